Context: an optimization exercise on an open-source flow, tuned for small area and a short achievable clock period. The choices shown serve that exercise and are no tape-out recipe.
Only simulation tests tie the RTL to the original design; equivalence was not proved.
Order is by start time. A run may have started before the one above it ended, and the first run may already hold edits.
The series may have gaps, and a smaller design here may also do less where the tests do not look.
Power figures rest on the tool's default switching activity, not on a simulated workload.

<file path="design.v">
package tag_mem_pkg;
    localparam logic [1:0] RW_IDLE    = 2'b00;
    localparam logic [1:0] RW_READ    = 2'b01;
    localparam logic [1:0] RW_WRITE   = 2'b10;
    localparam logic [1:0] RW_ILLEGAL = 2'b11;
    localparam logic [1:0] ERR_NONE = 2'b00;
    localparam logic [1:0] ERR_SEL  = 2'b01;
    localparam logic [1:0] ERR_ADDR = 2'b10;
    localparam logic [1:0] ERR_SEQ  = 2'b11;
endpackage
module tag_mem_bank #(
    parameter int DEPTH = 48
) (
    input  logic             clk,
    input  logic             we,
    input  logic [DEPTH-1:0] wsel,
    input  logic [DEPTH-1:0] rsel,
    input  logic [15:0]      wr_dat,
    output logic [15:0]      rd_dat
);
    logic [DEPTH-1:0][15:0] mem;
    for (genvar i = 0; i < DEPTH; i++) begin : g_word
        always_ff @(posedge clk) begin
            if (we && wsel[i]) begin
                mem[i] <= wr_dat;
            end
        end
    end
    always_comb begin
        rd_dat = '0;
        for (int i = 0; i < DEPTH; i++) begin
            rd_dat = rd_dat | (mem[i] & {16{rsel[i]}});
        end
    end
endmodule
module tag_mem_bank_responder #(
    parameter int DEPTH   = 48,
    parameter int TIMEOUT = 8
) (
    input  logic        clk,
    input  logic        reset,
    input  logic [2:0]  mem_sel,
    input  logic [1:0]  RorW,
    input  logic [5:0]  mem_address,
    input  logic        PC_B,
    input  logic        SE,
    input  logic        WE,
    input  logic [15:0] mem_data_out,
    output logic [15:0] mem_read_in,
    output logic        mem_busy,
    output logic        mem_err,
    output logic [1:0]  err_code
);
    localparam int            CW       = (TIMEOUT > 2) ? $clog2(TIMEOUT) : 1;
    localparam logic [CW-1:0] TMO_LAST = CW'(TIMEOUT - 1);
    logic            busy, acc;
    logic [CW-1:0]   tmo_cnt;
    logic            lat_rd;
    logic [2:0]      lat_sel;
    logic [5:0]      lat_addr;
    logic [15:0]     rd_q;
    logic [1:0]      err_q;
    logic            err_flag;
    logic [DEPTH-1:0] rsel, wsel;
    logic [15:0]      bank_rd [3];
    logic [15:0]      rd_word;
    logic sel_ok, req, bad_req, rw_acc, addr_oob, start, rd_go, addr_err;
    assign sel_ok   = (mem_sel == 3'b001) || (mem_sel == 3'b010) || (mem_sel == 3'b100);
    assign req      = !busy && !PC_B;
    assign bad_req  = !sel_ok || (RorW == tag_mem_pkg::RW_ILLEGAL);
    assign rw_acc   = (RorW == tag_mem_pkg::RW_READ) || (RorW == tag_mem_pkg::RW_WRITE);
    assign addr_oob = {1'b0, mem_address} >= 7'(DEPTH);
    assign addr_err = req && !bad_req && rw_acc && addr_oob;
    assign start    = req && !bad_req && rw_acc && !addr_oob;
    assign rd_go    = start && (RorW == tag_mem_pkg::RW_READ);
    logic waiting, tmo, rd_done, wr_go, seq_err;
    assign waiting = !PC_B || (!SE && !WE);
    assign tmo     = acc && waiting && (tmo_cnt == TMO_LAST);
    assign rd_done = acc && PC_B && SE && !WE && lat_rd;
    assign wr_go   = acc && PC_B && WE && !SE && !lat_rd;
    assign seq_err = tmo || (acc && !waiting && !rd_done && !wr_go);
    logic rec_done;
    assign rec_done = (RorW == tag_mem_pkg::RW_IDLE) && !SE && !WE;
    logic busy_nxt, acc_nxt, set_err;
    logic [1:0] err_nxt;
    always_comb begin
        if (!busy) begin
            busy_nxt = req && (bad_req || rw_acc);
            acc_nxt  = start;
        end else if (acc) begin
            busy_nxt = 1'b1;
            acc_nxt  = waiting && !tmo;
        end else begin
            busy_nxt = !rec_done;
            acc_nxt  = 1'b0;
        end
        set_err = (req && bad_req) || addr_err || seq_err;
        if (!busy)
            err_nxt = bad_req ? tag_mem_pkg::ERR_SEL : tag_mem_pkg::ERR_ADDR;
        else
            err_nxt = tag_mem_pkg::ERR_SEQ;
    end
    always_ff @(posedge clk or posedge reset) begin
        if (reset) begin
            busy     <= 1'b0;
            acc      <= 1'b0;
            err_flag <= 1'b0;
            err_q    <= tag_mem_pkg::ERR_NONE;
            rd_q     <= '0;
        end else begin
            busy <= busy_nxt;
            acc  <= acc_nxt;
            if (set_err) begin
                err_flag <= 1'b1;
                err_q    <= err_nxt;
            end
            if (rd_go) begin
                rd_q <= rd_word;
            end
        end
    end
    always_ff @(posedge clk) begin
        if (!busy) begin
            lat_rd   <= (RorW == tag_mem_pkg::RW_READ);
            lat_sel  <= mem_sel;
            lat_addr <= mem_address;
        end
        tmo_cnt <= acc ? tmo_cnt + 1'b1 : '0;
    end
    function automatic logic [DEPTH-1:0] word_dec(input logic [5:0] a);
        for (int i = 0; i < DEPTH; i++) begin
            if (i >= 32)
                word_dec[i] = a[5] && (a[3:0] == 4'(i));
            else
                word_dec[i] = !a[5] && (a[4:0] == 5'(i));
        end
    endfunction
    assign rsel = word_dec(mem_address);
    assign wsel = word_dec(lat_addr);
    for (genvar b = 0; b < 3; b++) begin : g_bank
        tag_mem_bank #(
            .DEPTH (DEPTH)
        ) u_bank (
            .clk    (clk),
            .we     (wr_go && lat_sel[b]),
            .wsel   (wsel),
            .rsel   (rsel),
            .wr_dat (mem_data_out),
            .rd_dat (bank_rd[b])
        );
    end
    assign rd_word = (bank_rd[0] & {16{mem_sel[0]}}) |
                     (bank_rd[1] & {16{mem_sel[1]}}) |
                     (bank_rd[2] & {16{mem_sel[2]}});
    assign mem_read_in = rd_q;
    assign mem_busy    = busy;
    assign mem_err     = err_flag;
    assign err_code    = err_q;
endmodule
</file>
<file path="run.sh">
#!/bin/bash
# synth_recipe.tcl (not shown) runs the flow's synth.tcl, then flattens the netlist and writes it again
# the make line also repeats each setting of config.mk as NAME=value (left out here)
make -C /OpenROAD-flow-scripts/flow DESIGN_CONFIG=/design/flow/config.mk WORK_HOME=/design/flow/orfs CLKGATE_MAP_FILE= SYNTH_SCRIPT=/design/flow/synth_recipe.tcl finish
</file>
<file path="config.mk">
export PLATFORM = sky130hd
export DESIGN_NAME = tag_mem_bank_responder
export DESIGN_NICKNAME = tag_mem_bank_responder
export VERILOG_FILES = /design/flow/design.v
export SDC_FILE = /design/flow/constraint.sdc
export NUM_CORES = 4
export LEC_CHECK = 0
export CAP_MARGIN = 20
export CORE_MARGIN = 2
export CORE_UTILIZATION = 40
export SETUP_SLACK_MARGIN = 1.5
export SLEW_MARGIN = 20
</file>
<file path="constraint.sdc">
create_clock -name core_clock -period 4.0 [get_ports {clk}]
set_input_delay 0.8000 -clock core_clock [delete_from_list [all_inputs] [get_ports {clk}]]
set_output_delay 0.8000 -clock core_clock [all_outputs]
set_load 0.01 [all_outputs]
</file>
==> results of run 1 <==
[critical path, delay by kind of cell]
kind | cells | cell delay [ns]
and+or+nand+nor | 4 | 1.34
AOI/OAI and AO/OA | 3 | 0.74
buffers and inverters | 5 | 0.68
[placed cells by master, fill, tap and decap left out, types with 51 or more instances in the layout]
master,Yosys,final
nand4_1,164,164
mux2i_1,91,88
a221oi_1,127,82
a22oi_1,502,457
buf_4,20,626
nor2_4,0,118
buf_6,9,137
nor2_2,10,82
nand3_1,95,83
buf_12,0,204
a22o_1,115,112
nand2_1,123,110
a21oi_1,58,51
edfxtp_1,2314,2314
and3_1,262,245
clkbuf_1,168,60
clkbuf_16,0,241
[final timing paths]
path,from,endpoint,slack (ns),cells past startpoint
min in group asynchronous,reset,err_q[1]$_DFFE_PP0P_,0.46,3
hold reg to reg,tmo_cnt[0]$_SDFF_PN0_,tmo_cnt[0]$_SDFF_PN0_,0.42,1
setup / recovery,mem_address[3],rd_q[15]$_DFFE_PP0P_,1.15,12
max in group asynchronous,reset,busy$_DFF_PP0_,2.93,3
setup reg to reg,g_bank[0].u_bank.mem[431]$_DFFE_PP_,rd_q[15]$_DFFE_PP0P_,1.29,7
hold / removal,mem_data_out[0],g_bank[1].u_bank.mem[624]$_DFFE_PP_,0.36,1
[timing repair]
item / CTS / global route
gates resized for setup: 490 / 266
pin swaps: 123 / 133
hold buffers: 0 / 0
setup buffers: 199 / 112
gates cloned: 20 / 12
endpoints found under the setup margin: 1088 / 1724
[metal layers]
| layer | vias to the layer above | share of wire (%) | GRT usage [%] |
|---|---|---|---|
| met2 | 7053 | 41 | 51.8 |
| li1 | 22800 | - | - |
| met1 | 32200 | 33 | 46.9 |
| met5 | - | 0.17 | 0.281 |
| met3 | 1769 | 18 | 16.0 |
| met4 | 32 | 8.9 | 24.9 |
[state kept, by name, indices dropped and copies added, names as in the netlist]
register,count
err_q,2
busy,1
err_flag,1
rd_q,16
acc,1
lat_sel,3
tmo_cnt,3
lat_rd,1
g_bank.u_bank.mem,2304
lat_addr,6
[layout make-up]
class	instances	area (um^2)
Multi-Input combinational cell	2305	19500
Antenna cell	27	67.6
Sequential cell	2338	70100
Timing Repair Buffer	1061	12100
Inverter	13	51.3
Fill cell	17300	104000
Tap cell	2854	3570
Clock inverter	135	1410
Clock buffer	293	6030
[stage by stage]
| stage | std cells | instance area (um^2) |
|---|---|---|
| floorplan | 4981 | 88800 |
| detailed placement | 8228 | 98200 |
| global route | 9004 | 113000 |
| CTS | 8875 | 110000 |
| finish | 9026 | 113000 |
| global placement | 8228 | 98200 |
[cell families (layout without fill, tap and decap cells)]
kind of cell	count (synthesis)	in the layout	share of synthesized area [%]
flops	2338	2338	80.0
compound gates	1109	1109	9.96
simple gates	1072	1072	6.76
buf+inv	338	1502	1.79
mux	118	118	1.40
fa+ha+maj	5	5	0.0714
xor+xnor	1	1	0.0100
other cells	0	27	0
[report_power, final]
part / total (uW) / switching, uW / internal [uW] / leakage (uW)
clock: 21700 / 9590 / 12100 / 0.00359
sequential: 27000 / 91.2 / 27000 / 0.0211
combinational: 3050 / 2040 / 1010 / 0.0130
==> reports/metrics.csv, run 1 <==
metric,value,unit
ir_drop,0.000519,V
dp_hpwl,252000,um
cp_common_cell,buf_12,
clk_latency,0.91,ns
drtIter0Drc,13800,
cp.required,4.76,ns
power_leakage,0.0376,uW
cts_buffers,227,
seq_area_frac_synth,80.0,%
cts.path.max_buffers,3,
pin_count,52,
worstSetupStartpointType,primary input,
syn_to_final_growth,28.9,%
postLayoutCoreUtil,51.9,%
path_class,in2reg,
rsz0062_at_grt,yes,
place_ws,-0.622,ns
max_freq,0.351,GHz
end_kind,flop,
netlist_top_cells_count,"edfxtp_1, a22oi_1, and3_1",
io_buffers,51,
synth_most_common_cell,edfxtp_1,
grt_pass1_vias,57300,
synthCells,4981,
critPathMaxFanout,7,
ys_seq_elements,2338,
drive_gt1_share,31.4,%
tns,0,ns
pwr_density_cell,459,nW/um^2
yosysTopAreaCell,edfxtp_1,
synth_top_area_share,79.3,%
async_flop_share,0.898,%
cpPeakStageDelay,0.67,ns
avgSynthCellArea,17.6,um^2
row_count,171,
die_w,472,um
max-slew-margin-rel,29.1,%
hp-class,in2reg,
yosysUniqueCellTypes,89,
status,"complete, no violations",
first_pass_iters,10,
syn_nets,5018,
fin_ws,1.15,ns
place_congestion,0.992,
die_y,472,um
grt_max_degree,129,
synth_warnings,3,
cts_tree,built,
hold_ws,0.360,ns
netlist_area,87600,um^2
path_cells,buf_16 > buf_12 > nor4bb_4 > buf_12 > buf_8 > buf_12 > and3_4 > a2111oi_4 > nand4_1 > nor4_4 > o22a_1 > a31oi_1,
path_clk_slew,0.06,ns
final_hold_viol_count,0,
fin_skew,0.0479,ns
cp_slowest_cell,nor4_4,
die_area,223000,um^2
cap_violations,0,
arrival,3.61,ns
final_net_count,5983,
root_buffer,clkbuf_16,
route.antenna.remaining_nets,0,
synth_edf_count,2314,
setup_viol,0,
totalPowerFinal,51800,uW
layout_min_cycle_time,2.85,ns
synth_ff_type,edfxtp_1,
synth_area_leaders,"edfxtp_1, a22oi_1, and3_1",
cts_num_sinks,2338,
drc,0,
grt_usage,37.2,%
start_util,40.3,%
wl_per_cell,47.4,um
num_vias,63900,
wl,428000,um
min_period_over_period,71.3,%
grt_pass1_wl,547000,um
worstMarginPinSlew,1.05,ns
globalRouteOverflowTotal,0,
htreeDepth,4,
vias_per_cell,7.08,
antenna_found_initial,42,
slew_violations,0,
core_area,217000,um^2
==> run 2, diff against run 1 <==
--- a/config.mk
+++ b/config.mk
@@ -8,5 +8,7 @@
 export CAP_MARGIN = 20
 export CORE_MARGIN = 2
 export CORE_UTILIZATION = 40
+export CTS_CLUSTER_DIAMETER = 70
+export CTS_CLUSTER_SIZE = 24
 export SETUP_SLACK_MARGIN = 1.5
 export SLEW_MARGIN = 20
==> reports/metrics.csv, run 2 <==
metric,value,unit
die_y,472,um
final_hold_viol_count,0,
ir_drop,0.000481,V
globalRouteOverflowTotal,0,
fin_ws,1.13,ns
worst-path-buf-inv,4,
power_leakage,0.0356,uW
ys_seq_elements,2338,
synth_ff_type,edfxtp_1,
critPathLaunch,mem_address[3],
first_pass_iters,6,
fin_skew,0.0486,ns
grt_usage,36.9,%
cp.required,4.74,ns
yosysUniqueCellTypes,89,
final_net_count,5805,
cp_slowest_cell,nor4_4,
hp-start,mem_data_out[0],
status,"complete, no violations",
cpPeakStageDelay,0.67,ns
yosysTopAreaCell,edfxtp_1,
cts.path.max_buffers,3,
synth_area_leaders,"edfxtp_1, a22oi_1, and3_1",
antenna_found_initial,42,
grt_pass1_vias,55700,
cap_violations,0,
root_buffer,clkbuf_16,
start_util,40.3,%
final_cell_area,108000,um^2
max-slew-margin-rel,28.7,%
wl,422000,um
die_area,223000,um^2
end_kind,flop,
wl_per_cell,48.3,um
syn_nets,5018,
netlist_area,87600,um^2
drive_gt1_share,28.4,%
r2r_start,g_bank[0].u_bank.mem[447]$_DFFE_PP_,
pin_count,52,
pwr_density_cell,424,nW/um^2
place_ws,-0.622,ns
cts_tree,built,
layout_min_cycle_time,2.87,ns
min_period_over_period,71.7,%
place_congestion,0.992,
num_vias,62800,
placed_area,98200,um^2
drc,0,
path_class,in2reg,
path_clk_slew,0.10,ns
mostFrequentLayoutCells,"edfxtp_1, buf_4, a22oi_1",
largest_reg_flops,2304,
worstMarginPinSlew,1.07,ns
clk_latency,0.86,ns
arrival,3.61,ns
rsz0062_at_grt,yes,
synth_most_common_cell,edfxtp_1,
final_common_cell,edfxtp_1,
path_cells,buf_16 > buf_12 > nor4bb_4 > buf_4 > buf_6 > and3_1 > a2111oi_4 > nand4_1 > nor4_4 > o22a_1 > a31oi_1,
vias_per_cell,7.18,
synthCells,4981,
cts_buffers,135,
largestRegisters,"g_bank.u_bank.mem: 2304 flops, rd_q: 16 flops, lat_addr: 6 flops",
netlist_top_cells_count,"edfxtp_1, a22oi_1, and3_1",
cts_num_sinks,2338,
synth_top_area_share,79.3,%
route.antenna.remaining_nets,0,
row_count,171,
core_area,217000,um^2
tns,0,ns
hp-class,in2reg,
synth_warnings,3,
slew_violations,0,
io_buffers,51,
avgSynthCellArea,17.6,um^2
max_freq,0.349,GHz
dp_hpwl,252000,um
synth_edf_count,2314,
setup_viol,0,
grt_max_degree,129,
htreeDepth,4,
dp_cells,8228,
top_register,g_bank.u_bank.mem,
critPathMaxFanout,7,
async_flop_share,0.898,%
drtIter0Drc,13600,
grt_pass1_wl,541000,um
instances_no_fill,8751,
die_w,472,um
worstSetupStartpointType,primary input,
cp_top_family,simple AND/OR/NAND/NOR gates,
seq_area_frac_synth,80.0,%
syn_to_final_growth,23.8,%
hold_ws,0.397,ns
## run 2: cell types whose count changed in the layout (fill, tap and decap cells not counted), moves of 13 or more
cell and change:
clkbuf_1 -44, clkbuf_16 -97, buf_6 -35, clkinv_1 -40, bufinv_16 -13, clkinv_2 -30, buf_12 -18, buf_4 -29
a2111oi_4 -15
## run 2: final cells by class
type / instances / area, um^2
diodes: 35 / 87.6
clock buffers: 157 / 3570
clock inverters: 74 / 965
fillers: 17700 / 109000
inverters: 13 / 48.8
multi-input cells: 2305 / 18900
flip-flops and latches: 2338 / 70100
well taps: 2854 / 3570
repair buffers: 975 / 11100
## run 2: logic make-up after synthesis
kind of cell             after synthesis  synth area share (%)
AO/OA/AOI/OAI                       1109                  9.96
AND/OR/NAND/NOR                     1072                  6.76
multiplexers                         118                  1.40
XOR/XNOR                               1                0.0100
flip-flops                          2338                  80.0
buffers and inverters                338                  1.79
adder cells (fa/ha/maj)                5                0.0714
## run 2: final timing paths
kind	end	slack (ns)	cells past startpoint
max	rd_q[15]$_DFFE_PP0P_	1.13	11
min	g_bank[1].u_bank.mem[624]$_DFFE_PP_	0.40	1
max reg2reg	rd_q[15]$_DFFE_PP0P_	1.28	7
min reg2reg	tmo_cnt[0]$_SDFF_PN0_	0.42	1
max in group asynchronous	rd_q[9]$_DFFE_PP0P_	2.90	3
min in group asynchronous	rd_q[1]$_DFFE_PP0P_	0.49	3
## run 2: through the flow
step                util [%]  total power (uW)
floorplan                  -             28200
global placement        45.2             29900
detailed placement      45.2             29900
CTS                     49.2             45500
global route            49.8             46500
finish                  49.9             45900
## run 2: what timing repair did
action                                  in CTS  in global routing
endpoints found under the setup margin    1127               1282
resized for setup                          431                139
setup buffers                              169                 61
pin swaps                                  117                 71
hold buffers                                 0                  0
gates cloned                                22                  5
endpoints found under the hold margin        0                  0
## run 2: power breakdown
group	internal (uW)	switching, uW
combinational	942	1970
sequential	26900	91.3
clock	7330	8690
## run 2: layer usage
| metal | track usage [%] | up-vias | wire (um) |
|---|---|---|---|
| li1 | - | 22300 | - |
| met1 | 46.3 | 31900 | 137000 |
| met2 | 51.6 | 6981 | 173000 |
| met3 | 15.6 | 1645 | 75300 |
| met4 | 25.1 | 34 | 36800 |
| met5 | 0.735 | - | 352 |
## run 2: worst reg2reg max path, delay by kind of cell (launching register included)
family | cells | cell delay (ns)
AOI/OAI and AO/OA | 3 | 0.76
muxes | 1 | 0.30
and+or+nand+nor | 3 | 1.20
DFF | 1 | 0.36
==> run 3, diff against run 2 <==
--- a/design.v
+++ b/design.v
@@ -26,12 +26,48 @@
             end
         end
     end
-    always_comb begin
-        rd_dat = '0;
-        for (int i = 0; i < DEPTH; i++) begin
-            rd_dat = rd_dat | (mem[i] & {16{rsel[i]}});
-        end
-    end
+    for (genvar j = 0; j < 16; j++) begin : g_bit
+        logic [15:0] l1;    
+        logic [3:0]  l2;    
+        logic [1:0]  l3;    
+        for (genvar k = 0; k < 16; k++) begin : g_l1
+            tag_mem_aoi222 u_aoi (.a1(mem[3*k][j]), .a2(rsel[3*k]),
+                                  .b1(mem[3*k+1][j]), .b2(rsel[3*k+1]),
+                                  .c1(mem[3*k+2][j]), .c2(rsel[3*k+2]), .y(l1[k]));
+        end
+        for (genvar m = 0; m < 4; m++) begin : g_l2
+            tag_mem_nand4 u_nand (.a(l1[4*m]), .b(l1[4*m+1]), .c(l1[4*m+2]), .d(l1[4*m+3]),
+                                  .y(l2[m]));
+        end
+        for (genvar n = 0; n < 2; n++) begin : g_l3
+            tag_mem_nor2 u_nor (.a(l2[2*n]), .b(l2[2*n+1]), .y(l3[n]));
+        end
+        tag_mem_nand2 u_out (.a(l3[0]), .b(l3[1]), .y(rd_dat[j]));
+    end
+endmodule
+module tag_mem_aoi222 (
+    input  logic a1, a2, b1, b2, c1, c2,
+    output logic y
+);
+    assign y = !((a1 && a2) || (b1 && b2) || (c1 && c2));
+endmodule
+module tag_mem_nand4 (
+    input  logic a, b, c, d,
+    output logic y
+);
+    assign y = !(a && b && c && d);
+endmodule
+module tag_mem_nor2 (
+    input  logic a, b,
+    output logic y
+);
+    assign y = !(a || b);
+endmodule
+module tag_mem_nand2 (
+    input  logic a, b,
+    output logic y
+);
+    assign y = !(a && b);
 endmodule
 module tag_mem_bank_responder #(
     parameter int DEPTH   = 48,
@@ -56,12 +92,13 @@
     logic            busy, acc;
     logic [CW-1:0]   tmo_cnt;
     logic            lat_rd;
-    logic [2:0]      lat_sel;
-    logic [5:0]      lat_addr;
+    logic [8:0]      lat_bh;
+    logic [3:0]      lat_mid, lat_lo;
     logic [15:0]     rd_q;
     logic [1:0]      err_q;
     logic            err_flag;
-    logic [DEPTH-1:0] rsel, wsel;
+    logic [DEPTH-1:0] rsel;
+    logic [DEPTH-1:0] wsel [3];
     logic [15:0]      bank_rd [3];
     logic [15:0]      rd_word;
     logic sel_ok, req, bad_req, rw_acc, addr_oob, start, rd_go, addr_err;
@@ -121,9 +158,16 @@
     end
     always_ff @(posedge clk) begin
         if (!busy) begin
-            lat_rd   <= (RorW == tag_mem_pkg::RW_READ);
-            lat_sel  <= mem_sel;
-            lat_addr <= mem_address;
+            lat_rd  <= (RorW == tag_mem_pkg::RW_READ);
+            for (int b = 0; b < 3; b++) begin
+                lat_bh[3*b + 0] <= mem_sel[b] && !mem_address[5] && !mem_address[4];
+                lat_bh[3*b + 1] <= mem_sel[b] && !mem_address[5] &&  mem_address[4];
+                lat_bh[3*b + 2] <= mem_sel[b] &&  mem_address[5];
+            end
+            for (int k = 0; k < 4; k++) begin
+                lat_mid[k] <= (mem_address[3:2] == 2'(k));
+                lat_lo[k]  <= (mem_address[1:0] == 2'(k));
+            end
         end
         tmo_cnt <= acc ? tmo_cnt + 1'b1 : '0;
     end
@@ -136,14 +180,18 @@
         end
     endfunction
     assign rsel = word_dec(mem_address);
-    assign wsel = word_dec(lat_addr);
+    always_comb begin
+        for (int b = 0; b < 3; b++)
+            for (int i = 0; i < DEPTH; i++)
+                wsel[b][i] = lat_bh[3*b + i/16] && lat_mid[(i/4)%4] && lat_lo[i%4];
+    end
     for (genvar b = 0; b < 3; b++) begin : g_bank
         tag_mem_bank #(
             .DEPTH (DEPTH)
         ) u_bank (
             .clk    (clk),
-            .we     (wr_go && lat_sel[b]),
-            .wsel   (wsel),
+            .we     (wr_go),
+            .wsel   (wsel[b]),
             .rsel   (rsel),
             .wr_dat (mem_data_out),
             .rd_dat (bank_rd[b])
--- a/config.mk
+++ b/config.mk
@@ -12,3 +12,5 @@
 export CTS_CLUSTER_SIZE = 24
 export SETUP_SLACK_MARGIN = 1.5
 export SLEW_MARGIN = 20
+export SYNTH_HIERARCHICAL = 1
+export SYNTH_MINIMUM_KEEP_SIZE = 0
==> reports/metrics.csv, run 3 <==
metric,value,unit
ir_drop,0.000373,V
clk_latency,0.83,ns
cp_slowest_cell,a222oi_1,
syn_to_final_growth,19.5,%
top_usage_layer,met2,
root_buffer,clkbuf_16,
globalRouteOverflowTotal,0,
synth_most_common_cell,edfxtp_1,
num_vias,48900,
syn_nets,4018,
vias_per_cell,6.38,
avgSynthCellArea,20.8,um^2
cp.required,4.65,ns
largest_reg_flops,2304,
yosysUniqueCellTypes,33,
min_period_over_period,72.9,%
cts.path.max_buffers,3,
mostFrequentLayoutCells,"edfxtp_1, a222oi_1, buf_4",
cts_tree,built,
ys_seq_elements,2346,
htreeDepth,3,
yosysTopAreaCell,edfxtp_1,
place_congestion,0.883,
cts_buffers,121,
worstMarginPinSlew,1.19,ns
grt_usage,23.8,%
async_flop_share,0.895,%
final_common_cell,edfxtp_1,
rrSetupSlack,1.55,ns
grtUsageMet3,4.22,%
wl_per_cell,33.6,um
drive_gt1_share,24.2,%
worst-path-buf-inv,7,
fin_ws,1.08,ns
end_kind,flop,
path_cells,buf_6 > buf_12 > buf_8 > nor2_4 > buf_6 > nand2_2 > buf_12 > nor2_4 > buf_4 > a222oi_1 > nand4_1 > nor2_4 > buf_6 > nand2_1 > a222oi_1 > a21oi_1,
cp_top_family,compound AO/OA/AOI/OAI gates,
synth_top_area_share,84.1,%
arrival,3.57,ns
power_leakage,0.0322,uW
hold_ws,0.393,ns
dp_hpwl,154000,um
grtUsageMet1,33.1,%
gr-usage-met2,37.1,%
netlist_top_cells_count,"edfxtp_1, a222oi_1, nand4_1",
path_class,in2reg,
synth_warnings,11,
path_clk_slew,0.09,ns
largestRegisters,"g_bank.u_bank.mem: 2304 flops, rd_q: 16 flops, lat_bh: 9 flops",
grt_pass1_wl,358000,um
pwr_density_cell,437,nW/um^2
pin_count,52,
die_area,211000,um^2
synth_ff_type,edfxtp_1,
grt_pass1_vias,46800,
synth_area_leaders,"edfxtp_1, a222oi_1, nand4_1",
cts_num_sinks,2346,
cap_violations,0,
io_buffers,51,
status,"complete, no violations",
synthCells,3981,
top_register,g_bank.u_bank.mem,
final_net_count,4918,
regArea,70300,um^2
timing.rr.end,g_bank[2].u_bank.mem[74]$_DFFE_PP_,
slew_violations,0,
synth_edf_count,2322,
hp-start,mem_data_out[15],
multi_input_area,13200,um^2
core_area,207000,um^2
rsz0062_at_grt,yes,
hold_path_end,g_bank[0].u_bank.mem[607]$_DFFE_PP_,
setup_viol,0,
drc,0,
start_util,40.1,%
fin_skew,0.0699,ns
max-slew-margin-rel,20.5,%
seq_area_frac_synth,84.8,%
layout_min_cycle_time,2.92,ns
drtIter0Drc,10300,
final_hold_viol_count,0,
r2r_start,lat_mid[1]$_DFFE_PN_,
place_ws,-0.761,ns
worstSetupStartpointType,primary input,
antenna_found_initial,6,
hold_depth,1,
wl,258000,um
row_count,167,
first_pass_iters,13,
route.antenna.remaining_nets,0,
critPathMaxFanout,6,
max_freq,0.343,GHz
grt_max_degree,129,
die_y,459,um
tns,0,ns
cpPeakStageDelay,0.57,ns
hp-class,in2reg,
ff2ff_path_depth,4,
netlist_area,82900,um^2
die_w,459,um
fillers,16800,
run 3: cell count changes in the layout (fill, tap and decap cells not counted), sizes merged, moves of 42 or more:
cell,change
a221oi,-127
a222oi,+780
mux2i,-91
a22o,-115
nor2,-55
and2,+145
nand2,-58
a21oi,-42
and3,-118
buf,-136
nand3,-93
a2111oi,-86
a22oi,-503
run 3: worst max-delay path by stage:
stage          slack (ns)      startpoint  depth (start not counted)                    to
5_1_grt              1.10  mem_address[4]                         15   rd_q[1]$_DFFE_PP0P_
3_3_place_gp        -0.82  mem_address[1]                         13   rd_q[1]$_DFFE_PP0P_
4_1_cts              1.20  mem_address[4]                         15   rd_q[2]$_DFFE_PP0P_
2_1_floorplan        0.97  mem_address[1]                         11  rd_q[14]$_DFFE_PP0P_
3_5_place_dp        -0.76  mem_address[1]                         13   rd_q[1]$_DFFE_PP0P_
6_report             1.08  mem_address[4]                         16  rd_q[11]$_DFFE_PP0P_
run 3: layout make-up:
cell class | instances | share of cell area (%)
antenna | 4 | 0.0101
clock inverter | 51 | 0.629
clock buffer | 153 | 3.22
sequential | 2346 | 71.0
multi-input combinational | 1574 | 13.4
timing repair buffer | 824 | 8.31
tap | 2704 | 3.41
inverter | 14 | 0.0594
run 3: stage by stage:
step	instances	cell area [um^2]	total power (uW)	util, %
after floorplan	3981	83400	28100	-
after global placement	7320	93000	29500	45.0
after detailed placement	7320	93000	29500	45.0
after CTS	7649	98700	43300	47.7
after global routing	7667	99100	44300	47.9
final	7670	99100	43200	47.9
run 3: routing by layer:
metal  wire (um)  vias up
li1            -    20000
met1       98800    25500
met2      118000     3132
met3       28200      378
met4       12600        0
met5           0        -
run 3: per-module statistics from Yosys, one instance, submodules excluded, a selection:
module	area, um^2	cells inside	times used
tag_mem_nand4	6.26	1	192
tag_mem_bank_responder	3200	414	1
tag_mem_nor2	3.75	1	96
tag_mem_aoi222	10.0	1	768
tag_mem_nand2	3.75	1	48
run 3: what timing repair did:
item | in CTS | in global routing
hold buffers | 0 | 0
setup buffers | 104 | 14
cloned | 21 | 0
endpoints found under the setup margin | 36 | 42
pin swaps | 134 | 86
gates resized for setup | 236 | 44
run 3: cell families after synthesis:
group,after synthesis,share of synthesized area [%]
fa+ha+maj,5,0.0754
xor+xnor,1,0.0106
simple gates,741,4.98
buf+inv,77,0.450
flops,2346,84.8
compound gates,811,9.69
run 3: report_power, final:
group | internal, uW | switching, uW | leakage (uW)
logic | 634 | 1380 | 0.00925
clock network | 6150 | 7930 | 0.00185
registers | 27000 | 134 | 0.0211
total | 33800 | 9440 | 0.0322
==> run 4, diff against run 3 <==
--- a/design.v
+++ b/design.v
@@ -94,13 +94,12 @@
     logic            lat_rd;
     logic [8:0]      lat_bh;
     logic [3:0]      lat_mid, lat_lo;
-    logic [15:0]     rd_q;
+    logic [15:0]     rd_qn [3];
     logic [1:0]      err_q;
     logic            err_flag;
     logic [DEPTH-1:0] rsel;
     logic [DEPTH-1:0] wsel [3];
     logic [15:0]      bank_rd [3];
-    logic [15:0]      rd_word;
     logic sel_ok, req, bad_req, rw_acc, addr_oob, start, rd_go, addr_err;
     assign sel_ok   = (mem_sel == 3'b001) || (mem_sel == 3'b010) || (mem_sel == 3'b100);
     assign req      = !busy && !PC_B;
@@ -143,7 +142,9 @@
             acc      <= 1'b0;
             err_flag <= 1'b0;
             err_q    <= tag_mem_pkg::ERR_NONE;
-            rd_q     <= '0;
+            rd_qn[0] <= '1;
+            rd_qn[1] <= '1;
+            rd_qn[2] <= '1;
         end else begin
             busy <= busy_nxt;
             acc  <= acc_nxt;
@@ -152,7 +153,9 @@
                 err_q    <= err_nxt;
             end
             if (rd_go) begin
-                rd_q <= rd_word;
+                for (int b = 0; b < 3; b++) begin
+                    rd_qn[b] <= ~(bank_rd[b] & {16{mem_sel[b]}});
+                end
             end
         end
     end
@@ -197,10 +200,7 @@
             .rd_dat (bank_rd[b])
         );
     end
-    assign rd_word = (bank_rd[0] & {16{mem_sel[0]}}) |
-                     (bank_rd[1] & {16{mem_sel[1]}}) |
-                     (bank_rd[2] & {16{mem_sel[2]}});
-    assign mem_read_in = rd_q;
+    assign mem_read_in = ~(rd_qn[0] & rd_qn[1] & rd_qn[2]);
     assign mem_busy    = busy;
     assign mem_err     = err_flag;
     assign err_code    = err_q;
==> reports/metrics.csv, run 4 <==
metric,value,unit
fillers,17300,
cpPeakStageDelay,0.56,ns
max-slew-margin-rel,28.3,%
cts_tree,built,
postLayoutCoreUtil,47.1,%
final_net_count,4754,
worstSetupStartpointType,primary input,
layout_min_cycle_time,2.61,ns
num_vias,48700,
rsz0062_at_grt,yes,
ir_drop,0.000454,V
multi_input_area,13700,um^2
largestRegisters,"g_bank.u_bank.mem: 2304 flops, rd_qn: 48 flops, lat_bh: 9 flops",
setup_viol,0,
yosysUniqueCellTypes,36,
wl_per_cell,33.8,um
placed_area,92100,um^2
syn_nets,4121,
critPathMaxFanout,7,
synth_top_area_share,82.9,%
drtIter0Drc,10100,
wl,257000,um
grt_usage,23.1,%
cap_violations,0,
grt_pass1_wl,357000,um
worst-path-buf-inv,9,
synth_most_common_cell,edfxtp_1,
regArea,71200,um^2
ff2ff_path_depth,4,
arrival,3.36,ns
final_cell_area,98700,um^2
postCtsHoldBufs,0,
synth_ff_type,edfxtp_1,
synthCells,4084,
synth_warnings,13,
fin_skew,0.0419,ns
largest_reg_flops,2304,
avgSynthCellArea,20.6,um^2
io_buffers,51,
final_common_cell,edfxtp_1,
cp_slowest_cell,a222oi_1,
grt_max_degree,145,
end_kind,flop,
vias_per_cell,6.40,
die_w,462,um
globalRouteOverflowTotal,0,
yosysTopAreaCell,edfxtp_1,
pwr_density_cell,452,nW/um^2
crit_cells,17,
max_freq,0.383,GHz
hp-class,reg2reg,
final_hold_viol_count,0,
ys_seq_elements,2378,
grt_pass1_vias,46100,
route.antenna.remaining_nets,0,
top_register,g_bank.u_bank.mem,
fin_ws,1.39,ns
place_ws,-0.298,ns
clk_latency,0.83,ns
start_util,40.2,%
die_area,214000,um^2
path_class,in2reg,
drc,0,
status,"complete, no violations",
cts_buffers,132,
drive_gt1_share,20.9,%
async_flop_share,2.23,%
netlist_top_cells_count,"edfxtp_1, a222oi_1, nor2_1",
root_buffer,clkbuf_16,
tns,0,ns
seq_area_frac_synth,84.7,%
antenna_found_initial,8,
pin_count,52,
hold_depth,1,
mostFrequentLayoutCells,"edfxtp_1, a222oi_1, buf_4",
first_pass_iters,13,
cp_top_family,buffers and inverters,
htreeDepth,4,
cts.path.max_buffers,3,
path_cells,buf_6 > buf_8 > nand2b_4 > inv_4 > buf_6 > nand2_4 > buf_12 > buf_8 > nor2_4 > buf_12 > buf_4 > a222oi_1 > nand4_1 > nor2_1 > buf_4 > nand2_1 > a31oi_1,
power_leakage,0.0314,uW
totalPowerFinal,44600,uW
place_congestion,0.872,
dp_hpwl,149000,um
cp.required,4.74,ns
syn_to_final_growth,17.4,%
cts_num_sinks,2378,
worstMarginPinSlew,1.07,ns
path_clk_slew,0.08,ns
min_period_over_period,65.3,%
core_area,209000,um^2
synth_area_leaders,"edfxtp_1, a222oi_1, dfstp_2",
die_y,462,um
row_count,168,
slew_violations,0,
netlist_area,84100,um^2
synth_edf_count,2322,
## run 4: changes by cell type in the layout (fill, tap and decap cells not counted), sizes merged, moves of 16 or more
cell | before | now
buf | 789 | 526
dfstp | 0 | 48
nor2 | 180 | 211
clkbuf | 154 | 170
a21oi | 16 | 0
dfrtp | 21 | 5
a222oi | 784 | 768
a31oi | 0 | 48
nand3 | 3 | 20
## run 4: final cells by class
class                           instances  share of cell area (%)
Antenna cell                            6                  0.0152
Clock buffer                          161                    3.55
Clock inverter                         58                   0.704
Inverter                               14                  0.0609
Multi-Input combinational cell       1637                    13.8
Sequential cell                      2378                    72.1
Tap cell                             2805                    3.56
Timing Repair Buffer                  554                    6.12
## run 4: cells by family (layout without fill, tap and decap cells)
group	Yosys count	count (layout)	share of synthesized area, %
adders and majority gates	5	5	0.0744
DFF	2378	2378	84.7
AOI/OAI and AO/OA	827	827	9.61
xor gates and xnor gates	1	1	0.0104
and+or+nand+nor	789	804	5.16
buffers and inverters	84	787	0.494
other	0	6	0
## run 4: final timing paths
check                                      startpoint                                   to  slack [ns]
worst max-delay path                   mem_address[2]              rd_qn[1][8]$_DFFE_PP1P_        1.39
worst min-delay path            tmo_cnt[0]$_SDFF_PN0_                tmo_cnt[0]$_SDFF_PN0_        0.43
worst max register to register    lat_lo[2]$_DFFE_PN_  g_bank[0].u_bank.mem[687]$_DFFE_PP_        1.68
worst min register to register  tmo_cnt[0]$_SDFF_PN0_                tmo_cnt[0]$_SDFF_PN0_        0.43
max in group asynchronous                       reset              rd_qn[2][2]$_DFFE_PP1P_        2.84
min in group asynchronous                       reset              rd_qn[1][7]$_DFFE_PP1P_        0.67
## run 4: routing by layer
metal / up-vias / share of wire, % / track usage, %
li1: 19800 / - / -
met1: 25400 / 39 / 32.8
met2: 3183 / 46 / 35.8
met3: 379 / 11 / 3.86
met4: 2 / 4.1 / 8.89
met5: - / 0.0051 / 0
## run 4: power by group
group | switching [uW] | internal, uW
clock network | 8290 | 6780
registers | 208 | 27500
logic | 1330 | 572
## run 4: through the flow
step           hold WS (ns)  std cells
4_1_cts               0.388       7574
2_1_floorplan         0.398       4084
6_report              0.429       7613
3_3_place_gp          0.411       7264
5_1_grt               0.438       7609
3_5_place_dp          0.418       7268
## run 4: what timing repair did
item	4_1_cts	5_1_grt
cloned	22	8
pin swaps	101	89
gates resized for setup	260	73
setup endpoints to repair	151	437
setup buffers	65	25
## run 4: Yosys stat by module, one instance, submodules excluded, a selection
| module | flops+latches | cells inside | area, um^2 |
|---|---|---|---|
| tag_mem_aoi222 | 0 | 1 | 10.0 |
| tag_mem_nand2 | 0 | 1 | 3.75 |
| tag_mem_nor2 | 0 | 1 | 3.75 |
| tag_mem_nand4 | 0 | 1 | 6.26 |
| tag_mem_bank_responder | 74 | 517 | 4350 |
==> run 5, diff against run 4 <==
--- a/design.v
+++ b/design.v
@@ -69,6 +69,24 @@
 );
     assign y = !(a && b);
 endmodule
+module tag_mem_inv (
+    input  logic a,
+    output logic y
+);
+    assign y = !a;
+endmodule
+module tag_mem_nand3 (
+    input  logic a, b, c,
+    output logic y
+);
+    assign y = !(a && b && c);
+endmodule
+module tag_mem_and3 (
+    input  logic a, b, c,
+    output logic y
+);
+    assign y = a && b && c;
+endmodule
 module tag_mem_bank_responder #(
     parameter int DEPTH   = 48,
     parameter int TIMEOUT = 8
@@ -94,7 +112,7 @@
     logic            lat_rd;
     logic [8:0]      lat_bh;
     logic [3:0]      lat_mid, lat_lo;
-    logic [15:0]     rd_qn [3];
+    logic [15:0]     rd_q [3];
     logic [1:0]      err_q;
     logic            err_flag;
     logic [DEPTH-1:0] rsel;
@@ -142,9 +160,9 @@
             acc      <= 1'b0;
             err_flag <= 1'b0;
             err_q    <= tag_mem_pkg::ERR_NONE;
-            rd_qn[0] <= '1;
-            rd_qn[1] <= '1;
-            rd_qn[2] <= '1;
+            rd_q[0]  <= '0;
+            rd_q[1]  <= '0;
+            rd_q[2]  <= '0;
         end else begin
             busy <= busy_nxt;
             acc  <= acc_nxt;
@@ -154,7 +172,7 @@
             end
             if (rd_go) begin
                 for (int b = 0; b < 3; b++) begin
-                    rd_qn[b] <= ~(bank_rd[b] & {16{mem_sel[b]}});
+                    rd_q[b] <= bank_rd[b] & {16{mem_sel[b]}};
                 end
             end
         end
@@ -174,15 +192,20 @@
         end
         tmo_cnt <= acc ? tmo_cnt + 1'b1 : '0;
     end
-    function automatic logic [DEPTH-1:0] word_dec(input logic [5:0] a);
-        for (int i = 0; i < DEPTH; i++) begin
-            if (i >= 32)
-                word_dec[i] = a[5] && (a[3:0] == 4'(i));
-            else
-                word_dec[i] = !a[5] && (a[4:0] == 5'(i));
-        end
-    endfunction
-    assign rsel = word_dec(mem_address);
+    logic [3:0] pd_lo, pd_mid;
+    logic [2:0] pd_hi;
+    always_comb begin
+        for (int k = 0; k < 4; k++) begin
+            pd_lo[k]  = (mem_address[1:0] == 2'(k));
+            pd_mid[k] = (mem_address[3:2] == 2'(k));
+        end
+        pd_hi[0] = !mem_address[5] && !mem_address[4];
+        pd_hi[1] = !mem_address[5] &&  mem_address[4];
+        pd_hi[2] =  mem_address[5];
+    end
+    for (genvar i = 0; i < DEPTH; i++) begin : g_rdec
+        tag_mem_and3 u_and (.a(pd_lo[i%4]), .b(pd_mid[(i/4)%4]), .c(pd_hi[i/16]), .y(rsel[i]));
+    end
     always_comb begin
         for (int b = 0; b < 3; b++)
             for (int i = 0; i < DEPTH; i++)
@@ -200,7 +223,13 @@
             .rd_dat (bank_rd[b])
         );
     end
-    assign mem_read_in = ~(rd_qn[0] & rd_qn[1] & rd_qn[2]);
+    for (genvar j = 0; j < 16; j++) begin : g_out
+        logic [2:0] qn;
+        for (genvar b = 0; b < 3; b++) begin : g_inv
+            tag_mem_inv u_inv (.a(rd_q[b][j]), .y(qn[b]));
+        end
+        tag_mem_nand3 u_nand (.a(qn[0]), .b(qn[1]), .c(qn[2]), .y(mem_read_in[j]));
+    end
     assign mem_busy    = busy;
     assign mem_err     = err_flag;
     assign err_code    = err_q;
==> reports/metrics.csv, run 5 <==
metric,value,unit
worst-path-buf-inv,3,
io_buffers,51,
synth_top_area_share,82.7,%
async_flop_share,2.23,%
netlist_top_cells_count,"edfxtp_1, a222oi_1, nand4_1",
worstMarginPinSlew,1.22,ns
ys_seq_elements,2378,
synth_comb_area_leader,compound AO/OA/AOI/OAI gates,
synth_area_leaders,"edfxtp_1, a222oi_1, dfrtp_1",
status,"complete, no violations",
start_util,40.3,%
synth_fa_ha_area_share,0.0742,%
netlist_area,84400,um^2
place_congestion,0.830,
crit_cells,11,
pwr_density_cell,444,nW/um^2
rsz0062_at_grt,yes,
core_area,210000,um^2
critPathMaxFanout,15,
die_y,463,um
final_common_cell,edfxtp_1,
dp_hpwl,142000,um
dr_wl_met3,25000,um
cp_slowest_cell,nor2_1,
wl,257000,um
synth-simple-area-share,5.45,%
seq_area_frac_synth,84.3,%
grt_usage,23.0,%
die_area,215000,um^2
cts_num_sinks,2378,
syn_to_final_growth,15.3,%
endpoint,rd_q[0][14]$_DFFE_PP0P_,
slew_violations,0,
largestRegisters,"g_bank.u_bank.mem: 2304 flops, rd_q: 48 flops, lat_bh: 9 flops",
hp-class,in2reg,
power_leakage,0.0313,uW
path_class,in2reg,
largest_reg_flops,2304,
num_vias,48600,
top_layer,met5,
cts.path.max_buffers,3,
clk_latency,0.81,ns
synthCells,4156,
ff2ff_path_depth,4,
top_register,g_bank.u_bank.mem,
max-slew-margin-rel,18.4,%
path_cells,buf_6 > nor2b_4 > buf_8 > buf_12 > and3_2 > a222oi_1 > nand4_1 > nor2_1 > nand2_1 > nand2_1 > o21ai_1,
rrSetupSlack,1.54,ns
drtIter0Drc,9823,
final_hold_viol_count,0,
die_w,463,um
max_freq,0.393,GHz
wl_met2,124000,um
synth_warnings,13,
grt_pass1_vias,46200,
final_net_count,4781,
wl_per_cell,33.6,um
cp.required,4.68,ns
row_count,168,
timing.rr.end,g_bank[2].u_bank.mem[230]$_DFFE_PP_,
syn_nets,4193,
cap_violations,0,
cpPeakStageDelay,0.50,ns
drc,0,
synth_edf_count,2322,
cp_common_cell,nand2_1,
tns,0,ns
hold_ws,0.354,ns
vias_per_cell,6.38,
avgSynthCellArea,20.3,um^2
route.antenna.remaining_nets,0,
totalPowerFinal,43200,uW
globalRouteOverflowTotal,0,
postLayoutCoreUtil,46.4,%
pin_count,52,
cts_buffers,118,
synthMuxAreaShare,0,%
yosysUniqueCellTypes,31,
worstSetupStartpointType,primary input,
yosysTopAreaCell,edfxtp_1,
arrival,3.22,ns
synth_compound_area_share,9.50,%
r2r_start,lat_lo[2]$_DFFE_PN_,
antenna_found_initial,13,
synth_ff_type,edfxtp_1,
fin_skew,0.0408,ns
first_pass_iters,13,
grt_pass1_wl,356000,um
path_clk_slew,0.10,ns
wl_met1,96500,um
end_kind,flop,
fillers,17400,
root_buffer,clkbuf_16,
drive_gt1_share,18.5,%
critPathLaunch,mem_address[0],
setup_viol,0,
htreeDepth,3,
cp_top_family,simple AND/OR/NAND/NOR gates,
cts_tree,built,
min_period_over_period,63.5,%
grt_max_degree,145,
synthXorXnorAreaFrac,0.0104,%
layout_min_cycle_time,2.54,ns
ir_drop,0.000397,V
postCtsHoldBufs,0,
mostFrequentLayoutCells,"edfxtp_1, a222oi_1, buf_4",
synth_most_common_cell,edfxtp_1,
==> run 5: final cells by class <==
class | count | area [um^2] | share of cell area [%]
flip-flops and latches | 2378 | 71100 | 73.1
multi-input cells | 1694 | 13700 | 14.1
repair buffers | 498 | 4990 | 5.13
well taps | 2805 | 3510 | 3.61
clock buffers | 158 | 3180 | 3.26
clock inverters | 38 | 519 | 0.534
inverters | 54 | 223 | 0.229
diodes | 4 | 10.0 | 0.0103
==> run 5: timing repair <==
action	4_1_cts	5_1_grt
gates resized for setup	257	84
endpoints found under the hold margin	0	0
gates cloned	33	10
endpoints found under the setup margin	68	361
setup buffers	107	22
pin swaps	74	73
==> run 5: worst min path at each step <==
| stage | start | endpoint | slack, ns | depth (start not counted) |
|---|---|---|---|---|
| floorplan | tmo_cnt[0]$_SDFF_PN0_ | tmo_cnt[0]$_SDFF_PN0_ | 0.40 | 1 |
| global placement | tmo_cnt[0]$_SDFF_PN0_ | tmo_cnt[0]$_SDFF_PN0_ | 0.41 | 1 |
| detailed placement | tmo_cnt[0]$_SDFF_PN0_ | tmo_cnt[0]$_SDFF_PN0_ | 0.44 | 1 |
| CTS | mem_data_out[9] | g_bank[2].u_bank.mem[441]$_DFFE_PP_ | 0.29 | 1 |
| global route | mem_data_out[9] | g_bank[2].u_bank.mem[537]$_DFFE_PP_ | 0.33 | 1 |
| finish | mem_data_out[9] | g_bank[2].u_bank.mem[441]$_DFFE_PP_ | 0.35 | 1 |
==> run 5: where the power goes <==
group / internal, uW / leakage, uW / switching, uW
combinational: 547 / 0.00788 / 1350
sequential: 27300 / 0.0216 / 68.8
clock: 6140 / 0.00178 / 7770
==> run 5: cells by family after synthesis <==
logic type / Yosys count
flops: 2378
compound gates: 827
simple gates: 826
buf+inv: 119
fa+ha+maj: 5
xor+xnor: 1
==> run 5: stage by stage <==
step	std cells	setup slack (ns)	area (um^2)
floorplan	4156	1.50	84600
global placement	7257	-0.270	91300
global route	7625	1.42	97300
CTS	7593	1.47	96700
detailed placement	7257	-0.246	91300
finish	7629	1.46	97300
==> run 5: modules after synthesis (local to each module, per instance), a selection <==
| module | cells inside | cell area, um^2 | flops+latches | copies in the design |
|---|---|---|---|---|
| tag_mem_bank_responder | 477 | 4070 | 74 | 1 |
| tag_mem_and3 | 1 | 6.26 | 0 | 48 |
| tag_mem_nor2 | 1 | 3.75 | 0 | 96 |
| tag_mem_nand2 | 1 | 3.75 | 0 | 48 |
| tag_mem_nand4 | 1 | 6.26 | 0 | 192 |
| tag_mem_inv | 1 | 3.75 | 0 | 48 |
==> run 5: per-layer routing <==
| layer | track usage [%] | vias to the layer above |
|---|---|---|
| met1 | 31.1 | 25400 |
| met4 | 8.61 | 16 |
| met3 | 3.00 | 433 |
| li1 | - | 19900 |
| met5 | 0 | - |
| met2 | 37.9 | 2967 |
==> run 6, diff against run 5 <==
--- a/design.v
+++ b/design.v
@@ -12,8 +12,7 @@
     parameter int DEPTH = 48
 ) (
     input  logic             clk,
-    input  logic             we,
-    input  logic [DEPTH-1:0] wsel,
+    input  logic [DEPTH-1:0] wen,
     input  logic [DEPTH-1:0] rsel,
     input  logic [15:0]      wr_dat,
     output logic [15:0]      rd_dat
@@ -21,7 +20,7 @@
     logic [DEPTH-1:0][15:0] mem;
     for (genvar i = 0; i < DEPTH; i++) begin : g_word
         always_ff @(posedge clk) begin
-            if (we && wsel[i]) begin
+            if (wen[i]) begin
                 mem[i] <= wr_dat;
             end
         end
@@ -86,6 +85,12 @@
     output logic y
 );
     assign y = a && b && c;
+endmodule
+module tag_mem_and2 (
+    input  logic a, b,
+    output logic y
+);
+    assign y = a && b;
 endmodule
 module tag_mem_bank_responder #(
     parameter int DEPTH   = 48,
@@ -116,7 +121,7 @@
     logic [1:0]      err_q;
     logic            err_flag;
     logic [DEPTH-1:0] rsel;
-    logic [DEPTH-1:0] wsel [3];
+    logic [DEPTH-1:0] wen [3];
     logic [15:0]      bank_rd [3];
     logic sel_ok, req, bad_req, rw_acc, addr_oob, start, rd_go, addr_err;
     assign sel_ok   = (mem_sel == 3'b001) || (mem_sel == 3'b010) || (mem_sel == 3'b100);
@@ -206,18 +211,25 @@
     for (genvar i = 0; i < DEPTH; i++) begin : g_rdec
         tag_mem_and3 u_and (.a(pd_lo[i%4]), .b(pd_mid[(i/4)%4]), .c(pd_hi[i/16]), .y(rsel[i]));
     end
-    always_comb begin
-        for (int b = 0; b < 3; b++)
-            for (int i = 0; i < DEPTH; i++)
-                wsel[b][i] = lat_bh[3*b + i/16] && lat_mid[(i/4)%4] && lat_lo[i%4];
+    logic [3:0]  wgo_lo;
+    logic [11:0] wrow [3];
+    for (genvar k = 0; k < 4; k++) begin : g_wcol
+        tag_mem_and2 u_and (.a(wr_go), .b(lat_lo[k]), .y(wgo_lo[k]));
+    end
+    for (genvar b = 0; b < 3; b++) begin : g_wrow
+        for (genvar r = 0; r < DEPTH / 4; r++) begin : g_r
+            tag_mem_and2 u_and (.a(lat_bh[3*b + r/4]), .b(lat_mid[r%4]), .y(wrow[b][r]));
+        end
+        for (genvar i = 0; i < DEPTH; i++) begin : g_w
+            tag_mem_and2 u_and (.a(wrow[b][i/4]), .b(wgo_lo[i%4]), .y(wen[b][i]));
+        end
     end
     for (genvar b = 0; b < 3; b++) begin : g_bank
         tag_mem_bank #(
             .DEPTH (DEPTH)
         ) u_bank (
             .clk    (clk),
-            .we     (wr_go),
-            .wsel   (wsel[b]),
+            .wen    (wen[b]),
             .rsel   (rsel),
             .wr_dat (mem_data_out),
             .rd_dat (bank_rd[b])
==> reports/metrics.csv, run 6 <==
metric,value,unit
status,"complete, no violations",
globalRouteOverflowTotal,0,
wl_met1,94300,um
cp_top_family,simple AND/OR/NAND/NOR gates,
hp-class,reg2reg,
yosysUniqueCellTypes,29,
postLayoutCoreUtil,47.3,%
root_buffer,clkbuf_16,
cp_slowest_cell,a222oi_1,
io_buffers,51,
synth_comb_area_leader,compound AO/OA/AOI/OAI gates,
drive_gt1_share,20.5,%
worstSetupStartpointType,primary input,
pin_count,52,
synth_ff_type,edfxtp_1,
num_vias,47400,
final_net_count,4852,
synth_top_area_share,83.6,%
first_pass_iters,11,
layout_min_cycle_time,2.53,ns
dp_cells,7398,
setup_viol,0,
avgSynthCellArea,20.8,um^2
synth_area_leaders,"edfxtp_1, a222oi_1, dfrtp_1",
ir_drop,0.000361,V
wl_per_cell,31.1,um
path_class,in2reg,
row_count,167,
dp_hpwl,146000,um
pwr_density_cell,440,nW/um^2
rsz0062_at_grt,yes,
worstMarginPinSlew,1.13,ns
synth_warnings,13,
synthXorXnorAreaFrac,0.0105,%
cts_num_sinks,2378,
netlist_area,83400,um^2
tns,0,ns
fin_skew,0.0420,ns
wl,240000,um
ys_seq_elements,2378,
max-slew-margin-rel,24.8,%
cts.path.max_buffers,3,
place_congestion,0.829,
drc,0,
critPathMaxFanout,15,
die_area,212000,um^2
start_util,40.3,%
wl_met2,116000,um
min_period_over_period,63.1,%
cpPeakStageDelay,0.53,ns
die_y,461,um
end_kind,flop,
synthMuxAreaShare,0,%
largest_reg_flops,2304,
seq_area_frac_synth,85.3,%
power_leakage,0.0314,uW
syn_to_final_growth,17.6,%
drtIter0Drc,9074,
final_hold_viol_count,0,
top_register,g_bank.u_bank.mem,
instances_no_fill,7711,
cts_buffers,119,
placed_area,92900,um^2
htreeDepth,3,
synth_edf_count,2322,
clk_latency,0.81,ns
grt_pass1_vias,45100,
dr_wl_met3,21900,um
synth-simple-area-share,4.64,%
largestRegisters,"g_bank.u_bank.mem: 2304 flops, rd_q: 48 flops, lat_bh: 9 flops",
path_cells,buf_4 > nor2b_4 > buf_12 > and3_4 > buf_4 > a222oi_1 > nand4_1 > nor2_2 > nand2_1 > nand2_1 > o21ai_1,
vias_per_cell,6.14,
final_common_cell,edfxtp_1,
synth_compound_area_share,9.61,%
top_layer,met5,
core_area,207000,um^2
antenna_found_initial,6,
synth_most_common_cell,edfxtp_1,
grt_usage,21.7,%
synthCells,4004,
netlist_top_cells_count,"edfxtp_1, a222oi_1, and2_1",
die_w,461,um
async_flop_share,2.23,%
syn_nets,4041,
synth_fa_ha_area_share,0.0750,%
cp.required,4.67,ns
grt_max_degree,97,
max_freq,0.396,GHz
yosysTopAreaCell,edfxtp_1,
arrival,3.20,ns
mostFrequentLayoutCells,"edfxtp_1, a222oi_1, buf_4",
postCtsHoldBufs,0,
cap_violations,0,
path_clk_slew,0.09,ns
slew_violations,0,
cts_tree,built,
grt_pass1_wl,334000,um
worst-path-buf-inv,3,
final_cell_area,98000,um^2
route.antenna.remaining_nets,0,
-- run 6: cell types whose count changed in the layout (fill, tap and decap cells not counted), sizes merged, moves of 3 or more --
cell / previous run / this run
buf: 479 / 673
and3: 225 / 64
and2: 157 / 198
clkbuf: 163 / 181
diode: 4 / 8
bufinv: 7 / 4
clkinvlp: 3 / 6
inv: 64 / 67
-- run 6: cell families after synthesis --
family,after synthesis
xor+xnor,1
buf+inv,71
flops,2378
compound gates,827
simple gates,722
fa+ha+maj,5
-- run 6: worst reg2reg max path: stages, from the launching register on --
cell and delay (ns):
dfrtp_1 0.49, nand3_1 0.13, nor3_2 0.29, buf_4 0.21
and2_2 0.19, buf_6 0.27, and2_1 0.19, buf_4 0.29
-- run 6: path summary, 6_finish.rpt --
kind                                  startpoint                                 end  slack (ns)  cells past startpoint
min                        tmo_cnt[0]$_SDFF_PN0_               tmo_cnt[0]$_SDFF_PN0_        0.43                      1
min in group asynchronous                  reset              rd_q[2][0]$_DFFE_PP0P_        0.61                      3
max                               mem_address[0]             rd_q[2][14]$_DFFE_PP0P_        1.47                     11
max reg2reg                        acc$_DFF_PP0_  g_bank[1].u_bank.mem[99]$_DFFE_PP_        1.59                      7
max in group asynchronous                  reset              rd_q[1][6]$_DFFE_PP0P_        2.57                      3
min reg2reg                tmo_cnt[0]$_SDFF_PN0_               tmo_cnt[0]$_SDFF_PN0_        0.43                      1
-- run 6: per-module statistics from Yosys, one instance, submodules excluded, a selection --
| module | flops+latches | cells inside | times used |
|---|---|---|---|
| tag_mem_bank_responder | 74 | 300 | 1 |
| tag_mem_nand2 | 0 | 1 | 48 |
| tag_mem_nor2 | 0 | 1 | 96 |
| tag_mem_and3 | 0 | 1 | 48 |
| tag_mem_and2 | 0 | 1 | 184 |
| tag_mem_aoi222 | 0 | 1 | 768 |
| tag_mem_nand4 | 0 | 1 | 192 |
| tag_mem_inv | 0 | 1 | 48 |
-- run 6: repair_timing --
item	CTS	global route
gates cloned	11	11
resized for setup	223	55
setup buffers	29	32
pin swaps	37	44
endpoints found under the setup margin	1118	384
-- run 6: metrics by stage --
step	total power [uW]	setup slack [ns]	hold slack, ns
floorplan	28400	1.50	0.398
global placement	29500	-0.275	0.408
detailed placement	29500	-0.0432	0.425
CTS	43200	1.37	0.440
global route	44200	1.49	0.475
finish	43100	1.47	0.434
-- run 6: layout make-up --
cell class                      count  area, um^2
Multi-Input combinational cell   1571       12700
Tap cell                         2788        3490
Antenna cell                        8        20.0
Fill cell                       16900      109000
Sequential cell                  2378       71100
Clock inverter                     43         457
Inverter                           54         205
Clock buffer                      178        3340
Timing Repair Buffer              691        6700
-- run 6: where the power goes --
| group | total, uW | switching (uW) | leakage, uW | internal, uW |
|---|---|---|---|---|
| combinational | 1710 | 1180 | 0.00794 | 524 |
| clock | 14000 | 7780 | 0.00183 | 6200 |
| sequential | 27400 | 73.8 | 0.0216 | 27300 |
| total | 43100 | 9040 | 0.0314 | 34100 |
-- run 6: per-layer routing --
metal	up-vias	track usage (%)
li1	19800	-
met1	24700	30.7
met5	-	0
met3	257	2.61
met4	4	6.67
met2	2612	35.4
==> run 7, diff against run 6 <==
--- a/config.mk
+++ b/config.mk
@@ -10,7 +10,8 @@
 export CORE_UTILIZATION = 40
 export CTS_CLUSTER_DIAMETER = 70
 export CTS_CLUSTER_SIZE = 24
-export SETUP_SLACK_MARGIN = 1.5
+export SETUP_SLACK_MARGIN = 1.6
 export SLEW_MARGIN = 20
 export SYNTH_HIERARCHICAL = 1
 export SYNTH_MINIMUM_KEEP_SIZE = 0
+export TNS_END_PERCENT = 30
==> reports/metrics.csv, run 7 <==
metric,value,unit
status,"complete, no violations",
io_buffers,51,
drtIter0Drc,9785,
tns,0,ns
power_leakage,0.0310,uW
hold_ws,0.434,ns
largestRegisters,"g_bank.u_bank.mem: 2304 flops, rd_q: 48 flops, lat_bh: 9 flops",
grt_pass1_wl,343000,um
postCtsHoldBufs,0,
synthCells,4004,
place_congestion,0.800,
dp_hpwl,137000,um
core_area,207000,um^2
max_freq,0.390,GHz
cap_violations,0,
row_count,167,
ys_seq_elements,2378,
synth_warnings,13,
final_net_count,4705,
worstSetupStartpointType,primary input,
cts_buffers,120,
fillers,16900,
end_kind,flop,
synth_edf_count,2322,
wl,257000,um
num_vias,48100,
seq_area_frac_synth,85.3,%
netlist_top_cells_count,"edfxtp_1, a222oi_1, and2_1",
start_util,40.3,%
grt_usage,22.6,%
synth_most_common_cell,edfxtp_1,
arrival,3.27,ns
vias_per_cell,6.36,
die_area,212000,um^2
hp-class,reg2reg,
hold_depth,1,
globalRouteOverflowTotal,0,
max-slew-margin-rel,24.0,%
ff2ff_path_depth,6,
wl_per_cell,34.1,um
synth_top_area_share,83.6,%
top_register,g_bank.u_bank.mem,
layout_min_cycle_time,2.56,ns
final_hold_viol_count,0,
root_buffer,clkbuf_16,
path_class,in2reg,
largest_reg_flops,2304,
worstMarginPinSlew,1.14,ns
min_period_over_period,64.1,%
final_common_cell,edfxtp_1,
mostFrequentLayoutCells,"edfxtp_1, a222oi_1, buf_4",
antenna_found_initial,8,
netlist_area,83400,um^2
pwr_density_cell,444,nW/um^2
yosysUniqueCellTypes,29,
syn_to_final_growth,17.7,%
route.antenna.remaining_nets,0,
cts.path.max_buffers,3,
cp.required,4.71,ns
drive_gt1_share,19.7,%
die_y,461,um
avgSynthCellArea,20.8,um^2
grt_pass1_vias,45100,
fin_skew,0.0457,ns
rsz0062_at_grt,yes,
critPathMaxFanout,22,
yosysTopAreaCell,edfxtp_1,
first_pass_iters,10,
synth_ff_type,edfxtp_1,
grt_max_degree,145,
die_w,461,um
path_clk_slew,0.09,ns
cts_num_sinks,2378,
setup_viol,0,
htreeDepth,3,
clk_latency,0.80,ns
drc,0,
slew_violations,0,
syn_nets,4041,
cts_tree,built,
pin_count,52,
async_flop_share,2.23,%
synth_area_leaders,"edfxtp_1, a222oi_1, dfrtp_1",
ir_drop,0.000359,V
==> run 7: cell types whose count changed in the layout (fill, tap and decap cells not counted), moves of 9 or more <==
| cell | delta |
|---|---|
| and2_2 | +29 |
| buf_4 | -237 |
| and2_4 | +13 |
| and2_1 | -43 |
| clkbuf_1 | -10 |
| nor2_1 | -27 |
| buf_6 | +11 |
| buf_16 | +9 |
| clkbuf_16 | +9 |
| nor2_4 | +32 |
| and3_4 | +35 |
==> run 7: path summary, 6_finish.rpt <==
path / startpoint / end / slack (ns)
min reg2reg: tmo_cnt[0]$_SDFF_PN0_ / tmo_cnt[0]$_SDFF_PN0_ / 0.43
min in group asynchronous: reset / rd_q[1][10]$_DFFE_PP0P_ / 0.66
max reg2reg: acc$_DFF_PP0_ / g_bank[0].u_bank.mem[569]$_DFFE_PP_ / 1.61
min: tmo_cnt[0]$_SDFF_PN0_ / tmo_cnt[0]$_SDFF_PN0_ / 0.43
max: mem_address[5] / rd_q[0][9]$_DFFE_PP0P_ / 1.44
max in group asynchronous: reset / busy$_DFF_PP0_ / 2.44
==> run 7: area by class of cell <==
class / instances / area [um^2] / area share [%]
timing repair buffer: 500 / 5880 / 5.99
tap: 2788 / 3490 / 3.55
antenna: 10 / 25.0 / 0.0255
clock buffer: 166 / 3270 / 3.33
clock inverter: 51 / 643 / 0.655
sequential: 2378 / 71100 / 72.5
multi-input combinational: 1614 / 13500 / 13.7
inverter: 54 / 215 / 0.219
==> run 7: routing by layer <==
metal  track usage, %  share of wire [%]
met3             3.50                9.8
met4             7.51                4.5
met2             37.2                 49
met1             30.6                 37
met5                0                  0
==> run 7: critical path: stages <==
cell	delay, ns
buf_8	0.10
buf_12	0.13
buf_12	0.13
buf_12	0.14
nor2b_4	0.26
bufbuf_16	0.40
and3_4	0.43
a222oi_1	0.17
nand4_1	0.20
nor2_1	0.08
buf_4	0.13
nand2_1	0.07
nand2_1	0.06
o21ai_1	0.14
==> run 7: through the flow <==
stage	setup WS, ns	cells	utilization (%)	cell area, um^2	total power (uW)
final	1.44	7561	47.4	98100	43600
after global routing	1.41	7553	47.4	98100	44600
after CTS	1.44	7437	46.6	96500	43500
after detailed placement	-0.171	7097	43.7	90500	29400
after global placement	-0.148	7097	43.7	90500	29400
after floorplan	1.52	4004	-	83700	28400
==> run 7: power breakdown <==
group	switching [uW]	total [uW]	internal [uW]
registers	75.8	27400	27300
logic	1300	1820	522
clock network	7830	14300	6500
total	9200	43600	34400
==> run 7: Yosys stat by module, one instance, submodules excluded, a selection <==
module	area, um^2	cells
tag_mem_nand4	6.26	1
tag_mem_nand3	5.00	1
tag_mem_nor2	3.75	1
tag_mem_and2	6.26	1
tag_mem_aoi222	10.0	1
tag_mem_and3	6.26	1
tag_mem_bank_responder	3040	300
tag_mem_inv	3.75	1
tag_mem_nand2	3.75	1
==> run 7: what timing repair did <==
action | 4_1_cts | 5_1_grt
cloned | 51 | 34
resized for setup | 334 | 107
endpoints found under the hold margin | 0 | 0
setup endpoints to repair | 355 | 1639
pin swaps | 107 | 160
setup buffers | 72 | 78
==> run 7: cells by family after synthesis <==
| kind of cell | share of synthesized area, % |
|---|---|
| buf+inv | 0.366 |
| simple gates | 4.64 |
| flops | 85.3 |
| fa+ha+maj | 0.0750 |
| compound gates | 9.61 |
| xor+xnor | 0.0105 |
==> run 8, diff against run 7 <==
--- a/design.v
+++ b/design.v
@@ -13,16 +13,20 @@
 ) (
     input  logic             clk,
     input  logic [DEPTH-1:0] wen,
+    input  logic [DEPTH-1:0] wen_n,    
     input  logic [DEPTH-1:0] rsel,
     input  logic [15:0]      wr_dat,
     output logic [15:0]      rd_dat
 );
     logic [DEPTH-1:0][15:0] mem;
     for (genvar i = 0; i < DEPTH; i++) begin : g_word
+        logic [15:0] nxt;
+        for (genvar j = 0; j < 16; j++) begin : g_hold
+            tag_mem_ao22 u_hold (.a1(wr_dat[j]), .a2(wen[i]), .b1(mem[i][j]), .b2(wen_n[i]),
+                                 .y(nxt[j]));
+        end
         always_ff @(posedge clk) begin
-            if (wen[i]) begin
-                mem[i] <= wr_dat;
-            end
+            mem[i] <= nxt;
         end
     end
     for (genvar j = 0; j < 16; j++) begin : g_bit
@@ -91,6 +95,12 @@
     output logic y
 );
     assign y = a && b;
+endmodule
+module tag_mem_ao22 (
+    input  logic a1, a2, b1, b2,
+    output logic y
+);
+    assign y = (a1 && a2) || (b1 && b2);
 endmodule
 module tag_mem_bank_responder #(
     parameter int DEPTH   = 48,
@@ -122,6 +132,7 @@
     logic            err_flag;
     logic [DEPTH-1:0] rsel;
     logic [DEPTH-1:0] wen [3];
+    logic [DEPTH-1:0] wen_n [3];
     logic [15:0]      bank_rd [3];
     logic sel_ok, req, bad_req, rw_acc, addr_oob, start, rd_go, addr_err;
     assign sel_ok   = (mem_sel == 3'b001) || (mem_sel == 3'b010) || (mem_sel == 3'b100);
@@ -221,7 +232,8 @@
             tag_mem_and2 u_and (.a(lat_bh[3*b + r/4]), .b(lat_mid[r%4]), .y(wrow[b][r]));
         end
         for (genvar i = 0; i < DEPTH; i++) begin : g_w
-            tag_mem_and2 u_and (.a(wrow[b][i/4]), .b(wgo_lo[i%4]), .y(wen[b][i]));
+            tag_mem_and2  u_and  (.a(wrow[b][i/4]), .b(wgo_lo[i%4]), .y(wen[b][i]));
+            tag_mem_nand2 u_nand (.a(wrow[b][i/4]), .b(wgo_lo[i%4]), .y(wen_n[b][i]));
         end
     end
     for (genvar b = 0; b < 3; b++) begin : g_bank
@@ -230,6 +242,7 @@
         ) u_bank (
             .clk    (clk),
             .wen    (wen[b]),
+            .wen_n  (wen_n[b]),
             .rsel   (rsel),
             .wr_dat (mem_data_out),
             .rd_dat (bank_rd[b])
--- a/config.mk
+++ b/config.mk
@@ -10,8 +10,7 @@
 export CORE_UTILIZATION = 40
 export CTS_CLUSTER_DIAMETER = 70
 export CTS_CLUSTER_SIZE = 24
-export SETUP_SLACK_MARGIN = 1.6
+export SETUP_SLACK_MARGIN = 1.5
 export SLEW_MARGIN = 20
 export SYNTH_HIERARCHICAL = 1
 export SYNTH_MINIMUM_KEEP_SIZE = 0
-export TNS_END_PERCENT = 30
==> reports/metrics.csv, run 8 <==
metric,value,unit
path_class,in2reg,
die_y,454,um
vias_per_cell,7.02,
netlist_area,81000,um^2
globalRouteOverflowTotal,0,
setup_viol,0,
tns,0,ns
num_vias,70100,
final_cell_area,96300,um^2
root_buffer,clkbuf_16,
pin_count,52,
final_net_count,7268,
layout_min_cycle_time,2.61,ns
slew_violations,0,
critPathMaxFanout,44,
internal-power,31800,uW
cts_tree,built,
synthXorXnorAreaFrac,0.0108,%
switchingPower,9680,uW
cap_violations,0,
cp.required,4.70,ns
synth-simple-area-share,5.44,%
synth_top_area_share,57.0,%
seq_area_frac_synth,59.3,%
yosysTopAreaCell,dfxtp_1,
worstMarginPinSlew,1.07,ns
row_count,165,
synth_comb_area_leader,compound AO/OA/AOI/OAI gates,
worstSetupStartpointType,primary input,
drc,0,
async_flop_share,2.23,%
die_area,206000,um^2
p_seq_share,58.0,%
cts_num_sinks,2378,
drive_gt1_share,16.9,%
place_congestion,0.899,
wl_per_cell,32.5,um
swShare,23.3,%
netlist_top_cells_count,"dfxtp_1, a22o_1, a222oi_1",
clk_latency,0.82,ns
syn_nets,6489,
mostFrequentLayoutCells,"dfxtp_1, a22o_1, a222oi_1",
antenna_found_initial,15,
dp_hpwl,186000,um
clockPowerShare,38.5,%
rsz0062_at_grt,yes,
syn_to_final_growth,18.9,%
ys_seq_elements,2378,
largest_reg_flops,2304,
core_area,202000,um^2
ir_drop,0.000425,V
end_kind,flop,
grt_usage,29.6,%
largestRegisters,"g_bank.u_bank.mem: 2304 flops, rd_q: 48 flops, lat_bh: 9 flops",
synthMuxAreaShare,0,%
wl,325000,um
grtUsageMet3,6.59,%
io_buffers,51,
grtUsageMet1,40.6,%
min_period_over_period,65.1,%
max_freq,0.384,GHz
final_hold_viol_count,0,
synth_area_leaders,"dfxtp_1, a22o_1, a222oi_1",
htreeDepth,4,
yosysUniqueCellTypes,30,
synthCells,6452,
gr-usage-met2,44.4,%
path_clk_slew,0.09,ns
max-slew-margin-rel,28.9,%
arrival,3.31,ns
placed_area,89000,um^2
grt_max_degree,77,
route.antenna.remaining_nets,0,
synth_ff_type,dfxtp_1,
cts.path.max_buffers,3,
first_pass_iters,14,
power_leakage,0.0366,uW
top_usage_layer,met2,
synth_fa_ha_area_share,0.0772,%
pwr_density_cell,431,nW/um^2
die_w,454,um
grt_pass1_wl,464000,um
cts_buffers,133,
p_comb_share,3.5,%
avgSynthCellArea,12.6,um^2
synth_warnings,14,
synth_compound_area_share,34.8,%
start_util,40.2,%
grt_pass1_vias,65700,
status,"complete, no violations",
top_register,g_bank.u_bank.mem,
drtIter0Drc,13100,
synth_edf_count,18,
fin_skew,0.0490,ns
hp-class,reg2reg,
synth_most_common_cell,dfxtp_1,
final_common_cell,dfxtp_1,
[run 8: changes by cell type after synthesis]
cell / delta
nand2_1: +144
a22o_1: +2304
dfxtp_1: +2304
edfxtp_1: -2304
[run 8: final timing paths]
check                                      startpoint                           endpoint  slack, ns  depth (start not counted)
max in group asynchronous                       reset             rd_q[2][7]$_DFFE_PP0P_       2.85                          3
worst max-delay path                             PC_B  g_bank[2].u_bank.mem[373]$_DFF_P_       1.39                          8
worst min-delay path            tmo_cnt[0]$_SDFF_PN0_              tmo_cnt[0]$_SDFF_PN0_       0.43                          1
min in group asynchronous                       reset                      acc$_DFF_PP0_       0.45                          2
worst min register to register  tmo_cnt[0]$_SDFF_PN0_              tmo_cnt[0]$_SDFF_PN0_       0.43                          1
worst max register to register          acc$_DFF_PP0_  g_bank[2].u_bank.mem[373]$_DFF_P_       1.49                          7
[run 8: repair_timing]
action / in CTS / in global routing
setup endpoints to repair: 2225 / 1182
cloned: 41 / 15
pin swaps: 71 / 45
setup buffers: 65 / 38
resized for setup: 464 / 134
hold endpoints to repair: 0 / 0
hold buffers: 0 / 0
[run 8: critical path, stage by stage]
cell	delay, ns
clkdlybuf4s50_1	0.56
nand3_1	0.11
nor3_2	0.23
buf_4	0.21
and2_4	0.17
buf_12	0.30
nand2_1	0.50
a22o_1	0.34
[run 8: Yosys stat by module, one instance, submodules excluded, excerpt]
module / flip-flops and latches / cells / cell area (um^2)
tag_mem_bank_responder: 74 / 300 / 3040
tag_mem_aoi222: 0 / 1 / 10.0
tag_mem_ao22: 0 / 1 / 8.76
tag_mem_and2: 0 / 1 / 6.26
tag_mem_and3: 0 / 1 / 6.26
tag_mem_nand4: 0 / 1 / 6.26
tag_mem_nand3: 0 / 1 / 5.00
tag_mem_inv: 0 / 1 / 3.75
tag_mem_nand2: 0 / 1 / 3.75
tag_mem_nor2: 0 / 1 / 3.75
[run 8: cell families after synthesis]
group | after synthesis
buffers and inverters | 71
flip-flops | 2378
AND/OR/NAND/NOR | 866
XOR/XNOR | 1
adder cells (fa/ha/maj) | 5
AO/OA/AOI/OAI | 3131
[run 8: area by class of cell]
class                   count  area, um^2
well taps                2672        3340
diodes                      8        20.0
multi-input cells        4045       34300
clock buffers             162        3660
fillers                 17700      105000
inverters                  54         231
repair buffers            619        5900
flip-flops and latches   2378       48100
clock inverters            60         820
[run 8: power groups by stage]
stage / clock network, uW / logic (uW) / registers, uW
2_1_floorplan: 0 / 326 / 24600
3_3_place_gp: 0 / 1180 / 24600
3_5_place_dp: 0 / 1190 / 24600
4_1_cts: 16100 / 1330 / 24100
5_1_grt: 16900 / 1490 / 24100
6_report: 16000 / 1460 / 24100
[run 8: layer usage]
| layer | share of wire (%) | vias to the layer above | wire length, um |
|---|---|---|---|
| li1 | - | 29500 | - |
| met1 | 41 | 35300 | 132000 |
| met2 | 44 | 4585 | 143000 |
| met3 | 11 | 706 | 34900 |
| met4 | 4.9 | 8 | 16000 |
| met5 | 0.014 | - | 47 |
[run 8: through the flow]
step	util, %	setup slack (ns)	power (uW)	hold WS [ns]	cells
after floorplan	-	1.48	24900	0.398	6452
after global placement	44.1	-0.157	25800	0.408	9609
after detailed placement	44.1	-0.0481	25800	0.413	9609
after CTS	47.3	1.40	41500	0.407	9937
after global routing	47.8	1.35	42500	0.431	9991
final	47.8	1.39	41500	0.425	9998
==> run 9, diff against run 8 <==
--- a/design.v
+++ b/design.v
@@ -13,20 +13,16 @@
 ) (
     input  logic             clk,
     input  logic [DEPTH-1:0] wen,
-    input  logic [DEPTH-1:0] wen_n,    
     input  logic [DEPTH-1:0] rsel,
     input  logic [15:0]      wr_dat,
     output logic [15:0]      rd_dat
 );
     logic [DEPTH-1:0][15:0] mem;
     for (genvar i = 0; i < DEPTH; i++) begin : g_word
-        logic [15:0] nxt;
-        for (genvar j = 0; j < 16; j++) begin : g_hold
-            tag_mem_ao22 u_hold (.a1(wr_dat[j]), .a2(wen[i]), .b1(mem[i][j]), .b2(wen_n[i]),
-                                 .y(nxt[j]));
-        end
         always_ff @(posedge clk) begin
-            mem[i] <= nxt;
+            if (wen[i]) begin
+                mem[i] <= wr_dat;
+            end
         end
     end
     for (genvar j = 0; j < 16; j++) begin : g_bit
@@ -95,12 +91,6 @@
     output logic y
 );
     assign y = a && b;
-endmodule
-module tag_mem_ao22 (
-    input  logic a1, a2, b1, b2,
-    output logic y
-);
-    assign y = (a1 && a2) || (b1 && b2);
 endmodule
 module tag_mem_bank_responder #(
     parameter int DEPTH   = 48,
@@ -130,9 +120,8 @@
     logic [15:0]     rd_q [3];
     logic [1:0]      err_q;
     logic            err_flag;
-    logic [DEPTH-1:0] rsel;
+    logic [DEPTH-1:0] rsel [3];
     logic [DEPTH-1:0] wen [3];
-    logic [DEPTH-1:0] wen_n [3];
     logic [15:0]      bank_rd [3];
     logic sel_ok, req, bad_req, rw_acc, addr_oob, start, rd_go, addr_err;
     assign sel_ok   = (mem_sel == 3'b001) || (mem_sel == 3'b010) || (mem_sel == 3'b100);
@@ -219,8 +208,11 @@
         pd_hi[1] = !mem_address[5] &&  mem_address[4];
         pd_hi[2] =  mem_address[5];
     end
-    for (genvar i = 0; i < DEPTH; i++) begin : g_rdec
-        tag_mem_and3 u_and (.a(pd_lo[i%4]), .b(pd_mid[(i/4)%4]), .c(pd_hi[i/16]), .y(rsel[i]));
+    for (genvar b = 0; b < 3; b++) begin : g_rdec
+        for (genvar i = 0; i < DEPTH; i++) begin : g_w
+            tag_mem_and3 u_and (.a(pd_lo[i%4]), .b(pd_mid[(i/4)%4]), .c(pd_hi[i/16]),
+                                .y(rsel[b][i]));
+        end
     end
     logic [3:0]  wgo_lo;
     logic [11:0] wrow [3];
@@ -232,8 +224,7 @@
             tag_mem_and2 u_and (.a(lat_bh[3*b + r/4]), .b(lat_mid[r%4]), .y(wrow[b][r]));
         end
         for (genvar i = 0; i < DEPTH; i++) begin : g_w
-            tag_mem_and2  u_and  (.a(wrow[b][i/4]), .b(wgo_lo[i%4]), .y(wen[b][i]));
-            tag_mem_nand2 u_nand (.a(wrow[b][i/4]), .b(wgo_lo[i%4]), .y(wen_n[b][i]));
+            tag_mem_and2 u_and (.a(wrow[b][i/4]), .b(wgo_lo[i%4]), .y(wen[b][i]));
         end
     end
     for (genvar b = 0; b < 3; b++) begin : g_bank
@@ -242,8 +233,7 @@
         ) u_bank (
             .clk    (clk),
             .wen    (wen[b]),
-            .wen_n  (wen_n[b]),
-            .rsel   (rsel),
+            .rsel   (rsel[b]),
             .wr_dat (mem_data_out),
             .rd_dat (bank_rd[b])
         );
==> reports/metrics.csv, run 9 <==
metric,value,unit
rrSetupSlack,1.60,ns
die_area,214000,um^2
synth_most_common_cell,edfxtp_1,
hold_depth,2,
synth_ff_type,edfxtp_1,
cpPeakStageDelay,0.47,ns
htreeDepth,4,
num_vias,48000,
grt_pass1_wl,339000,um
globalRouteOverflowTotal,0,
synth_top_area_share,83.0,%
wl_per_cell,31.6,um
cts_tree,built,
drc,0,
cap_violations,0,
tns,0,ns
min_period_over_period,65.5,%
largestRegisters,"g_bank.u_bank.mem: 2304 flops, rd_q: 48 flops, lat_bh: 9 flops",
final_net_count,4818,
core_area,209000,um^2
netlist_top_cells_count,"edfxtp_1, a222oi_1, and2_1",
drtIter0Drc,10000,
grt_max_degree,113,
final_hold_viol_count,0,
grt_pass1_vias,45300,
arrival,3.31,ns
clk_latency,0.83,ns
cp.required,4.68,ns
critPathMaxFanout,10,
hp-class,in2reg,
yosysUniqueCellTypes,29,
route.antenna.remaining_nets,0,
switchingPower,9470,uW
die_y,462,um
gr-usage-met2,34.4,%
r2r_start,acc$_DFF_PP0_,
placed_area,92400,um^2
hp-start,mem_address[0],
ir_drop,0.000520,V
path_class,in2reg,
timing.rr.end,g_bank[0].u_bank.mem[314]$_DFFE_PP_,
drive_gt1_share,18.2,%
dp_hpwl,145000,um
power_leakage,0.0315,uW
wl,243000,um
mostFrequentLayoutCells,"edfxtp_1, a222oi_1, buf_4",
cp_top_family,simple AND/OR/NAND/NOR gates,
synth_warnings,14,
end_kind,flop,
root_buffer,clkbuf_16,
max-slew-margin-rel,20.7,%
place_congestion,0.822,
pin_count,52,
swShare,21.5,%
cts.path.max_buffers,3,
syn_to_final_growth,16.5,%
layout_min_cycle_time,2.62,ns
pwr_density_cell,452,nW/um^2
seq_area_frac_synth,84.7,%
synth_area_leaders,"edfxtp_1, a222oi_1, dfrtp_1",
async_flop_share,2.23,%
yosysTopAreaCell,edfxtp_1,
totalPowerFinal,44200,uW
p_comb_share,4.1,%
netlist_area,84000,um^2
worst-path-buf-inv,5,
grt_usage,22.1,%
slew_violations,0,
top_usage_layer,met2,
grtUsageMet1,32.3,%
synth_edf_count,2322,
start_util,40.1,%
rsz0062_at_grt,yes,
top_register,g_bank.u_bank.mem,
p_seq_share,62.1,%
status,"complete, no violations",
cts_num_sinks,2378,
first_pass_iters,13,
grtUsageMet3,2.98,%
worstMarginPinSlew,1.19,ns
cp_slowest_cell,a222oi_1,
largest_reg_flops,2304,
setup_viol,0,
synthCells,4100,
worstSetupStartpointType,primary input,
fin_skew,0.0370,ns
final_cell_area,97800,um^2
max_freq,0.382,GHz
cts_buffers,130,
vias_per_cell,6.25,
antenna_found_initial,18,
path_clk_slew,0.09,ns
ys_seq_elements,2378,
internal-power,34700,uW
avgSynthCellArea,20.5,um^2
die_w,462,um
row_count,168,
io_buffers,51,
final_common_cell,edfxtp_1,
clockPowerShare,33.8,%
hold_path_end,lat_lo[0]$_DFFE_PN_,
path_cells,buf_6 > and2_4 > buf_4 > buf_12 > buf_16 > and3_4 > buf_6 > a222oi_1 > nand4_1 > nor2_4 > nand2_1 > nand2_1 > o21ai_1,
syn_nets,4137,
ff2ff_path_depth,7,
[run 9: worst max-delay path by stage]
stage                     slack (ns)                                 to                   start  cells after the start
after floorplan                 1.52  g_bank[0].u_bank.mem[0]$_DFFE_PP_                      WE                      4
after global placement         -0.26             rd_q[1][3]$_DFFE_PP0P_          mem_address[4]                     11
after detailed placement       -0.29             rd_q[1][3]$_DFFE_PP0P_          mem_address[4]                     11
after CTS                       1.43                     mem_read_in[6]  rd_q[1][6]$_DFFE_PP0P_                      3
after global routing            1.44            rd_q[1][12]$_DFFE_PP0P_          mem_address[3]                     11
final                           1.38             rd_q[2][9]$_DFFE_PP0P_          mem_address[3]                     13
[run 9: through the flow]
stage	std cells	util [%]	hold WS, ns	setup WS, ns
final	7684	46.8	0.417	1.38
after global routing	7678	46.7	0.392	1.44
after CTS	7642	46.5	0.386	1.43
after detailed placement	7407	44.2	0.419	-0.287
after global placement	7407	44.2	0.412	-0.258
after floorplan	4100	-	0.398	1.52
[run 9: what timing repair did]
action / 4_1_cts / 5_1_grt
pin swaps: 35 / 49
gates resized for setup: 265 / 55
gates cloned: 2 / 5
setup endpoints to repair: 271 / 287
endpoints found under the hold margin: 0 / 0
setup buffers: 11 / 29
hold buffers: 0 / 0
[run 9: logic make-up (layout without fill, tap and decap cells)]
logic type,Yosys count,in the layout,synth area share [%]
XOR/XNOR,1,1,0.0104
adder cells (fa/ha/maj),5,5,0.0745
flip-flops,2378,2378,84.7
AND/OR/NAND/NOR,818,818,5.32
other,0,8,0
AO/OA/AOI/OAI,827,827,9.54
buffers and inverters,71,842,0.364
[run 9: Yosys stat by module (local to each module, per instance), a selection]
module / times used / flops+latches / cell area (um^2) / cells
tag_mem_and2: 184 / 0 / 6.26 / 1
tag_mem_aoi222: 768 / 0 / 10.0 / 1
tag_mem_bank_responder: 1 / 74 / 3040 / 300
tag_mem_inv: 48 / 0 / 3.75 / 1
tag_mem_nand3: 16 / 0 / 5.00 / 1
tag_mem_nand4: 192 / 0 / 6.26 / 1
tag_mem_nor2: 96 / 0 / 3.75 / 1
[run 9: final cells by class]
cell class / count / area, um^2
Sequential cell: 2378 / 71100
Clock inverter: 55 / 683
Antenna cell: 8 / 20.0
Timing Repair Buffer: 566 / 5610
Inverter: 54 / 223
Clock buffer: 167 / 3540
Fill cell: 17200 / 111000
Tap cell: 2805 / 3510
Multi-Input combinational cell: 1651 / 13100
[run 9: power groups by stage]
stage	clock (uW)	combinational, uW	sequential, uW
floorplan	0	455	27900
global placement	0	1650	28000
detailed placement	0	1670	28000
CTS	15200	1750	27400
global route	16000	1900	27400
finish	14900	1830	27400
[run 9: metal layers]
metal,up-vias,share of wire (%)
met5,-,0.0086
met4,4,3.4
met3,312,10
met2,3003,46
met1,24800,40
li1,19900,-
==> run 10, diff against run 9 <==
--- a/design.v
+++ b/design.v
@@ -13,16 +13,20 @@
 ) (
     input  logic             clk,
     input  logic [DEPTH-1:0] wen,
+    input  logic [DEPTH-1:0] wen_n,    
     input  logic [DEPTH-1:0] rsel,
     input  logic [15:0]      wr_dat,
     output logic [15:0]      rd_dat
 );
     logic [DEPTH-1:0][15:0] mem;
     for (genvar i = 0; i < DEPTH; i++) begin : g_word
+        logic [15:0] nxt;
+        for (genvar j = 0; j < 16; j++) begin : g_hold
+            tag_mem_ao22 u_hold (.a1(wr_dat[j]), .a2(wen[i]), .b1(mem[i][j]), .b2(wen_n[i]),
+                                 .y(nxt[j]));
+        end
         always_ff @(posedge clk) begin
-            if (wen[i]) begin
-                mem[i] <= wr_dat;
-            end
+            mem[i] <= nxt;
         end
     end
     for (genvar j = 0; j < 16; j++) begin : g_bit
@@ -91,6 +95,12 @@
     output logic y
 );
     assign y = a && b;
+endmodule
+module tag_mem_ao22 (
+    input  logic a1, a2, b1, b2,
+    output logic y
+);
+    assign y = (a1 && a2) || (b1 && b2);
 endmodule
 module tag_mem_bank_responder #(
     parameter int DEPTH   = 48,
@@ -122,6 +132,7 @@
     logic            err_flag;
     logic [DEPTH-1:0] rsel [3];
     logic [DEPTH-1:0] wen [3];
+    logic [DEPTH-1:0] wen_n [3];
     logic [15:0]      bank_rd [3];
     logic sel_ok, req, bad_req, rw_acc, addr_oob, start, rd_go, addr_err;
     assign sel_ok   = (mem_sel == 3'b001) || (mem_sel == 3'b010) || (mem_sel == 3'b100);
@@ -224,7 +235,8 @@
             tag_mem_and2 u_and (.a(lat_bh[3*b + r/4]), .b(lat_mid[r%4]), .y(wrow[b][r]));
         end
         for (genvar i = 0; i < DEPTH; i++) begin : g_w
-            tag_mem_and2 u_and (.a(wrow[b][i/4]), .b(wgo_lo[i%4]), .y(wen[b][i]));
+            tag_mem_and2  u_and  (.a(wrow[b][i/4]), .b(wgo_lo[i%4]), .y(wen[b][i]));
+            tag_mem_nand2 u_nand (.a(wrow[b][i/4]), .b(wgo_lo[i%4]), .y(wen_n[b][i]));
         end
     end
     for (genvar b = 0; b < 3; b++) begin : g_bank
@@ -233,6 +245,7 @@
         ) u_bank (
             .clk    (clk),
             .wen    (wen[b]),
+            .wen_n  (wen_n[b]),
             .rsel   (rsel[b]),
             .wr_dat (mem_data_out),
             .rd_dat (bank_rd[b])
==> reports/metrics.csv, run 10 <==
metric,value,unit
status,"complete, no violations",
yosysUniqueCellTypes,30,
die_w,456,um
critPathMaxFanout,9,
start_util,40.3,%
placed_area,92700,um^2
top_register,g_bank.u_bank.mem,
largestRegisters,"g_bank.u_bank.mem: 2304 flops, rd_q: 48 flops, lat_bh: 9 flops",
regArea,48100,um^2
grt_usage,29.0,%
rrSetupSlack,1.52,ns
cts.path.max_buffers,3,
synth_ff_type,dfxtp_1,
cts_num_sinks,2378,
rsz0062_at_grt,yes,
endpoint,rd_q[2][11]$_DFFE_PP0P_,
synth_fa_ha_area_share,0.0766,%
wl_per_cell,30.8,um
arrival,3.31,ns
drive_gt1_share,17.7,%
syn_nets,6585,
io_buffers,51,
max-slew-margin-rel,23.3,%
hold_ws,0.133,ns
postCtsHoldBufs,0,
netlist_area,81600,um^2
drc,0,
avgSynthCellArea,12.5,um^2
postLayoutCoreUtil,48.9,%
layout_min_cycle_time,2.62,ns
path_cells,buf_6 > buf_8 > buf_6 > nor2b_4 > clkbuf_16 > and3_4 > buf_8 > buf_12 > a222oi_1 > nand4_1 > nor2_2 > nand2_2 > nand2_1 > o21ai_1,
r2r_start,lat_mid[3]$_DFFE_PN_,
synth_area_leaders,"dfxtp_1, a22o_1, a222oi_1",
fin_skew,0.0408,ns
globalRouteOverflowTotal,0,
mostFrequentLayoutCells,"dfxtp_1, a22o_1, a222oi_1",
end_kind,flop,
seq_area_frac_synth,58.9,%
synth_warnings,15,
synth_top_area_share,56.6,%
largest_reg_flops,2304,
netlist_top_cells_count,"dfxtp_1, a22o_1, a222oi_1",
final_common_cell,dfxtp_1,
slew_violations,0,
fin_ws,1.38,ns
synth_most_common_cell,dfxtp_1,
grt_pass1_vias,66900,
cpPeakStageDelay,0.63,ns
clk_latency,0.83,ns
drtIter0Drc,12600,
final_hold_viol_count,0,
ys_seq_elements,2378,
fillers,17800,
first_pass_iters,12,
multi_input_area,34100,um^2
synth_compound_area_share,34.5,%
max_freq,0.382,GHz
ff2ff_path_depth,4,
cp.required,4.69,ns
cp_top_family,simple AND/OR/NAND/NOR gates,
worstSetupStartpointType,primary input,
die_y,456,um
power_leakage,0.0381,uW
cts_buffers,131,
hp-class,in2async,
path_clk_slew,0.09,ns
timing.rr.end,g_bank[1].u_bank.mem[730]$_DFF_P_,
worst-path-buf-inv,6,
cap_violations,0,
synth_edf_count,18,
ir_drop,0.000317,V
antenna_found_initial,8,
dp_hpwl,196000,um
synth_comb_area_leader,compound AO/OA/AOI/OAI gates,
row_count,165,
vias_per_cell,6.87,
grt_max_degree,97,
worstMarginPinSlew,1.15,ns
pin_count,52,
route.antenna.remaining_nets,0,
synthMuxAreaShare,0,%
path_class,in2reg,
pwr_density_cell,414,nW/um^2
place_congestion,0.921,
final_net_count,7656,
core_area,203000,um^2
synthXorXnorAreaFrac,0.0107,%
yosysTopAreaCell,dfxtp_1,
cts_tree,built,
setup_viol,0,
tns,0,ns
synth-simple-area-share,6.13,%
synthCells,6548,
wl,319000,um
final_cell_area,99000,um^2
cp_slowest_cell,a222oi_1,
die_area,208000,um^2
syn_to_final_growth,21.3,%
root_buffer,clkbuf_16,
min_period_over_period,65.5,%
num_vias,71200,
place_ws,-0.317,ns
async_flop_share,2.23,%
crit_cells,14,
htreeDepth,4,
grt_pass1_wl,464000,um
critPathLaunch,mem_address[4],
-- run 10: cell types whose count changed after synthesis --
cell,previous run,this run
a22o_1,0,2304
edfxtp_1,2322,18
dfxtp_1,3,2307
nand2_1,148,292
-- run 10: power by group --
| part | internal [uW] | leakage [uW] | switching [uW] |
|---|---|---|---|
| logic | 441 | 0.0166 | 1100 |
| clock network | 6970 | 0.00205 | 8380 |
| registers | 23900 | 0.0194 | 146 |
| total | 31300 | 0.0381 | 9630 |
-- run 10: how the worst min path moves through the flow --
stage / startpoint / to / slack [ns] / cells after the start
6_report: reset / acc$_DFF_PP0_ / 0.13 / 2
3_5_place_dp: tmo_cnt[0]$_SDFF_PN0_ / tmo_cnt[0]$_SDFF_PN0_ / 0.41 / 1
5_1_grt: reset / acc$_DFF_PP0_ / 0.12 / 2
4_1_cts: reset / acc$_DFF_PP0_ / 0.08 / 2
2_1_floorplan: tmo_cnt[0]$_SDFF_PN0_ / tmo_cnt[0]$_SDFF_PN0_ / 0.40 / 1
3_3_place_gp: tmo_cnt[0]$_SDFF_PN0_ / tmo_cnt[0]$_SDFF_PN0_ / 0.41 / 1
-- run 10: layout make-up --
class	instances	area share, %
inverter	54	0.210
sequential	2378	48.6
tap	2672	3.38
clock buffer	166	3.71
antenna	3	0.00758
multi-input combinational	4103	34.4
clock inverter	47	0.554
timing repair buffer	951	9.16
-- run 10: cell families after synthesis --
group,Yosys count
simple gates,962
buf+inv,71
compound gates,3131
flops,2378
fa+ha+maj,5
xor+xnor,1
-- run 10: layer usage --
layer  vias up  routed length, um  track usage [%]
met3       642              33500             4.87
met4         2              15900             13.0
met5         -                  9                0
met2      4658             137000             42.7
li1      30400                  -                -
met1     35500             133000             41.3
-- run 10: Yosys stat by module (local to each module, per instance), excerpt --
module | cell area [um^2] | times used | flip-flops and latches | cells inside
tag_mem_and2 | 6.26 | 184 | 0 | 1
tag_mem_ao22 | 8.76 | 2304 | 0 | 1
tag_mem_and3 | 6.26 | 144 | 0 | 1
tag_mem_inv | 3.75 | 48 | 0 | 1
tag_mem_nor2 | 3.75 | 96 | 0 | 1
tag_mem_nand2 | 3.75 | 192 | 0 | 1
-- run 10: timing repair --
action                     CTS  global route
pin swaps                   76           130
gates resized for setup    324           143
setup buffers               40            40
gates cloned                12             9
setup endpoints to repair   68           173
-- run 10: through the flow --
step | power, uW | instances
after global routing | 42000 | 10400
after CTS | 41100 | 10300
final | 41000 | 10400
after global placement | 25900 | 10100
after floorplan | 24900 | 6548
after detailed placement | 26000 | 10100
==> run 11, diff against run 10 <==
--- a/design.v
+++ b/design.v
@@ -130,7 +130,7 @@
     logic [15:0]     rd_q [3];
     logic [1:0]      err_q;
     logic            err_flag;
-    logic [DEPTH-1:0] rsel [3];
+    logic [DEPTH-1:0] rsel;
     logic [DEPTH-1:0] wen [3];
     logic [DEPTH-1:0] wen_n [3];
     logic [15:0]      bank_rd [3];
@@ -219,11 +219,8 @@
         pd_hi[1] = !mem_address[5] &&  mem_address[4];
         pd_hi[2] =  mem_address[5];
     end
-    for (genvar b = 0; b < 3; b++) begin : g_rdec
-        for (genvar i = 0; i < DEPTH; i++) begin : g_w
-            tag_mem_and3 u_and (.a(pd_lo[i%4]), .b(pd_mid[(i/4)%4]), .c(pd_hi[i/16]),
-                                .y(rsel[b][i]));
-        end
+    for (genvar i = 0; i < DEPTH; i++) begin : g_rdec
+        tag_mem_and3 u_and (.a(pd_lo[i%4]), .b(pd_mid[(i/4)%4]), .c(pd_hi[i/16]), .y(rsel[i]));
     end
     logic [3:0]  wgo_lo;
     logic [11:0] wrow [3];
@@ -246,7 +243,7 @@
             .clk    (clk),
             .wen    (wen[b]),
             .wen_n  (wen_n[b]),
-            .rsel   (rsel[b]),
+            .rsel   (rsel),
             .wr_dat (mem_data_out),
             .rd_dat (bank_rd[b])
         );
--- a/config.mk
+++ b/config.mk
@@ -10,7 +10,8 @@
 export CORE_UTILIZATION = 40
 export CTS_CLUSTER_DIAMETER = 70
 export CTS_CLUSTER_SIZE = 24
-export SETUP_SLACK_MARGIN = 1.5
+export SETUP_SLACK_MARGIN = 1.7
 export SLEW_MARGIN = 20
 export SYNTH_HIERARCHICAL = 1
 export SYNTH_MINIMUM_KEEP_SIZE = 0
+export TNS_END_PERCENT = 20
==> reports/metrics.csv, run 11 <==
metric,value,unit
final_net_count,7367,
netlist_area,81000,um^2
cp.required,4.72,ns
io_buffers,51,
r2r_start,lat_mid[0]$_DFFE_PN_,
hold_ws,0.316,ns
synth_top_area_share,57.0,%
grt_usage,32.0,%
root_buffer,clkbuf_16,
drc,0,
row_count,165,
multi_input_area,34900,um^2
rrSetupSlack,1.56,ns
drtIter0Drc,13900,
path_clk_slew,0.10,ns
cts_tree,built,
arrival,3.31,ns
num_vias,72800,
timing.rr.end,g_bank[0].u_bank.mem[554]$_DFF_P_,
die_area,206000,um^2
regArea,48100,um^2
cts_buffers,135,
layout_min_cycle_time,2.60,ns
dp_hpwl,190000,um
drive_gt1_share,17.9,%
ys_seq_elements,2378,
endpoint,rd_q[0][0]$_DFFE_PP0P_,
ff2ff_path_depth,4,
seq_area_frac_synth,59.3,%
synthCells,6452,
start_util,40.2,%
top_register,g_bank.u_bank.mem,
max-slew-margin-rel,29.2,%
route.antenna.remaining_nets,0,
rsz0062_at_grt,yes,
ir_drop,0.000277,V
cts.path.max_buffers,3,
mostFrequentLayoutCells,"dfxtp_1, a22o_1, a222oi_1",
syn_to_final_growth,20.6,%
wl_per_cell,35.0,um
worstMarginPinSlew,1.06,ns
final_common_cell,dfxtp_1,
htreeDepth,4,
die_w,454,um
path_class,in2reg,
hp-class,in2async,
largest_reg_flops,2304,
core_area,202000,um^2
yosysTopAreaCell,dfxtp_1,
fillers,17600,
grt_pass1_vias,67400,
slew_violations,0,
end_kind,flop,
synth_ff_type,dfxtp_1,
largestRegisters,"g_bank.u_bank.mem: 2304 flops, rd_q: 48 flops, lat_bh: 9 flops",
yosysUniqueCellTypes,30,
syn_nets,6489,
avgSynthCellArea,12.6,um^2
totalPowerFinal,41600,uW
cts_num_sinks,2378,
pin_count,52,
critPathLaunch,mem_address[0],
synth_most_common_cell,dfxtp_1,
power_leakage,0.0375,uW
fin_skew,0.0452,ns
critPathMaxFanout,6,
cap_violations,0,
vias_per_cell,7.20,
async_flop_share,2.23,%
setup_viol,0,
grt_max_degree,127,
min_period_over_period,64.9,%
status,"complete, no violations",
globalRouteOverflowTotal,0,
worstSetupStartpointType,primary input,
clk_latency,0.85,ns
postCtsHoldBufs,0,
synth_edf_count,18,
die_y,454,um
synth_warnings,14,
synth_area_leaders,"dfxtp_1, a22o_1, a222oi_1",
wl,354000,um
final_hold_viol_count,0,
netlist_top_cells_count,"dfxtp_1, a22o_1, a222oi_1",
grt_pass1_wl,492000,um
max_freq,0.385,GHz
first_pass_iters,13,
place_congestion,0.882,
pwr_density_cell,426,nW/um^2
antenna_found_initial,15,
run 11: metrics by stage:
step / cell area [um^2] / TNS, ns / cells / worst slack, ns / util [%]
global placement: 88900 / -6.11 / 9621 / -0.340 / 44.1
global route: 97700 / 0 / 10100 / 1.43 / 48.4
floorplan: 81300 / 0 / 6452 / 1.48 / -
finish: 97700 / 0 / 10100 / 1.40 / 48.4
detailed placement: 88900 / -0.738 / 9621 / -0.0945 / 44.1
CTS: 96700 / 0 / 10100 / 1.43 / 48.0
run 11: what timing repair did:
action	in CTS	in global routing
gates cloned	94	12
setup buffers	124	14
endpoints found under the setup margin	2187	2238
gates resized for setup	472	241
pin swaps	134	14
run 11: area by class of cell:
| type | instances | share of cell area, % |
|---|---|---|
| clock inverter | 73 | 0.876 |
| antenna | 12 | 0.0307 |
| multi-input combinational | 4087 | 35.7 |
| tap | 2672 | 3.42 |
| inverter | 54 | 0.210 |
| clock buffer | 156 | 3.68 |
| timing repair buffer | 674 | 6.89 |
| sequential | 2378 | 49.2 |
run 11: power by group:
group	internal, uW	total (uW)	switching [uW]	leakage, uW
sequential	23900	24100	147	0.0194
combinational	455	1640	1190	0.0159
clock	7170	15900	8750	0.00214
run 11: worst min-delay path by stage:
stage	depth (start not counted)	endpoint
floorplan	1	tmo_cnt[0]$_SDFF_PN0_
global placement	1	tmo_cnt[0]$_SDFF_PN0_
detailed placement	1	tmo_cnt[0]$_SDFF_PN0_
CTS	2	err_flag$_DFFE_PP0P_
global route	2	err_flag$_DFFE_PP0P_
finish	2	rd_q[1][4]$_DFFE_PP0P_
run 11: routing by layer:
metal / share of wire, % / global-route usage, % / vias to the layer above
li1: - / - / 29900
met1: 38 / 42.6 / 36200
met5: 0.046 / 0.443 / -
met4: 7.5 / 20.1 / 10
met3: 12 / 7.52 / 1083
met2: 42 / 46.5 / 5663
run 11: critical path: stages:
cell and delay, ns:
buf_8 0.10, buf_8 0.13, nor2b_4 0.17, buf_12 0.16, and3_4 0.25, bufbuf_16 0.28
a222oi_1 0.46, nand4_1 0.38, nor2_1 0.34, nand2_1 0.09, nand2_1 0.08, o21ai_1 0.06
run 11: kinds of logic (layout without fill, tap and decap cells):
| logic type | count (synthesis) | after routing | synth area share (%) |
|---|---|---|---|
| xor+xnor | 1 | 1 | 0.0108 |
| buf+inv | 71 | 957 | 0.377 |
| fa+ha+maj | 5 | 5 | 0.0772 |
| simple gates | 866 | 950 | 5.44 |
| compound gates | 3131 | 3131 | 34.8 |
| flops | 2378 | 2378 | 59.3 |
| other cells | 0 | 12 | 0 |
run 11: modules after synthesis (local to each module, per instance), excerpt:
module / cells / copies in the design / area [um^2] / flip-flops and latches
tag_mem_bank_responder: 300 / 1 / 3040 / 74
tag_mem_aoi222: 1 / 768 / 10.0 / 0
tag_mem_ao22: 1 / 2304 / 8.76 / 0
tag_mem_and2: 1 / 184 / 6.26 / 0
tag_mem_and3: 1 / 48 / 6.26 / 0
tag_mem_nand4: 1 / 192 / 6.26 / 0
tag_mem_nand3: 1 / 16 / 5.00 / 0
tag_mem_inv: 1 / 48 / 3.75 / 0
tag_mem_nand2: 1 / 192 / 3.75 / 0
tag_mem_nor2: 1 / 96 / 3.75 / 0
==> run 12, diff against run 11 <==
--- a/design.v
+++ b/design.v
@@ -13,20 +13,16 @@
 ) (
     input  logic             clk,
     input  logic [DEPTH-1:0] wen,
-    input  logic [DEPTH-1:0] wen_n,    
     input  logic [DEPTH-1:0] rsel,
     input  logic [15:0]      wr_dat,
     output logic [15:0]      rd_dat
 );
     logic [DEPTH-1:0][15:0] mem;
     for (genvar i = 0; i < DEPTH; i++) begin : g_word
-        logic [15:0] nxt;
-        for (genvar j = 0; j < 16; j++) begin : g_hold
-            tag_mem_ao22 u_hold (.a1(wr_dat[j]), .a2(wen[i]), .b1(mem[i][j]), .b2(wen_n[i]),
-                                 .y(nxt[j]));
-        end
         always_ff @(posedge clk) begin
-            mem[i] <= nxt;
+            if (wen[i]) begin
+                mem[i] <= wr_dat;
+            end
         end
     end
     for (genvar j = 0; j < 16; j++) begin : g_bit
@@ -95,12 +91,6 @@
     output logic y
 );
     assign y = a && b;
-endmodule
-module tag_mem_ao22 (
-    input  logic a1, a2, b1, b2,
-    output logic y
-);
-    assign y = (a1 && a2) || (b1 && b2);
 endmodule
 module tag_mem_bank_responder #(
     parameter int DEPTH   = 48,
@@ -132,7 +122,6 @@
     logic            err_flag;
     logic [DEPTH-1:0] rsel;
     logic [DEPTH-1:0] wen [3];
-    logic [DEPTH-1:0] wen_n [3];
     logic [15:0]      bank_rd [3];
     logic sel_ok, req, bad_req, rw_acc, addr_oob, start, rd_go, addr_err;
     assign sel_ok   = (mem_sel == 3'b001) || (mem_sel == 3'b010) || (mem_sel == 3'b100);
@@ -232,8 +221,7 @@
             tag_mem_and2 u_and (.a(lat_bh[3*b + r/4]), .b(lat_mid[r%4]), .y(wrow[b][r]));
         end
         for (genvar i = 0; i < DEPTH; i++) begin : g_w
-            tag_mem_and2  u_and  (.a(wrow[b][i/4]), .b(wgo_lo[i%4]), .y(wen[b][i]));
-            tag_mem_nand2 u_nand (.a(wrow[b][i/4]), .b(wgo_lo[i%4]), .y(wen_n[b][i]));
+            tag_mem_and2 u_and (.a(wrow[b][i/4]), .b(wgo_lo[i%4]), .y(wen[b][i]));
         end
     end
     for (genvar b = 0; b < 3; b++) begin : g_bank
@@ -242,7 +230,6 @@
         ) u_bank (
             .clk    (clk),
             .wen    (wen[b]),
-            .wen_n  (wen_n[b]),
             .rsel   (rsel),
             .wr_dat (mem_data_out),
             .rd_dat (bank_rd[b])
==> reports/metrics.csv, run 12 <==
metric,value,unit
drive_gt1_share,21.2,%
hold_path_end,tmo_cnt[0]$_SDFF_PN0_,
end_kind,output port,
cpPeakStageDelay,0.48,ns
dp_hpwl,136000,um
arrival,1.68,ns
grt_max_degree,145,
max_freq,0.404,GHz
rrSetupSlack,1.65,ns
core_area,207000,um^2
tns,0,ns
worstSetupStartpointType,flop,
instances_no_fill,7530,
hp-class,reg2reg,
clk_latency,0.80,ns
final_hold_viol_count,0,
synth_warnings,13,
p_comb_share,4.2,%
grt_pass1_vias,45400,
path_clk_slew,0.09,ns
synth_area_leaders,"edfxtp_1, a222oi_1, dfrtp_1",
postCtsHoldBufs,0,
cp_slowest_cell,dfrtp_2,
ys_seq_elements,2378,
die_w,461,um
die_area,212000,um^2
gr-usage-met2,37.9,%
top_register,g_bank.u_bank.mem,
vias_per_cell,6.33,
netlist_top_cells_count,"edfxtp_1, a222oi_1, and2_1",
syn_nets,4041,
p_seq_share,64.3,%
drc,0,
synth_most_common_cell,edfxtp_1,
start_util,40.3,%
mostFrequentLayoutCells,"edfxtp_1, a222oi_1, buf_4",
globalRouteOverflowTotal,0,
switchingPower,8930,uW
seq_area_frac_synth,85.3,%
synthCells,4004,
hold_depth,1,
min_period_over_period,61.9,%
grtUsageMet3,3.27,%
io_buffers,51,
row_count,167,
status,"complete, no violations",
die_y,461,um
syn_to_final_growth,17.8,%
num_vias,47600,
slew_violations,0,
layout_min_cycle_time,2.48,ns
wl,254000,um
cp.required,3.20,ns
cts.path.max_buffers,3,
pwr_density_cell,434,nW/um^2
netlist_area,83400,um^2
swShare,21.0,%
antenna_found_initial,6,
final_net_count,4687,
synth_edf_count,2322,
grt_pass1_wl,347000,um
root_buffer,clkbuf_16,
place_congestion,0.814,
setup_viol,0,
path_cells,inv_4 > nand3_4 > buf_6,
timing.rr.end,g_bank[1].u_bank.mem[677]$_DFFE_PP_,
fin_skew,0.0343,ns
cts_num_sinks,2378,
cap_violations,0,
power_leakage,0.0309,uW
hp-start,tmo_cnt[0]$_SDFF_PN0_,
avgSynthCellArea,20.8,um^2
cts_buffers,116,
path_class,reg2out,
pin_count,52,
largestRegisters,"g_bank.u_bank.mem: 2304 flops, rd_q: 48 flops, lat_bh: 9 flops",
dp_cells,7124,
wl_per_cell,33.7,um
final_common_cell,edfxtp_1,
synth_top_area_share,83.6,%
async_flop_share,2.23,%
worstMarginPinSlew,1.25,ns
route.antenna.remaining_nets,0,
rsz0062_at_grt,yes,
first_pass_iters,13,
critPathMaxFanout,2,
clockPowerShare,31.5,%
yosysUniqueCellTypes,29,
internal-power,33700,uW
drtIter0Drc,8733,
largest_reg_flops,2304,
max-slew-margin-rel,16.4,%
totalPowerFinal,42600,uW
grt_usage,23.0,%
ir_drop,0.000367,V
grtUsageMet1,30.5,%
top_usage_layer,met2,
r2r_start,acc$_DFF_PP0_,
htreeDepth,3,
cts_tree,built,
synth_ff_type,edfxtp_1,
yosysTopAreaCell,edfxtp_1,
ff2ff_path_depth,7,
## run 12: changes by cell type after synthesis
| cell | before | now |
|---|---|---|
| dfxtp_1 | 2307 | 3 |
| nand2_1 | 292 | 148 |
| a22o_1 | 2304 | 0 |
| edfxtp_1 | 18 | 2322 |
## run 12: power groups by stage
stage | sequential [uW] | combinational (uW) | clock (uW)
finish | 27400 | 1770 | 13400
global route | 27400 | 1840 | 14400
CTS | 27400 | 1700 | 13600
detailed placement | 28000 | 1430 | 0
global placement | 28000 | 1400 | 0
floorplan | 27900 | 443 | 0
## run 12: worst max path at each step
| stage | startpoint | end | slack [ns] | depth (start not counted) |
|---|---|---|---|---|
| floorplan | mem_address[5] | rd_q[0][14]$_DFFE_PP0P_ | 1.71 | 8 |
| global placement | mem_address[0] | rd_q[1][4]$_DFFE_PP0P_ | -0.03 | 12 |
| detailed placement | mem_address[0] | rd_q[1][3]$_DFFE_PP0P_ | 0.02 | 12 |
| CTS | rd_q[1][0]$_DFFE_PP0P_ | mem_read_in[0] | 1.49 | 3 |
| global route | mem_address[5] | rd_q[2][6]$_DFFE_PP0P_ | 1.49 | 13 |
| finish | rd_q[1][6]$_DFFE_PP0P_ | mem_read_in[6] | 1.52 | 3 |
## run 12: critical path: cells and delay by family (launching register included)
kind          cells  cell delay [ns]
buf+inv           2             0.27
simple gates      1             0.15
flops             1             0.48
## run 12: area by class of cell
class	count	area [um^2]
inverters	54	223
repair buffers	485	6420
well taps	2788	3490
clock buffers	169	3190
multi-input cells	1615	13400
diodes	5	12.5
fillers	17000	109000
flip-flops and latches	2378	71100
clock inverters	36	369
## run 12: routing by layer
metal  share of wire, %  vias up
met5                  0        -
met4                4.7        0
met3                9.2      404
met2                 49     2889
met1                 37    24800
li1                   -    19500
## run 12: timing repair
item / in CTS / in global routing
hold endpoints to repair: 0 / 0
resized for setup: 349 / 64
gates cloned: 63 / 11
setup buffers: 101 / 21
setup endpoints to repair: 555 / 867
pin swaps: 139 / 116
## run 12: logic make-up after synthesis
logic type                 Yosys count  synth area share (%)
buffers and inverters               71                 0.366
DFF                               2378                  85.3
xor gates and xnor gates             1                0.0105
AOI/OAI and AO/OA                  827                  9.61
and+or+nand+nor                    722                  4.64
adders and majority gates            5                0.0750
## run 12: modules after synthesis (local to each module, per instance), excerpt
module,flip-flops and latches,cells,area (um^2),times used
tag_mem_and2,0,1,6.26,184
tag_mem_and3,0,1,6.26,48
tag_mem_aoi222,0,1,10.0,768
tag_mem_bank_responder,74,300,3040,1
tag_mem_inv,0,1,3.75,48
tag_mem_nand2,0,1,3.75,48
tag_mem_nand3,0,1,5.00,16
tag_mem_nand4,0,1,6.26,192
tag_mem_nor2,0,1,3.75,96
## run 12: metrics by stage
stage / area, um^2 / util [%] / hold WS (ns) / worst slack [ns]
detailed placement: 91800 / 44.3 / 0.417 / 0.0171
global placement: 91700 / 44.3 / 0.407 / -0.0283
global route: 98200 / 47.4 / 0.455 / 1.49
finish: 98200 / 47.4 / 0.424 / 1.52
CTS: 97700 / 47.2 / 0.430 / 1.49
floorplan: 83800 / - / 0.398 / 1.71
==> run 13, diff against run 12 <==
--- a/config.mk
+++ b/config.mk
@@ -7,9 +7,10 @@
 export LEC_CHECK = 0
 export CAP_MARGIN = 20
 export CORE_MARGIN = 2
-export CORE_UTILIZATION = 40
+export CORE_UTILIZATION = 50
 export CTS_CLUSTER_DIAMETER = 70
 export CTS_CLUSTER_SIZE = 24
+export PLACE_DENSITY = 0.65
 export SETUP_SLACK_MARGIN = 1.7
 export SLEW_MARGIN = 20
 export SYNTH_HIERARCHICAL = 1
==> reports/metrics.csv, run 13 <==
metric,value,unit
pwr_density_cell,448,nW/um^2
cts.path.max_buffers,3,
row_count,149,
worstMarginPinSlew,1.20,ns
hp-class,reg2reg,
die_area,170000,um^2
cp.required,4.68,ns
synth_edf_count,2322,
regArea,71100,um^2
die_w,412,um
start_util,50.4,%
synthXorXnorAreaFrac,0.0105,%
cts_num_sinks,2378,
dp_hpwl,138000,um
ir_drop,0.000365,V
yosysTopAreaCell,edfxtp_1,
syn_to_final_growth,16.2,%
critPathMaxFanout,9,
largestRegisters,"g_bank.u_bank.mem: 2304 flops, rd_q: 48 flops, lat_bh: 9 flops",
arrival,3.38,ns
grt_pass1_vias,45700,
largest_reg_flops,2304,
final_hold_viol_count,0,
layout_min_cycle_time,2.70,ns
placed_area,88900,um^2
drive_gt1_share,21.4,%
die_y,412,um
hold_ws,0.429,ns
synth_area_leaders,"edfxtp_1, a222oi_1, dfrtp_1",
instances_no_fill,6906,
final_common_cell,edfxtp_1,
fin_skew,0.0439,ns
dp_cells,6429,
slew_violations,0,
drc,0,
cap_violations,0,
cts_tree,built,
synthCells,4004,
worstSetupStartpointType,primary input,
globalRouteOverflowTotal,0,
synth_comb_area_leader,compound AO/OA/AOI/OAI gates,
status,"complete, no violations",
core_area,165000,um^2
io_buffers,51,
wl,261000,um
yosysUniqueCellTypes,29,
fillers,11800,
clk_latency,0.81,ns
place_congestion,0.849,
route.antenna.remaining_nets,0,
wl_per_cell,37.9,um
synth-simple-area-share,4.64,%
first_pass_iters,13,
grt_max_degree,120,
drtIter0Drc,11500,
vias_per_cell,7.17,
top_register,g_bank.u_bank.mem,
rsz0062_at_grt,yes,
end_kind,flop,
power_leakage,0.0308,uW
synth_fa_ha_area_share,0.0750,%
synth_top_area_share,83.6,%
seq_area_frac_synth,85.3,%
synth_warnings,13,
synth_compound_area_share,9.61,%
grt_usage,29.9,%
rrSetupSlack,1.52,ns
mostFrequentLayoutCells,"edfxtp_1, a222oi_1, buf_4",
async_flop_share,2.23,%
antenna_found_initial,13,
synth_most_common_cell,edfxtp_1,
postLayoutCoreUtil,58.6,%
pin_count,52,
final_net_count,4681,
avgSynthCellArea,20.8,um^2
ys_seq_elements,2378,
max_freq,0.370,GHz
root_buffer,clkbuf_16,
synthMuxAreaShare,0,%
multi_input_area,13700,um^2
num_vias,49500,
netlist_top_cells_count,"edfxtp_1, a222oi_1, and2_1",
postCtsHoldBufs,0,
synth_ff_type,edfxtp_1,
final_cell_area,96900,um^2
path_class,in2reg,
htreeDepth,3,
netlist_area,83400,um^2
min_period_over_period,67.5,%
tns,0,ns
setup_viol,0,
grt_pass1_wl,357000,um
syn_nets,4041,
path_clk_slew,0.10,ns
cts_buffers,117,
max-slew-margin-rel,20.0,%
## run 13: cell count changes in the layout (fill, tap and decap cells not counted), sizes merged, moves of 2 or more
| cell | change |
|---|---|
| clkinv | +3 |
| clkbuf | -27 |
| and2 | +18 |
| buf | -21 |
| diode | -3 |
| nor2 | +2 |
| and3 | -3 |
| bufinv | +8 |
## run 13: path summary, 6_finish.rpt
path | from | end | cells past startpoint
setup / recovery | mem_address[5] | rd_q[1][14]$_DFFE_PP0P_ | 13
hold / removal | tmo_cnt[0]$_SDFF_PN0_ | tmo_cnt[0]$_SDFF_PN0_ | 1
setup reg to reg | lat_mid[1]$_DFFE_PN_ | g_bank[2].u_bank.mem[344]$_DFFE_PP_ | 2
hold reg to reg | tmo_cnt[0]$_SDFF_PN0_ | tmo_cnt[0]$_SDFF_PN0_ | 1
max in group asynchronous | reset | rd_q[0][7]$_DFFE_PP0P_ | 3
min in group asynchronous | reset | rd_q[1][7]$_DFFE_PP0P_ | 2
## run 13: layout make-up
| class | count | area share, % |
|---|---|---|
| Antenna cell | 2 | 0.00517 |
| Clock buffer | 144 | 3.17 |
| Clock inverter | 46 | 0.673 |
| Inverter | 54 | 0.212 |
| Multi-Input combinational cell | 1630 | 14.2 |
| Sequential cell | 2378 | 73.4 |
| Tap cell | 2189 | 2.83 |
| Timing Repair Buffer | 463 | 5.53 |
## run 13: per-layer routing
metal	track usage, %	part of all wire (%)	vias up
li1	-	-	19500
met1	43.1	36	25400
met2	45.1	45	4090
met3	6.74	14	466
met4	10.6	3.9	12
met5	0	0.027	-
## run 13: report_power, final
| part | internal (uW) | total [uW] | switching [uW] |
|---|---|---|---|
| clock | 6270 | 14000 | 7770 |
| sequential | 27300 | 27400 | 54.3 |
| combinational | 585 | 2000 | 1420 |
| total | 34200 | 43400 | 9240 |
## run 13: cells by family (layout without fill, tap and decap cells)
logic type / after synthesis / after routing
buf+inv: 71 / 707
xor+xnor: 1 / 1
compound gates: 827 / 827
other cells: 0 / 2
flops: 2378 / 2378
simple gates: 722 / 797
fa+ha+maj: 5 / 5
## run 13: Yosys stat by module, one instance, submodules excluded, a selection
module                  cell area [um^2]  times used  flops+latches
tag_mem_nand2                       3.75          48              0
tag_mem_nor2                        3.75          96              0
tag_mem_nand4                       6.26         192              0
tag_mem_and2                        6.26         184              0
tag_mem_nand3                       5.00          16              0
tag_mem_and3                        6.26          48              0
tag_mem_bank_responder              3040           1             74
tag_mem_inv                         3.75          48              0
tag_mem_aoi222                      10.0         768              0
## run 13: what timing repair did
action                      CTS  global route
setup buffers               150            39
setup endpoints to repair  2032          2176
gates cloned                 74            20
resized for setup           423            92
pin swaps                   237           144
## run 13: critical path: stages
cell	delay, ns
buf_8	0.10
buf_12	0.14
buf_16	0.15
buf_12	0.14
buf_6	0.11
and3_4	0.20
buf_8	0.16
a222oi_1	0.57
nand4_1	0.37
nor2_4	0.36
nand2_2	0.09
nand2_1	0.08
o21ai_1	0.06
## run 13: stage by stage
step / power [uW] / setup slack (ns)
2_1_floorplan: 28400 / 1.71
3_3_place_gp: 29500 / -0.286
3_5_place_dp: 29500 / -0.297
4_1_cts: 43300 / 1.47
5_1_grt: 44400 / 1.32
6_report: 43400 / 1.30

-- port drivers added, routing unchanged --
How much do the figures lean on ideal ports? The routed layouts below were timed once more, with nothing changed but the port constraints.
Step 1 sets driving cells, clkbuf_16 on the clock port and buf_2 on the other inputs (assumed; they add their load-dependent delay and slew).
Step 2 adds t to the input delays and takes it off the output delays; t is the mean of the earliest and latest rising clock arrival at the registers after step 1. Input paths then give back, and output paths get back, about the clock's delay inside the block.
a / b / c = no drivers / after step 1 / after step 2; a / b = the first two.
run | t (ns) | setup slack, ns | worst hold slack (ns) | worst register clock-pin slew, ns | cell pins on the clock port's net
run 1 | 0.982 | 1.147 / 0.953 / -0.029 | 0.360 / 0.298 / 0.423 | 0.08 / 0.08 | 1
run 2 | 0.933 | 1.131 / 0.954 / 0.020 | 0.397 / 0.342 / 0.425 | 0.10 / 0.10 | 1
run 3 | 0.877 | 1.084 / 1.055 / 0.178 | 0.393 / 0.338 / 0.438 | 0.10 / 0.10 | 1
run 4 | 0.895 | 1.386 / 1.270 / 0.375 | 0.429 / 0.422 / 0.429 | 0.10 / 0.10 | 1
run 5 | 0.875 | 1.459 / 1.416 / 0.540 | 0.354 / 0.322 / 0.441 | 0.10 / 0.10 | 1
run 6 | 0.877 | 1.474 / 1.433 / 0.632 | 0.434 / 0.434 / 0.434 | 0.10 / 0.10 | 1
run 7 | 0.869 | 1.437 / 1.398 / 0.583 | 0.434 / 0.365 / 0.434 | 0.10 / 0.10 | 1
run 8 | 0.885 | 1.395 / 1.360 / 0.568 | 0.425 / 0.393 / 0.425 | 0.10 / 0.10 | 1
run 9 | 0.898 | 1.379 / 1.400 / 0.535 | 0.417 / 0.366 / 0.425 | 0.10 / 0.10 | 1
run 10 | 0.893 | 1.379 / 1.176 / 0.284 | 0.133 / 0.075 / 0.425 | 0.10 / 0.10 | 1
run 11 | 0.918 | 1.404 / 1.367 / 0.533 | 0.316 / 0.257 / 0.441 | 0.10 / 0.10 | 1
run 12 | 0.878 | 1.522 / 1.430 / 0.669 | 0.424 / 0.424 / 0.424 | 0.10 / 0.10 | 1
run 13 | 0.868 | 1.299 / 1.327 / 0.459 | 0.429 / 0.424 / 0.429 | 0.10 / 0.10 | 1
With both steps, setup timing fails in run 1, where it was met with ideal ports. The setup slack of run 1, which loses most, moves by -0.194 ns with the drivers and by -1.176 ns with both steps.
